Context: an optimization exercise on an open-source flow, tuned for a short achievable clock period and few clock cycles. The choices shown serve that exercise and are no tape-out recipe.
Only simulation tests tie the RTL to the original design; equivalence was not proved.
The runs stand in the order in which they began. Some may have run side by side, so a run need not build on the results above it, and the first need not be the original design.
Not every run is shown, and edits may drop behaviour that the tests do not exercise.

==> design.v <==
`timescale 1ns / 1ps
package plc_pkg;
    localparam int MAX_POINTS_DEF  = 7;
    localparam int COORD_BITS_DEF  = 16;
    localparam int MIN_POINTS      = 2;
    localparam int SAMPLE_W   = 17;
    localparam int VALUE_W    = 32;
    localparam int SEG_W      = 3;
    localparam int PCOUNT_W   = 3;
    localparam int CFG_IDX_W  = 4;
    localparam int CFG_DATA_W = 32;
    localparam int PX_LSB     = 16;
    localparam logic [CFG_IDX_W-1:0] REG_POINT_COUNT = 4'd0;
    localparam logic [CFG_IDX_W-1:0] REG_POINT_BASE  = 4'd1;
    localparam logic [PCOUNT_W-1:0] PCOUNT_RESET = 3'd2;
    localparam logic signed [VALUE_W-1:0] VALUE_MAX = 32'sh7fff_ffff;
    localparam logic signed [VALUE_W-1:0] VALUE_MIN = 32'sh8000_0000;
    typedef struct packed {
        logic [SEG_W-1:0] seg;
        logic             bypass;   
        logic             zerr;
        logic             qneg;     
    } t_tag;
endpackage
`timescale 1ns / 1ps
module plc_regs #(
    parameter int MAX_POINTS = plc_pkg::MAX_POINTS_DEF,
    parameter int COORD_BITS = plc_pkg::COORD_BITS_DEF
) (
    input  logic                            i_clk,
    input  logic                            i_rst_n,
    input  logic                            i_cfg_valid,
    output logic                            o_cfg_ready,
    input  logic [plc_pkg::CFG_IDX_W-1:0]   i_cfg_index,
    input  logic [plc_pkg::CFG_DATA_W-1:0]  i_cfg_data,
    output logic [MAX_POINTS-1:0][COORD_BITS-1:0] o_px,
    output logic [MAX_POINTS-1:0][COORD_BITS-1:0] o_py,
    output logic [plc_pkg::PCOUNT_W-1:0]    o_n_use
);
    logic [plc_pkg::PCOUNT_W-1:0]          r_count;
    logic [MAX_POINTS-1:0][COORD_BITS-1:0] r_px;
    logic [MAX_POINTS-1:0][COORD_BITS-1:0] r_py;
    logic                         w_wr;
    assign o_cfg_ready = 1'b1;
    assign w_wr        = i_cfg_valid && o_cfg_ready;
    always_ff @(posedge i_clk) begin
        if (!i_rst_n) begin
            r_count <= plc_pkg::PCOUNT_RESET;
            for (int k = 0; k < MAX_POINTS; k++) begin
                r_px[k] <= COORD_BITS'(k == 1);
                r_py[k] <= COORD_BITS'(k == 1);
            end
        end else if (w_wr) begin
            if (i_cfg_index == plc_pkg::REG_POINT_COUNT) begin
                r_count <= i_cfg_data[plc_pkg::PCOUNT_W-1:0];
            end
            for (int k = 0; k < MAX_POINTS; k++) begin
                if (i_cfg_index == plc_pkg::CFG_IDX_W'(int'(plc_pkg::REG_POINT_BASE) + k)) begin
                    r_px[k] <= i_cfg_data[plc_pkg::PX_LSB +: COORD_BITS];
                    r_py[k] <= i_cfg_data[COORD_BITS-1:0];
                end
            end
        end
    end
    always_comb begin
        if (r_count < plc_pkg::PCOUNT_W'(plc_pkg::MIN_POINTS)) begin
            o_n_use = plc_pkg::PCOUNT_W'(plc_pkg::MIN_POINTS);
        end else if (r_count > plc_pkg::PCOUNT_W'(MAX_POINTS)) begin
            o_n_use = plc_pkg::PCOUNT_W'(MAX_POINTS);
        end else begin
            o_n_use = r_count;
        end
    end
    assign o_px = r_px;
    assign o_py = r_py;
endmodule
`timescale 1ns / 1ps
module plc_stree (
    input  logic        i_clk,
    input  logic [16:0] i_ds,
    input  logic [64:0] i_ms,
    input  logic [15:0] i_y,
    input  logic        i_r,
    output logic [33:0] o_z
);
    logic [81:0] msx;
    assign msx = {{17{i_ms[64]}}, i_ms};
    logic [81:0] l0_0;
    assign l0_0 = {82{i_ds[0]}} & (msx << 0);
    logic [81:0] l0_1;
    assign l0_1 = {82{i_ds[1]}} & (msx << 1);
    logic [81:0] l0_2;
    assign l0_2 = {82{i_ds[2]}} & (msx << 2);
    logic [81:0] l0_3;
    assign l0_3 = {82{i_ds[3]}} & (msx << 3);
    logic [81:0] l0_4;
    assign l0_4 = {82{i_ds[4]}} & (msx << 4);
    logic [81:0] l0_5;
    assign l0_5 = {82{i_ds[5]}} & (msx << 5);
    logic [81:0] l0_6;
    assign l0_6 = {82{i_ds[6]}} & (msx << 6);
    logic [81:0] l0_7;
    assign l0_7 = {82{i_ds[7]}} & (msx << 7);
    logic [81:0] l0_8;
    assign l0_8 = {82{i_ds[8]}} & (msx << 8);
    logic [81:0] l0_9;
    assign l0_9 = {82{i_ds[9]}} & (msx << 9);
    logic [81:0] l0_10;
    assign l0_10 = {82{i_ds[10]}} & (msx << 10);
    logic [81:0] l0_11;
    assign l0_11 = {82{i_ds[11]}} & (msx << 11);
    logic [81:0] l0_12;
    assign l0_12 = {82{i_ds[12]}} & (msx << 12);
    logic [81:0] l0_13;
    assign l0_13 = {82{i_ds[13]}} & (msx << 13);
    logic [81:0] l0_14;
    assign l0_14 = {82{i_ds[14]}} & (msx << 14);
    logic [81:0] l0_15;
    assign l0_15 = {82{i_ds[15]}} & (msx << 15);
    logic [81:0] l0_16;
    assign l0_16 = {82{i_ds[16]}} & ((~msx) << 16);
    logic [81:0] l0_17;
    assign l0_17 = {{18{i_y[15]}}, i_y, 31'b0, i_ds[16], 16'b0};
    logic [81:0] l0_18;
    assign l0_18 = {34'b0, {48{i_r}}};
    logic [81:0] l1_0, l1_1;
    assign l1_0 = l0_0 ^ l0_1 ^ l0_2;
    assign l1_1 = {((l0_0[80:0] & l0_1[80:0]) | (l0_0[80:0] & l0_2[80:0]) | (l0_1[80:0] & l0_2[80:0])), 1'b0};
    logic [81:0] l1_2, l1_3;
    assign l1_2 = l0_3 ^ l0_4 ^ l0_5;
    assign l1_3 = {((l0_3[80:0] & l0_4[80:0]) | (l0_3[80:0] & l0_5[80:0]) | (l0_4[80:0] & l0_5[80:0])), 1'b0};
    logic [81:0] l1_4, l1_5;
    assign l1_4 = l0_6 ^ l0_7 ^ l0_8;
    assign l1_5 = {((l0_6[80:0] & l0_7[80:0]) | (l0_6[80:0] & l0_8[80:0]) | (l0_7[80:0] & l0_8[80:0])), 1'b0};
    logic [81:0] l1_6, l1_7;
    assign l1_6 = l0_9 ^ l0_10 ^ l0_11;
    assign l1_7 = {((l0_9[80:0] & l0_10[80:0]) | (l0_9[80:0] & l0_11[80:0]) | (l0_10[80:0] & l0_11[80:0])), 1'b0};
    logic [81:0] l1_8, l1_9;
    assign l1_8 = l0_12 ^ l0_13 ^ l0_14;
    assign l1_9 = {((l0_12[80:0] & l0_13[80:0]) | (l0_12[80:0] & l0_14[80:0]) | (l0_13[80:0] & l0_14[80:0])), 1'b0};
    logic [81:0] l1_10, l1_11;
    assign l1_10 = l0_15 ^ l0_16 ^ l0_17;
    assign l1_11 = {((l0_15[80:0] & l0_16[80:0]) | (l0_15[80:0] & l0_17[80:0]) | (l0_16[80:0] & l0_17[80:0])), 1'b0};
    logic [81:0] l2_0, l2_1;
    assign l2_0 = l1_0 ^ l1_1 ^ l1_2;
    assign l2_1 = {((l1_0[80:0] & l1_1[80:0]) | (l1_0[80:0] & l1_2[80:0]) | (l1_1[80:0] & l1_2[80:0])), 1'b0};
    logic [81:0] l2_2, l2_3;
    assign l2_2 = l1_3 ^ l1_4 ^ l1_5;
    assign l2_3 = {((l1_3[80:0] & l1_4[80:0]) | (l1_3[80:0] & l1_5[80:0]) | (l1_4[80:0] & l1_5[80:0])), 1'b0};
    logic [81:0] l2_4, l2_5;
    assign l2_4 = l1_6 ^ l1_7 ^ l1_8;
    assign l2_5 = {((l1_6[80:0] & l1_7[80:0]) | (l1_6[80:0] & l1_8[80:0]) | (l1_7[80:0] & l1_8[80:0])), 1'b0};
    logic [81:0] l2_6, l2_7;
    assign l2_6 = l1_9 ^ l1_10 ^ l1_11;
    assign l2_7 = {((l1_9[80:0] & l1_10[80:0]) | (l1_9[80:0] & l1_11[80:0]) | (l1_10[80:0] & l1_11[80:0])), 1'b0};
    logic [81:0] q2_0;
    logic [81:0] q2_1;
    logic [81:0] q2_2;
    logic [81:0] q2_3;
    logic [81:0] q2_4;
    logic [81:0] q2_5;
    logic [81:0] q2_6;
    logic [81:0] q2_7;
    logic [81:0] q2_8;
    always_ff @(posedge i_clk) begin
        q2_0 <= l2_0;
        q2_1 <= l2_1;
        q2_2 <= l2_2;
        q2_3 <= l2_3;
        q2_4 <= l2_4;
        q2_5 <= l2_5;
        q2_6 <= l2_6;
        q2_7 <= l2_7;
        q2_8 <= l0_18;
    end
    logic [81:0] l3_0, l3_1;
    assign l3_0 = q2_0 ^ q2_1 ^ q2_2;
    assign l3_1 = {((q2_0[80:0] & q2_1[80:0]) | (q2_0[80:0] & q2_2[80:0]) | (q2_1[80:0] & q2_2[80:0])), 1'b0};
    logic [81:0] l3_2, l3_3;
    assign l3_2 = q2_3 ^ q2_4 ^ q2_5;
    assign l3_3 = {((q2_3[80:0] & q2_4[80:0]) | (q2_3[80:0] & q2_5[80:0]) | (q2_4[80:0] & q2_5[80:0])), 1'b0};
    logic [81:0] l3_4, l3_5;
    assign l3_4 = q2_6 ^ q2_7 ^ q2_8;
    assign l3_5 = {((q2_6[80:0] & q2_7[80:0]) | (q2_6[80:0] & q2_8[80:0]) | (q2_7[80:0] & q2_8[80:0])), 1'b0};
    logic [81:0] l4_0, l4_1;
    assign l4_0 = l3_0 ^ l3_1 ^ l3_2;
    assign l4_1 = {((l3_0[80:0] & l3_1[80:0]) | (l3_0[80:0] & l3_2[80:0]) | (l3_1[80:0] & l3_2[80:0])), 1'b0};
    logic [81:0] l4_2, l4_3;
    assign l4_2 = l3_3 ^ l3_4 ^ l3_5;
    assign l4_3 = {((l3_3[80:0] & l3_4[80:0]) | (l3_3[80:0] & l3_5[80:0]) | (l3_4[80:0] & l3_5[80:0])), 1'b0};
    logic [81:0] l5_0, l5_1;
    assign l5_0 = l4_0 ^ l4_1 ^ l4_2;
    assign l5_1 = {((l4_0[80:0] & l4_1[80:0]) | (l4_0[80:0] & l4_2[80:0]) | (l4_1[80:0] & l4_2[80:0])), 1'b0};
    logic [81:0] l6_0, l6_1;
    assign l6_0 = l5_0 ^ l5_1 ^ l4_3;
    assign l6_1 = {((l5_0[80:0] & l5_1[80:0]) | (l5_0[80:0] & l4_3[80:0]) | (l5_1[80:0] & l4_3[80:0])), 1'b0};
    logic [81:0] qf_0;
    logic [81:0] qf_1;
    always_ff @(posedge i_clk) begin
        qf_0 <= l6_0;
        qf_1 <= l6_1;
    end
    logic [81:0] sum;
    assign sum = qf_0 + qf_1;
    assign o_z = sum[81:48];
endmodule
`timescale 1ns / 1ps
module plc_div #(
    parameter int NSEG = 6
) (
    input  logic                   i_clk,
    input  logic                   i_rst_n,
    input  logic [NSEG-1:0]        i_touch,
    input  logic [NSEG:0][15:0]    i_px,
    input  logic [NSEG:0][15:0]    i_py,
    output logic [NSEG-1:0][64:0]  o_ms,
    output logic [NSEG-1:0]        o_zw,
    output logic                   o_busy
);
    function automatic logic [49:0] rdig4(
        input logic [15:0] r,
        input logic [33:0] q,
        input logic [15:0] dn,
        input logic [17:0] dn3
    );
        logic [17:0] t;
        logic [18:0] d1;
        logic [18:0] d2;
        logic [18:0] d3;
        logic [17:0] rn;
        logic [1:0]  dg;
        t  = {r, 2'b00};
        d1 = {1'b0, t} - {3'b0, dn};
        d2 = {1'b0, t} - {2'b0, dn, 1'b0};
        d3 = {1'b0, t} - {1'b0, dn3};
        if (!d3[18]) begin
            rn = d3[17:0];
            dg = 2'd3;
        end else if (!d2[18]) begin
            rn = d2[17:0];
            dg = 2'd2;
        end else if (!d1[18]) begin
            rn = d1[17:0];
            dg = 2'd1;
        end else begin
            rn = t;
            dg = 2'd0;
        end
        rdig4 = {rn[15:0], q[31:0], dg};
    endfunction
    logic [NSEG-1:0] r_dirty;
    logic            w_issue;
    logic [2:0]      w_tag;
    always_comb begin
        w_issue = 1'b0;
        w_tag   = 3'd0;
        for (int k = NSEG - 1; k >= 0; k--) begin
            if (r_dirty[k]) begin
                w_issue = 1'b1;
                w_tag   = 3'(k);
            end
        end
    end
    always_ff @(posedge i_clk) begin
        if (!i_rst_n) begin
            r_dirty <= '1;
        end else begin
            for (int k = 0; k < NSEG; k++) begin
                r_dirty[k] <= (r_dirty[k] && !(w_issue && (w_tag == 3'(k)))) || i_touch[k];
            end
        end
    end
    logic [15:0]        xa, xb, ya, yb;
    logic signed [16:0] dx;
    logic signed [16:0] dy;
    logic [15:0]        dabs;
    logic [15:0]        yabs;
    logic [3:0]         lz;
    logic [15:0]        dn;
    always_comb begin
        xa = i_px[w_tag];
        xb = i_px[w_tag + 3'd1];
        ya = i_py[w_tag];
        yb = i_py[w_tag + 3'd1];
        dx   = $signed({1'b0, xb}) - $signed({1'b0, xa});
        dy   = $signed({yb[15], yb}) - $signed({ya[15], ya});
        dabs = dx[16] ? 16'(-dx) : dx[15:0];
        yabs = dy[16] ? 16'(-dy) : dy[15:0];
        lz   = 4'd0;
        for (int i = 0; i < 16; i++) begin
            if (dabs[i]) lz = 4'(15 - i);
        end
        dn = dabs << lz;
    end
    localparam int NDS = 6;
    logic [NDS+1:0]        v;
    logic [NDS+1:0][2:0]  tg;
    logic [NDS:0][15:0]    s_dn;
    logic [NDS:0][17:0]    s_dn3;
    logic [NDS+1:0][3:0]   s_lz;
    logic [NDS:0][15:0]    s_yabs;
    logic [NDS+1:0]        s_sgn;
    logic [NDS+1:0]        s_zw;
    logic [NDS:0][15:0]    s_r;
    logic [NDS:0][33:0]    s_q;
    always_ff @(posedge i_clk) begin
        if (!i_rst_n) begin
            v <= '0;
        end else begin
            v <= {v[NDS:0], w_issue};
        end
    end
    always_ff @(posedge i_clk) begin
        tg[0]     <= w_tag;
        s_dn[0]   <= dn;
        s_dn3[0]  <= {2'b0, dn} + {1'b0, dn, 1'b0};
        s_lz[0]   <= lz;
        s_yabs[0] <= yabs;
        s_sgn[0]  <= dx[16] ^ dy[16];
        s_zw[0]   <= (dx == '0);
        s_r[0]    <= 16'h4000;
        s_q[0]    <= '0;
    end
    for (genvar g = 0; g < NDS; g++) begin : g_ds
        logic [15:0] r_c;
        logic [33:0] q_c;
        always_comb begin
            logic [49:0] st;
            r_c = s_r[g];
            q_c = s_q[g];
            for (int i = 0; i < ((g == NDS - 1) ? 2 : 3); i++) begin
                st  = rdig4(r_c, q_c, s_dn[g], s_dn3[g]);
                r_c = st[49:34];
                q_c = st[33:0];
            end
        end
        always_ff @(posedge i_clk) begin
            tg[g+1]     <= tg[g];
            s_dn[g+1]   <= s_dn[g];
            s_dn3[g+1]  <= s_dn3[g];
            s_lz[g+1]   <= s_lz[g];
            s_yabs[g+1] <= s_yabs[g];
            s_sgn[g+1]  <= s_sgn[g];
            s_zw[g+1]   <= s_zw[g];
            s_r[g+1]    <= r_c;
            s_q[g+1]    <= q_c;
        end
    end
    logic [49:0] r_p1;
    always_ff @(posedge i_clk) begin
        tg[NDS+1]    <= tg[NDS];
        s_lz[NDS+1]  <= s_lz[NDS];
        s_sgn[NDS+1] <= s_sgn[NDS];
        s_zw[NDS+1]  <= s_zw[NDS];
        r_p1         <= (s_q[NDS] + 34'(s_r[NDS] != 16'd0)) * s_yabs[NDS];
    end
    logic [64:0] p1s;
    logic [64:0] ms_n;
    always_comb begin
        p1s  = 65'(r_p1) << s_lz[NDS+1];
        ms_n = s_zw[NDS+1] ? 65'd0 : (s_sgn[NDS+1] ? -p1s : p1s);
    end
    logic [NSEG-1:0][64:0] r_ms;
    logic [NSEG-1:0]       r_zw;
    always_ff @(posedge i_clk) begin
        for (int k = 0; k < NSEG; k++) begin
            if (v[NDS+1] && (tg[NDS+1] == 3'(k))) begin
                r_ms[k] <= ms_n;
                r_zw[k] <= s_zw[NDS+1];
            end
        end
    end
    assign o_ms   = r_ms;
    assign o_zw   = r_zw;
    assign o_busy = (r_dirty != '0) || (v != '0);
endmodule
`timescale 1ns / 1ps
module piecewise_linear_interpolator_core #(
    parameter int MAX_POINTS = plc_pkg::MAX_POINTS_DEF,
    parameter int COORD_BITS = plc_pkg::COORD_BITS_DEF
) (
    input  logic                                i_clk,
    input  logic                                i_rst_n,
    input  logic                                start,
    output logic                                busy,
    input  logic signed [plc_pkg::SAMPLE_W-1:0] i_sample_in,
    output logic                                o_done,
    output logic signed [plc_pkg::VALUE_W-1:0]  o_curve_value,
    output logic [plc_pkg::SEG_W-1:0]           o_segment_index,
    output logic                                o_zero_width_error,
    output logic                                o_overflow_flag,
    input  logic                                i_cfg_valid,
    output logic                                o_cfg_ready,
    input  logic [plc_pkg::CFG_IDX_W-1:0]       i_cfg_index,
    input  logic [plc_pkg::CFG_DATA_W-1:0]      i_cfg_data
);
    localparam int NSEG = MAX_POINTS - 1;
    logic [MAX_POINTS-1:0][COORD_BITS-1:0] w_px;
    logic [MAX_POINTS-1:0][COORD_BITS-1:0] w_py;
    logic [plc_pkg::PCOUNT_W-1:0]          w_n_use;
    plc_regs #(
        .MAX_POINTS (MAX_POINTS),
        .COORD_BITS (COORD_BITS)
    ) u_regs (
        .i_clk       (i_clk),
        .i_rst_n     (i_rst_n),
        .i_cfg_valid (i_cfg_valid),
        .o_cfg_ready (o_cfg_ready),
        .i_cfg_index (i_cfg_index),
        .i_cfg_data  (i_cfg_data),
        .o_px        (w_px),
        .o_py        (w_py),
        .o_n_use     (w_n_use)
    );
    logic [NSEG-1:0] w_touch;
    always_comb begin
        for (int k = 0; k < NSEG; k++) begin
            w_touch[k] = i_cfg_valid && o_cfg_ready
                && ((i_cfg_index == plc_pkg::CFG_IDX_W'(int'(plc_pkg::REG_POINT_BASE) + k))
                 || (i_cfg_index == plc_pkg::CFG_IDX_W'(int'(plc_pkg::REG_POINT_BASE) + k + 1)));
        end
    end
    logic [NSEG-1:0][64:0] w_ms;
    logic [NSEG-1:0]       w_zw;
    logic                  w_pre_busy;
    plc_div #(
        .NSEG (NSEG)
    ) u_pre (
        .i_clk   (i_clk),
        .i_rst_n (i_rst_n),
        .i_touch (w_touch),
        .i_px    (w_px),
        .i_py    (w_py),
        .o_ms    (w_ms),
        .o_zw    (w_zw),
        .o_busy  (w_pre_busy)
    );
    assign busy = w_pre_busy;
    logic w_accept;
    assign w_accept = start && !busy;
    logic [15:0]           w_s;
    logic                  w_neg;
    logic [NSEG-1:0][16:0] w_dsk;
    logic [NSEG-1:0]       w_ge;
    logic [NSEG-1:0]       w_sel;
    logic [2:0]            w_seg;
    logic [16:0]           w_ds;
    logic [64:0]           w_msel;
    logic [15:0]           w_ysel;
    assign w_s   = i_sample_in[15:0];
    assign w_neg = i_sample_in[plc_pkg::SAMPLE_W-1];
    always_comb begin
        logic stop;
        for (int k = 0; k < NSEG; k++) begin
            w_dsk[k] = {1'b0, w_s} - {1'b0, w_px[k]};
            w_ge[k]  = !w_dsk[k][16];
        end
        stop  = 1'b0;
        w_seg = 3'd0;
        for (int k = 1; k < NSEG; k++) begin
            if (!stop && (k + 1 < int'(w_n_use)) && w_ge[k]) begin
                w_seg = 3'(k);
            end else begin
                stop = 1'b1;
            end
        end
        if (w_neg) begin
            w_seg = 3'd0;
        end
        for (int k = 0; k < NSEG; k++) begin
            w_sel[k] = (w_seg == 3'(k));
        end
        w_ds   = '0;
        w_msel = '0;
        w_ysel = '0;
        for (int k = 0; k < NSEG; k++) begin
            w_ds   = w_ds   | ({17{w_sel[k] && !w_neg}} & w_dsk[k]);
            w_msel = w_msel | ({65{w_sel[k] && !w_neg}} & w_ms[k]);
            w_ysel = w_ysel | ({16{w_sel[k]}} & w_py[k]);
        end
    end
    logic [33:0] w_z;
    plc_stree u_tree (
        .i_clk (i_clk),
        .i_ds  (w_ds),
        .i_ms  (w_msel),
        .i_y   (w_ysel),
        .i_r   (w_ds[16] ^ w_msel[64]),
        .o_z   (w_z)
    );
    logic       r_done1, r_done;
    logic [2:0] r_seg1, r_seg;
    logic       r_zerr1, r_zerr;
    always_ff @(posedge i_clk) begin
        if (!i_rst_n) begin
            r_done1 <= 1'b0;
            r_done  <= 1'b0;
        end else begin
            r_done1 <= w_accept;
            r_done  <= r_done1;
        end
    end
    always_ff @(posedge i_clk) begin
        r_seg1  <= w_seg;
        r_zerr1 <= !w_neg && w_zw[w_seg];
        r_seg   <= r_seg1;
        r_zerr  <= r_zerr1;
    end
    logic                               w_ovf;
    logic signed [plc_pkg::VALUE_W-1:0] w_value;
    always_comb begin
        w_ovf = (w_z[33:31] != 3'b000) && (w_z[33:31] != 3'b111);
        if (!w_ovf) begin
            w_value = w_z[31:0];
        end else if (w_z[33]) begin
            w_value = plc_pkg::VALUE_MIN;
        end else begin
            w_value = plc_pkg::VALUE_MAX;
        end
    end
    assign o_done             = r_done;
    assign o_curve_value      = w_value;
    assign o_segment_index    = r_seg;
    assign o_zero_width_error = r_zerr;
    assign o_overflow_flag    = w_ovf;
endmodule
==> run.sh <==
#!/bin/bash
# synth_recipe.tcl (not shown) runs the flow's synth.tcl, then flattens the netlist and writes it again
# the make line also repeats each setting of config.mk as NAME=value (left out here)
make -C /OpenROAD-flow-scripts/flow DESIGN_CONFIG=/design/flow/config.mk WORK_HOME=/design/flow/orfs CLKGATE_MAP_FILE= SYNTH_SCRIPT=/design/flow/synth_recipe.tcl finish
==> config.mk <==
export PLATFORM = sky130hd
export DESIGN_NAME = piecewise_linear_interpolator_core
export DESIGN_NICKNAME = piecewise_linear_interpolator_core
export VERILOG_FILES = /design/flow/design.v
export SDC_FILE = /design/flow/constraint.sdc
export NUM_CORES = 4
export LEC_CHECK = 0
export CAP_MARGIN = 20
export CORE_MARGIN = 2
export CORE_UTILIZATION = 40
export PLACE_DENSITY = 0.6
export SETUP_SLACK_MARGIN = 1
export SLEW_MARGIN = 20
==> constraint.sdc <==
create_clock -name core_clock -period 10.0 [get_ports {i_clk}]
set_input_delay 2.0000 -clock core_clock [delete_from_list [all_inputs] [get_ports {i_clk}]]
set_output_delay 2.0000 -clock core_clock [all_outputs]
set_load 0.01 [all_outputs]
==> results of run 1 <==
cell usage after synthesis, types with 27 or more instances:
| cell | n | area share, % |
|---|---|---|
| a211oi_1 | 71 | 0.34 |
| xnor2_1 | 533 | 3.0 |
| inv_1 | 1852 | 4.5 |
| mux2_2 | 48 | 0.35 |
| mux2i_1 | 302 | 1.9 |
| o21a_1 | 134 | 0.65 |
| a21o_1 | 274 | 1.3 |
| nand2b_1 | 120 | 0.48 |
| buf_2 | 27 | 0.087 |
| edfxtp_1 | 396 | 7.7 |
| nor2_1 | 1589 | 3.8 |
| o221ai_1 | 90 | 0.51 |
| nand3_1 | 293 | 0.95 |
| a31o_2 | 29 | 0.16 |
| nand3b_1 | 30 | 0.15 |
| nor3_1 | 229 | 0.74 |
| o211ai_1 | 155 | 0.75 |
| nor2b_1 | 87 | 0.35 |
| a31oi_1 | 109 | 0.44 |
| o21bai_1 | 113 | 0.55 |
| or3_1 | 79 | 0.32 |
| ha_1 | 1182 | 9.5 |
| nor4_1 | 30 | 0.12 |
| nand2_1 | 2200 | 5.3 |
| clkbuf_1 | 622 | 1.5 |
| dfxtp_1 | 1611 | 21 |
| o31ai_1 | 40 | 0.19 |
| nand4_1 | 38 | 0.15 |
| and3_1 | 74 | 0.30 |
| o21ai_0 | 762 | 2.5 |
| a21boi_0 | 353 | 1.7 |
| fa_1 | 1548 | 20 |
| buf_1 | 47 | 0.11 |
| and2_1 | 248 | 1.0 |
| xor2_1 | 231 | 1.3 |
| nor3b_1 | 49 | 0.24 |
| a221o_1 | 33 | 0.21 |
| or2_2 | 51 | 0.21 |
| o22ai_1 | 36 | 0.15 |
| a21oi_1 | 856 | 2.8 |
| mux4_2 | 32 | 0.46 |
stage by stage:
stage | cell area, µm² | setup WS, ns | hold slack, ns | util, % | cells
5_1_grt | 178100 | 0.8384 | 0.3049 | 46.14 | 22870
2_1_floorplan | 155600 | 1.004 | 0.3096 | - | 17010
6_report | 178100 | 1.222 | 0.2875 | 46.14 | 22880
4_1_cts | 174700 | 0.8525 | 0.2936 | 45.25 | 22710
3_3_place_gp | 165700 | 0.01038 | 0.3095 | 42.94 | 22220
3_5_place_dp | 165700 | 0.03729 | 0.3120 | 42.94 | 22220
cell type report:
| class | instances | area [µm²] |
|---|---|---|
| Fill cell | 36740 | 207900 |
| Multi-Input combinational cell | 12450 | 104400 |
| Tap cell | 5175 | 6475 |
| Antenna cell | 26 | 65.06 |
| Clock buffer | 290 | 6282 |
| Timing Repair Buffer | 971 | 8404 |
| Sequential cell | 2007 | 44240 |
| Clock inverter | 112 | 1256 |
| Inverter | 1856 | 6998 |
metal layers:
layer	track usage, %	part of all wire [%]
met5	0	0.012
met4	9.106	4.2
met3	3.775	6.6
met2	40.24	47
met1	31.58	42
registers in the layout (all words and copies together), names as in the netlist, 96 cells and up:
name and cells:
u_pre.r_ms 390, u_pre.s_q 124, u_regs.r_px 112, u_pre.s_dn3 102
u_pre.s_yabs 112, u_regs.r_py 112, u_pre.s_r 96, u_pre.s_dn 96
placed cells by master, fill, tap and decap left out, drive strengths merged, types with 49 or more instances in the layout:
| cell type | n |
|---|---|
| nand2 | 2202 |
| mux2i | 304 |
| xnor2 | 534 |
| nor3b | 49 |
| o21ai | 781 |
| dfxtp | 1611 |
| clkinv | 51 |
| or2 | 55 |
| o21a | 134 |
| nand3 | 293 |
| a21oi | 859 |
| edfxtp | 396 |
| clkdlybuf4s50 | 63 |
| nor2b | 87 |
| a31oi | 109 |
| fa | 1548 |
| a21boi | 359 |
| a211oi | 76 |
| and2 | 250 |
| nor2 | 1589 |
| clkbuf | 298 |
| and3 | 74 |
| xor2 | 231 |
| nand2b | 120 |
| o221ai | 92 |
| a21o | 274 |
| inv | 1868 |
| nor3 | 231 |
| buf | 871 |
| ha | 1182 |
| or3 | 80 |
| o211ai | 156 |
| o21bai | 114 |
what timing repair did:
item / in CTS / in global routing
resized for setup: 236 / 536
setup endpoints to repair: 132 / 248
setup buffers: 85 / 130
pin swaps: 103 / 308
cloned: 2 / 10
critical path: cells and delay by family, from the launching register on:
family,cells,cell delay [ns]
fa+ha+maj,3,0.81
compound gates,29,5.32
flops,1,0.37
buf+inv,5,0.92
simple gates,9,1.29
path summary, 6_finish.rpt:
path / end / startpoint / slack (ns)
max: u_pre.s_r[81]$_DFF_P_ / u_pre.s_r[64]$_DFF_P_ / 1.22
min: u_pre.s_q[116]$_DFF_P_ / u_pre.s_q[76]$_DFF_P_ / 0.29
max reg2reg: u_pre.s_r[81]$_DFF_P_ / u_pre.s_r[64]$_DFF_P_ / 1.22
min reg2reg: u_pre.s_q[116]$_DFF_P_ / u_pre.s_q[76]$_DFF_P_ / 0.29
logic make-up (layout without fill, tap and decap cells):
family,Yosys count,after routing,synth area share [%]
muxes,384,384,2.790
xor gates and xnor gates,765,765,4.331
other,1,27,0.002417
DFF,2007,2007,28.45
buffers and inverters,2561,3229,6.244
and+or+nand+nor,5190,5192,14.58
adders and majority gates,2732,2732,29.52
AOI/OAI and AO/OA,3371,3371,14.08
==> run_results.csv, run 1 <==
group,metric,value,unit
run_status,status,"no timing/DRC/antenna violations",
timing,fin_skew,0.06563,ns
layout,drive_gt1_share,11.48,%
layout,syn_to_final_growth,14.79,%
placement,globalplace.congestion,0.9641,
critical_path,end_kind,"register",
floorplanning,start_util,40.20,%
routing,post-route-drc-count,0,
timing,worst_slew_pin_slew,1.197,ns
clock_tree,clock_latency,0.88,ns
timing,setup_violations,0,
synth,synth_edf_count,396,
synth,syn_area,155200,µm²
routing,drt_iter0_drc,9727,
critical_path,criticalPathCategory,"register to register",
critical_path,crit_fanout,17,
clock_tree,h-tree-depth,4,
global_routing,overflow,0,
critical_path,crit_slowest_cell,"dfxtp_4",
critical_path,slowest_delay,0.37,ns
clock_tree,holdBufCountCts,0,
synth,synth_ff_type,"dfxtp_1",
floorplanning,ioPinCount,97,
placement,dpl.hpwl,368700,µm
global_routing,grt_first_pass_wirelength,735200,µm
global_routing,antenna_found_initial,32,
synth,ys_seq_area_share,28.45,%
routing,first_pass_iters,7,
timing,rsz0062_at_grt,"true",
critical_path,critPathRequiredTime,10.80,ns
routing,ant_nets,0,
worst_hold_path,min_path_type,"register to register",
routing,drt-total-wl,484900,µm
synth,syn_inst,17010,
placement,port_buffers,95,
critical_path,arrival,9.58,ns
timing,hold_viol,0,
timing,relSlewSlack,19.91,%
clock_tree,cts_tree,"done",
timing,timing.final.crit_share,87.78,%
timing,fmax,113.9,MHz
routing,vias_per_cell,5.366,
timing,fin_crit,8.778,ns
timing,finalMaxSlewViolations,0,
global_routing,grt_max_degree,112,
clock_tree,cts_buffers,222,
synth,synth.distinct_cells,116,
layout,nets,20290,
global_routing,grt_pass1_vias,121800,
floorplanning,die_h,626.8,µm
clock_tree,cts_buffer_depth,4,
worst_hold_path,min_delay_path_depth,0,
routing,routedWlPerCell,21.19,µm
run,maxCapViolCount,0,
global_routing,grt_use_total,24.17,%
synth,synthArstFlopShare,0,%
critical_path,startpoint_type,"register",
floorplanning,rows,228,
floorplanning,die_w,626.8,µm
critical_path,worst_r2r_path_depth,46,
synth,yosysWarnings,4,
routing,vias,122800,
clock_tree,cts.clk_slew.worst_paths,0.07,ns
floorplanning,coreArea,386000,µm²
synth,synth-seq-cells,2007,
floorplanning,die-area,392900,µm²
clock_tree,cts.sinks,2007,
timing,fin_tns_setup,0,ns
clock_tree,cts-root-buf,"clkbuf_16",
synth,syn_area_per_cell,9.121,µm²
Testbench counts, summed over its fixed seeds: cycles 6,272.
Power of run 1 is not shown: default switching activity piles up to over one toggle a cycle in this logic, so the estimate is an artifact.
==> inputs of run 2 (changes only) <==
==> design.v (replaced) <==
`timescale 1ns / 1ps
package plc_pkg;
    localparam int MAX_POINTS_DEF  = 7;
    localparam int COORD_BITS_DEF  = 16;
    localparam int MIN_POINTS      = 2;
    localparam int SAMPLE_W   = 17;
    localparam int VALUE_W    = 32;
    localparam int SEG_W      = 3;
    localparam int PCOUNT_W   = 3;
    localparam int CFG_IDX_W  = 4;
    localparam int CFG_DATA_W = 32;
    localparam int PX_LSB     = 16;
    localparam logic [CFG_IDX_W-1:0] REG_POINT_COUNT = 4'd0;
    localparam logic [CFG_IDX_W-1:0] REG_POINT_BASE  = 4'd1;
    localparam logic [PCOUNT_W-1:0] PCOUNT_RESET = 3'd2;
    localparam logic signed [VALUE_W-1:0] VALUE_MAX = 32'sh7fff_ffff;
    localparam logic signed [VALUE_W-1:0] VALUE_MIN = 32'sh8000_0000;
    typedef struct packed {
        logic [SEG_W-1:0] seg;
        logic             bypass;   
        logic             zerr;
        logic             qneg;     
    } t_tag;
endpackage
`timescale 1ns / 1ps
module plc_regs #(
    parameter int MAX_POINTS = plc_pkg::MAX_POINTS_DEF,
    parameter int COORD_BITS = plc_pkg::COORD_BITS_DEF
) (
    input  logic                            i_clk,
    input  logic                            i_rst_n,
    input  logic                            i_cfg_valid,
    output logic                            o_cfg_ready,
    input  logic [plc_pkg::CFG_IDX_W-1:0]   i_cfg_index,
    input  logic [plc_pkg::CFG_DATA_W-1:0]  i_cfg_data,
    output logic [MAX_POINTS-1:0][COORD_BITS-1:0] o_px,
    output logic [MAX_POINTS-1:0][COORD_BITS-1:0] o_py,
    output logic [plc_pkg::PCOUNT_W-1:0]    o_n_use
);
    logic [plc_pkg::PCOUNT_W-1:0]          r_count;
    logic [MAX_POINTS-1:0][COORD_BITS-1:0] r_px;
    logic [MAX_POINTS-1:0][COORD_BITS-1:0] r_py;
    logic                         w_wr;
    assign o_cfg_ready = 1'b1;
    assign w_wr        = i_cfg_valid && o_cfg_ready;
    always_ff @(posedge i_clk) begin
        if (!i_rst_n) begin
            r_count <= plc_pkg::PCOUNT_RESET;
            for (int k = 0; k < MAX_POINTS; k++) begin
                r_px[k] <= COORD_BITS'(k == 1);
                r_py[k] <= COORD_BITS'(k == 1);
            end
        end else if (w_wr) begin
            if (i_cfg_index == plc_pkg::REG_POINT_COUNT) begin
                r_count <= i_cfg_data[plc_pkg::PCOUNT_W-1:0];
            end
            for (int k = 0; k < MAX_POINTS; k++) begin
                if (i_cfg_index == plc_pkg::CFG_IDX_W'(int'(plc_pkg::REG_POINT_BASE) + k)) begin
                    r_px[k] <= i_cfg_data[plc_pkg::PX_LSB +: COORD_BITS];
                    r_py[k] <= i_cfg_data[COORD_BITS-1:0];
                end
            end
        end
    end
    always_comb begin
        if (r_count < plc_pkg::PCOUNT_W'(plc_pkg::MIN_POINTS)) begin
            o_n_use = plc_pkg::PCOUNT_W'(plc_pkg::MIN_POINTS);
        end else if (r_count > plc_pkg::PCOUNT_W'(MAX_POINTS)) begin
            o_n_use = plc_pkg::PCOUNT_W'(MAX_POINTS);
        end else begin
            o_n_use = r_count;
        end
    end
    assign o_px = r_px;
    assign o_py = r_py;
endmodule
`timescale 1ns / 1ps
module plc_stree (
    input  logic [5:0]  i_one,
    input  logic [5:0]  i_two,
    input  logic [5:0]  i_three,
    input  logic [5:0]  i_four,
    input  logic [5:0]  i_neg,
    input  logic [64:0] i_ms,
    input  logic [66:0] i_ms3,
    input  logic [81:0] i_cn,
    output logic [81:0] o_a,
    output logic [81:0] o_b
);
    logic [81:0] m1;
    logic [81:0] m2;
    logic [81:0] m3;
    logic [81:0] m4;
    assign m1 = {{17{i_ms[64]}}, i_ms};
    assign m2 = {m1[80:0], 1'b0};
    assign m3 = {{15{i_ms3[66]}}, i_ms3};
    assign m4 = {m1[79:0], 2'b0};
    logic [81:0] pp0;
    assign pp0 = (({82{i_one[0]}} & m1) | ({82{i_two[0]}} & m2) | ({82{i_three[0]}} & m3) | ({82{i_four[0]}} & m4)) ^ {82{i_neg[0]}};
    logic [81:0] r0_0;
    assign r0_0 = pp0;
    logic [81:0] pp1;
    assign pp1 = (({82{i_one[1]}} & m1) | ({82{i_two[1]}} & m2) | ({82{i_three[1]}} & m3) | ({82{i_four[1]}} & m4)) ^ {82{i_neg[1]}};
    logic [81:0] r0_1;
    assign r0_1 = {pp1[78:0], 2'b0, i_neg[0]};
    logic [81:0] pp2;
    assign pp2 = (({82{i_one[2]}} & m1) | ({82{i_two[2]}} & m2) | ({82{i_three[2]}} & m3) | ({82{i_four[2]}} & m4)) ^ {82{i_neg[2]}};
    logic [81:0] r0_2;
    assign r0_2 = {pp2[75:0], 2'b0, i_neg[1], 3'b0};
    logic [81:0] pp3;
    assign pp3 = (({82{i_one[3]}} & m1) | ({82{i_two[3]}} & m2) | ({82{i_three[3]}} & m3) | ({82{i_four[3]}} & m4)) ^ {82{i_neg[3]}};
    logic [81:0] r0_3;
    assign r0_3 = {pp3[72:0], 2'b0, i_neg[2], 6'b0};
    logic [81:0] pp4;
    assign pp4 = (({82{i_one[4]}} & m1) | ({82{i_two[4]}} & m2) | ({82{i_three[4]}} & m3) | ({82{i_four[4]}} & m4)) ^ {82{i_neg[4]}};
    logic [81:0] r0_4;
    assign r0_4 = {pp4[69:0], 2'b0, i_neg[3], 9'b0};
    logic [81:0] pp5;
    assign pp5 = (({82{i_one[5]}} & m1) | ({82{i_two[5]}} & m2) | ({82{i_three[5]}} & m3) | ({82{i_four[5]}} & m4)) ^ {82{i_neg[5]}};
    logic [81:0] r0_5;
    assign r0_5 = {pp5[66:0], 2'b0, i_neg[4], 12'b0};
    logic [81:0] r0_6;
    assign r0_6 = i_cn;
    logic [81:0] l1_0, l1_1;
    assign l1_0 = r0_0 ^ r0_1 ^ r0_2;
    assign l1_1 = {((r0_0[80:0] & r0_1[80:0]) | (r0_0[80:0] & r0_2[80:0]) | (r0_1[80:0] & r0_2[80:0])), 1'b0};
    logic [81:0] l1_2, l1_3;
    assign l1_2 = r0_3 ^ r0_4 ^ r0_5;
    assign l1_3 = {((r0_3[80:0] & r0_4[80:0]) | (r0_3[80:0] & r0_5[80:0]) | (r0_4[80:0] & r0_5[80:0])), 1'b0};
    logic [81:0] l2_0, l2_1;
    assign l2_0 = l1_0 ^ l1_1 ^ l1_2;
    assign l2_1 = {((l1_0[80:0] & l1_1[80:0]) | (l1_0[80:0] & l1_2[80:0]) | (l1_1[80:0] & l1_2[80:0])), 1'b0};
    logic [81:0] l3_0, l3_1;
    assign l3_0 = l2_0 ^ l2_1 ^ l1_3;
    assign l3_1 = {((l2_0[80:0] & l2_1[80:0]) | (l2_0[80:0] & l1_3[80:0]) | (l2_1[80:0] & l1_3[80:0])), 1'b0};
    logic [81:0] l4_0, l4_1;
    assign l4_0 = l3_0 ^ l3_1 ^ r0_6;
    assign l4_1 = {((l3_0[80:0] & l3_1[80:0]) | (l3_0[80:0] & r0_6[80:0]) | (l3_1[80:0] & r0_6[80:0])), 1'b0};
    assign o_a = l4_0;
    assign o_b = l4_1;
endmodule
module plc_pg2 (
    input  logic [81:0] i_a,
    input  logic [81:0] i_b,
    output logic [81:0] o_p,
    output logic [81:0] o_g,
    output logic [81:0] o_t
);
    logic [81:0] g0, t0, g1, t1;
    always_comb begin
        g0 = i_a & i_b;
        t0 = i_a ^ i_b;
        for (int i = 0; i < 82; i++) begin
            g1[i] = (i >= 1) ? (g0[i] | (t0[i] & g0[i-1])) : g0[i];
            t1[i] = (i >= 1) ? (t0[i] & t0[i-1]) : t0[i];
        end
        for (int i = 0; i < 82; i++) begin
            o_g[i] = (i >= 2) ? (g1[i] | (t1[i] & g1[i-2])) : g1[i];
            o_t[i] = (i >= 2) ? (t1[i] & t1[i-2]) : t1[i];
        end
    end
    assign o_p = t0;
endmodule
module plc_cpa (
    input  logic [81:0] i_p,
    input  logic [81:0] i_g,
    input  logic [81:0] i_t,
    output logic [31:0] o_value,
    output logic        o_ovf
);
    logic [81:0] g, t, gn, tn;
    logic [33:0] z;
    always_comb begin
        g = i_g;
        t = i_t;
        for (int d = 4; d < 82; d = d * 2) begin
            for (int i = 0; i < 82; i++) begin
                gn[i] = (i >= d) ? (g[i] | (t[i] & g[i-d])) : g[i];
                tn[i] = (i >= d) ? (t[i] & t[i-d]) : t[i];
            end
            g = gn;
            t = tn;
        end
        z = i_p[81:48] ^ g[80:47];
        o_ovf = (z[33:31] != 3'b000) && (z[33:31] != 3'b111);
        if (!o_ovf) begin
            o_value = z[31:0];
        end else if (z[33]) begin
            o_value = 32'h8000_0000;
        end else begin
            o_value = 32'h7fff_ffff;
        end
    end
endmodule
module plc_mula (
    input  logic [33:0] i_a,
    input  logic        i_inc,
    input  logic [15:0] i_b,
    output logic [49:0] o_s,
    output logic [49:0] o_c
);
    logic [49:0] r0_0;
    assign r0_0 = {16'b0, {34{i_b[0]}} & i_a};
    logic [49:0] r0_1;
    assign r0_1 = {15'b0, {34{i_b[1]}} & i_a, 1'b0};
    logic [49:0] r0_2;
    assign r0_2 = {14'b0, {34{i_b[2]}} & i_a, 2'b0};
    logic [49:0] r0_3;
    assign r0_3 = {13'b0, {34{i_b[3]}} & i_a, 3'b0};
    logic [49:0] r0_4;
    assign r0_4 = {12'b0, {34{i_b[4]}} & i_a, 4'b0};
    logic [49:0] r0_5;
    assign r0_5 = {11'b0, {34{i_b[5]}} & i_a, 5'b0};
    logic [49:0] r0_6;
    assign r0_6 = {10'b0, {34{i_b[6]}} & i_a, 6'b0};
    logic [49:0] r0_7;
    assign r0_7 = {9'b0, {34{i_b[7]}} & i_a, 7'b0};
    logic [49:0] r0_8;
    assign r0_8 = {8'b0, {34{i_b[8]}} & i_a, 8'b0};
    logic [49:0] r0_9;
    assign r0_9 = {7'b0, {34{i_b[9]}} & i_a, 9'b0};
    logic [49:0] r0_10;
    assign r0_10 = {6'b0, {34{i_b[10]}} & i_a, 10'b0};
    logic [49:0] r0_11;
    assign r0_11 = {5'b0, {34{i_b[11]}} & i_a, 11'b0};
    logic [49:0] r0_12;
    assign r0_12 = {4'b0, {34{i_b[12]}} & i_a, 12'b0};
    logic [49:0] r0_13;
    assign r0_13 = {3'b0, {34{i_b[13]}} & i_a, 13'b0};
    logic [49:0] r0_14;
    assign r0_14 = {2'b0, {34{i_b[14]}} & i_a, 14'b0};
    logic [49:0] r0_15;
    assign r0_15 = {1'b0, {34{i_b[15]}} & i_a, 15'b0};
    logic [49:0] r0_16;
    assign r0_16 = {34'b0, {16{i_inc}} & i_b};
    logic [49:0] l1_0, l1_1;
    assign l1_0 = r0_0 ^ r0_1 ^ r0_2;
    assign l1_1 = {((r0_0[48:0] & r0_1[48:0]) | (r0_0[48:0] & r0_2[48:0]) | (r0_1[48:0] & r0_2[48:0])), 1'b0};
    logic [49:0] l1_2, l1_3;
    assign l1_2 = r0_3 ^ r0_4 ^ r0_5;
    assign l1_3 = {((r0_3[48:0] & r0_4[48:0]) | (r0_3[48:0] & r0_5[48:0]) | (r0_4[48:0] & r0_5[48:0])), 1'b0};
    logic [49:0] l1_4, l1_5;
    assign l1_4 = r0_6 ^ r0_7 ^ r0_8;
    assign l1_5 = {((r0_6[48:0] & r0_7[48:0]) | (r0_6[48:0] & r0_8[48:0]) | (r0_7[48:0] & r0_8[48:0])), 1'b0};
    logic [49:0] l1_6, l1_7;
    assign l1_6 = r0_9 ^ r0_10 ^ r0_11;
    assign l1_7 = {((r0_9[48:0] & r0_10[48:0]) | (r0_9[48:0] & r0_11[48:0]) | (r0_10[48:0] & r0_11[48:0])), 1'b0};
    logic [49:0] l1_8, l1_9;
    assign l1_8 = r0_12 ^ r0_13 ^ r0_14;
    assign l1_9 = {((r0_12[48:0] & r0_13[48:0]) | (r0_12[48:0] & r0_14[48:0]) | (r0_13[48:0] & r0_14[48:0])), 1'b0};
    logic [49:0] l2_0, l2_1;
    assign l2_0 = l1_0 ^ l1_1 ^ l1_2;
    assign l2_1 = {((l1_0[48:0] & l1_1[48:0]) | (l1_0[48:0] & l1_2[48:0]) | (l1_1[48:0] & l1_2[48:0])), 1'b0};
    logic [49:0] l2_2, l2_3;
    assign l2_2 = l1_3 ^ l1_4 ^ l1_5;
    assign l2_3 = {((l1_3[48:0] & l1_4[48:0]) | (l1_3[48:0] & l1_5[48:0]) | (l1_4[48:0] & l1_5[48:0])), 1'b0};
    logic [49:0] l2_4, l2_5;
    assign l2_4 = l1_6 ^ l1_7 ^ l1_8;
    assign l2_5 = {((l1_6[48:0] & l1_7[48:0]) | (l1_6[48:0] & l1_8[48:0]) | (l1_7[48:0] & l1_8[48:0])), 1'b0};
    logic [49:0] l2_6, l2_7;
    assign l2_6 = l1_9 ^ r0_15 ^ r0_16;
    assign l2_7 = {((l1_9[48:0] & r0_15[48:0]) | (l1_9[48:0] & r0_16[48:0]) | (r0_15[48:0] & r0_16[48:0])), 1'b0};
    logic [49:0] l3_0, l3_1;
    assign l3_0 = l2_0 ^ l2_1 ^ l2_2;
    assign l3_1 = {((l2_0[48:0] & l2_1[48:0]) | (l2_0[48:0] & l2_2[48:0]) | (l2_1[48:0] & l2_2[48:0])), 1'b0};
    logic [49:0] l3_2, l3_3;
    assign l3_2 = l2_3 ^ l2_4 ^ l2_5;
    assign l3_3 = {((l2_3[48:0] & l2_4[48:0]) | (l2_3[48:0] & l2_5[48:0]) | (l2_4[48:0] & l2_5[48:0])), 1'b0};
    logic [49:0] l4_0, l4_1;
    assign l4_0 = l3_0 ^ l3_1 ^ l3_2;
    assign l4_1 = {((l3_0[48:0] & l3_1[48:0]) | (l3_0[48:0] & l3_2[48:0]) | (l3_1[48:0] & l3_2[48:0])), 1'b0};
    logic [49:0] l4_2, l4_3;
    assign l4_2 = l3_3 ^ l2_6 ^ l2_7;
    assign l4_3 = {((l3_3[48:0] & l2_6[48:0]) | (l3_3[48:0] & l2_7[48:0]) | (l2_6[48:0] & l2_7[48:0])), 1'b0};
    logic [49:0] l5_0, l5_1;
    assign l5_0 = l4_0 ^ l4_1 ^ l4_2;
    assign l5_1 = {((l4_0[48:0] & l4_1[48:0]) | (l4_0[48:0] & l4_2[48:0]) | (l4_1[48:0] & l4_2[48:0])), 1'b0};
    logic [49:0] l6_0, l6_1;
    assign l6_0 = l5_0 ^ l5_1 ^ l4_3;
    assign l6_1 = {((l5_0[48:0] & l5_1[48:0]) | (l5_0[48:0] & l4_3[48:0]) | (l5_1[48:0] & l4_3[48:0])), 1'b0};
    assign o_s = l6_0;
    assign o_c = l6_1;
endmodule
module plc_mulb (
    input  logic [49:0] i_a,
    input  logic [15:0] i_b,
    output logic [81:0] o_s,
    output logic [81:0] o_c
);
    logic [81:0] r0_0;
    assign r0_0 = {32'b0, {50{i_b[0]}} & i_a};
    logic [81:0] r0_1;
    assign r0_1 = {31'b0, {50{i_b[1]}} & i_a, 1'b0};
    logic [81:0] r0_2;
    assign r0_2 = {30'b0, {50{i_b[2]}} & i_a, 2'b0};
    logic [81:0] r0_3;
    assign r0_3 = {29'b0, {50{i_b[3]}} & i_a, 3'b0};
    logic [81:0] r0_4;
    assign r0_4 = {28'b0, {50{i_b[4]}} & i_a, 4'b0};
    logic [81:0] r0_5;
    assign r0_5 = {27'b0, {50{i_b[5]}} & i_a, 5'b0};
    logic [81:0] r0_6;
    assign r0_6 = {26'b0, {50{i_b[6]}} & i_a, 6'b0};
    logic [81:0] r0_7;
    assign r0_7 = {25'b0, {50{i_b[7]}} & i_a, 7'b0};
    logic [81:0] r0_8;
    assign r0_8 = {24'b0, {50{i_b[8]}} & i_a, 8'b0};
    logic [81:0] r0_9;
    assign r0_9 = {23'b0, {50{i_b[9]}} & i_a, 9'b0};
    logic [81:0] r0_10;
    assign r0_10 = {22'b0, {50{i_b[10]}} & i_a, 10'b0};
    logic [81:0] r0_11;
    assign r0_11 = {21'b0, {50{i_b[11]}} & i_a, 11'b0};
    logic [81:0] r0_12;
    assign r0_12 = {20'b0, {50{i_b[12]}} & i_a, 12'b0};
    logic [81:0] r0_13;
    assign r0_13 = {19'b0, {50{i_b[13]}} & i_a, 13'b0};
    logic [81:0] r0_14;
    assign r0_14 = {18'b0, {50{i_b[14]}} & i_a, 14'b0};
    logic [81:0] r0_15;
    assign r0_15 = {17'b0, {50{i_b[15]}} & i_a, 15'b0};
    logic [81:0] l1_0, l1_1;
    assign l1_0 = r0_0 ^ r0_1 ^ r0_2;
    assign l1_1 = {((r0_0[80:0] & r0_1[80:0]) | (r0_0[80:0] & r0_2[80:0]) | (r0_1[80:0] & r0_2[80:0])), 1'b0};
    logic [81:0] l1_2, l1_3;
    assign l1_2 = r0_3 ^ r0_4 ^ r0_5;
    assign l1_3 = {((r0_3[80:0] & r0_4[80:0]) | (r0_3[80:0] & r0_5[80:0]) | (r0_4[80:0] & r0_5[80:0])), 1'b0};
    logic [81:0] l1_4, l1_5;
    assign l1_4 = r0_6 ^ r0_7 ^ r0_8;
    assign l1_5 = {((r0_6[80:0] & r0_7[80:0]) | (r0_6[80:0] & r0_8[80:0]) | (r0_7[80:0] & r0_8[80:0])), 1'b0};
    logic [81:0] l1_6, l1_7;
    assign l1_6 = r0_9 ^ r0_10 ^ r0_11;
    assign l1_7 = {((r0_9[80:0] & r0_10[80:0]) | (r0_9[80:0] & r0_11[80:0]) | (r0_10[80:0] & r0_11[80:0])), 1'b0};
    logic [81:0] l1_8, l1_9;
    assign l1_8 = r0_12 ^ r0_13 ^ r0_14;
    assign l1_9 = {((r0_12[80:0] & r0_13[80:0]) | (r0_12[80:0] & r0_14[80:0]) | (r0_13[80:0] & r0_14[80:0])), 1'b0};
    logic [81:0] l2_0, l2_1;
    assign l2_0 = l1_0 ^ l1_1 ^ l1_2;
    assign l2_1 = {((l1_0[80:0] & l1_1[80:0]) | (l1_0[80:0] & l1_2[80:0]) | (l1_1[80:0] & l1_2[80:0])), 1'b0};
    logic [81:0] l2_2, l2_3;
    assign l2_2 = l1_3 ^ l1_4 ^ l1_5;
    assign l2_3 = {((l1_3[80:0] & l1_4[80:0]) | (l1_3[80:0] & l1_5[80:0]) | (l1_4[80:0] & l1_5[80:0])), 1'b0};
    logic [81:0] l2_4, l2_5;
    assign l2_4 = l1_6 ^ l1_7 ^ l1_8;
    assign l2_5 = {((l1_6[80:0] & l1_7[80:0]) | (l1_6[80:0] & l1_8[80:0]) | (l1_7[80:0] & l1_8[80:0])), 1'b0};
    logic [81:0] l3_0, l3_1;
    assign l3_0 = l2_0 ^ l2_1 ^ l2_2;
    assign l3_1 = {((l2_0[80:0] & l2_1[80:0]) | (l2_0[80:0] & l2_2[80:0]) | (l2_1[80:0] & l2_2[80:0])), 1'b0};
    logic [81:0] l3_2, l3_3;
    assign l3_2 = l2_3 ^ l2_4 ^ l2_5;
    assign l3_3 = {((l2_3[80:0] & l2_4[80:0]) | (l2_3[80:0] & l2_5[80:0]) | (l2_4[80:0] & l2_5[80:0])), 1'b0};
    logic [81:0] l4_0, l4_1;
    assign l4_0 = l3_0 ^ l3_1 ^ l3_2;
    assign l4_1 = {((l3_0[80:0] & l3_1[80:0]) | (l3_0[80:0] & l3_2[80:0]) | (l3_1[80:0] & l3_2[80:0])), 1'b0};
    logic [81:0] l4_2, l4_3;
    assign l4_2 = l3_3 ^ l1_9 ^ r0_15;
    assign l4_3 = {((l3_3[80:0] & l1_9[80:0]) | (l3_3[80:0] & r0_15[80:0]) | (l1_9[80:0] & r0_15[80:0])), 1'b0};
    logic [81:0] l5_0, l5_1;
    assign l5_0 = l4_0 ^ l4_1 ^ l4_2;
    assign l5_1 = {((l4_0[80:0] & l4_1[80:0]) | (l4_0[80:0] & l4_2[80:0]) | (l4_1[80:0] & l4_2[80:0])), 1'b0};
    logic [81:0] l6_0, l6_1;
    assign l6_0 = l5_0 ^ l5_1 ^ l4_3;
    assign l6_1 = {((l5_0[80:0] & l5_1[80:0]) | (l5_0[80:0] & l4_3[80:0]) | (l5_1[80:0] & l4_3[80:0])), 1'b0};
    assign o_s = l6_0;
    assign o_c = l6_1;
endmodule
`timescale 1ns / 1ps
module plc_rdig16 (
    input  logic [15:0]      i_r,
    input  logic [35:0]      i_q,
    input  logic [7:0][19:0] i_odd,
    output logic [15:0]      o_r,
    output logic [35:0]      o_q
);
    logic [15:1][19:0] mul;
    logic [19:0]       t;
    logic [15:1][20:0] dif;
    logic [16:1]       ge;
    logic [19:0]       r_n;
    logic [3:0]        d;
    assign t = {i_r, 4'b0};
    always_comb begin
        for (int j = 1; j <= 15; j++) begin
            if (j % 8 == 0)      mul[j] = {i_odd[0][16:0], 3'b0};
            else if (j % 4 == 0) mul[j] = {i_odd[(j / 4 - 1) / 2][17:0], 2'b0};
            else if (j % 2 == 0) mul[j] = {i_odd[(j / 2 - 1) / 2][18:0], 1'b0};
            else                 mul[j] = i_odd[(j - 1) / 2];
        end
        ge[16] = 1'b0;
        for (int j = 1; j <= 15; j++) begin
            dif[j] = {1'b0, t} - {1'b0, mul[j]};
            ge[j]  = !dif[j][20];
        end
        r_n = ge[1] ? 20'b0 : t;
        d   = 4'd0;
        for (int j = 1; j <= 15; j++) begin
            if (ge[j] && !ge[j+1]) begin
                r_n = r_n | dif[j][19:0];
                d   = d | 4'(j);
            end
        end
    end
    assign o_r = r_n[15:0];
    assign o_q = {i_q[31:0], d};
endmodule
module plc_div #(
    parameter int NSEG = 6
) (
    input  logic                   i_clk,
    input  logic                   i_rst_n,
    input  logic                   i_wr,
    input  logic [2:0]             i_wpt,
    input  logic [15:0]            i_wx,
    input  logic [15:0]            i_wy,
    input  logic [NSEG:0][15:0]    i_px,
    input  logic [NSEG:0][15:0]    i_py,
    output logic [NSEG-1:0][64:0]  o_ms,
    output logic [NSEG-1:0][66:0]  o_ms3,
    output logic [NSEG-1:0][81:0]  o_cn,
    output logic [NSEG-1:0][81:0]  o_cn1,
    output logic [NSEG-1:0]        o_zw,
    output logic [NSEG-1:0]        o_pend
);
    logic [NSEG-1:0] r_dirty;
    logic [NSEG-1:0] w_touch;
    logic            w_issue;
    logic [2:0]      w_tag;
    logic            w_new_a;
    logic            w_new_b;
    always_comb begin
        for (int k = 0; k < NSEG; k++) begin
            w_touch[k] = i_wr && ((i_wpt == 3'(k)) || (i_wpt == 3'(k + 1)));
        end
        w_issue = 1'b0;
        w_tag   = 3'd0;
        w_new_a = 1'b0;
        w_new_b = 1'b0;
        if (i_wr) begin
            w_issue = 1'b1;
            if (i_wpt == 3'd0) begin
                w_tag   = 3'd0;
                w_new_a = 1'b1;
            end else begin
                w_tag   = i_wpt - 3'd1;
                w_new_b = 1'b1;
            end
        end else begin
            for (int k = NSEG - 1; k >= 0; k--) begin
                if (r_dirty[k]) begin
                    w_issue = 1'b1;
                    w_tag   = 3'(k);
                end
            end
        end
    end
    always_ff @(posedge i_clk) begin
        if (!i_rst_n) begin
            r_dirty <= '1;
        end else begin
            for (int k = 0; k < NSEG; k++) begin
                r_dirty[k] <= (r_dirty[k] || w_touch[k]) && !(w_issue && (w_tag == 3'(k)));
            end
        end
    end
    logic [15:0] xa, xb, ya, yb;
    logic [16:0] dxp, dxn, dyp, dyn;
    logic        negx, negy;
    always_comb begin
        xa = w_new_a ? i_wx : i_px[w_tag];
        ya = w_new_a ? i_wy : i_py[w_tag];
        xb = w_new_b ? i_wx : i_px[w_tag + 3'd1];
        yb = w_new_b ? i_wy : i_py[w_tag + 3'd1];
        dxp  = {1'b0, xb} - {1'b0, xa};
        dxn  = {1'b0, xa} - {1'b0, xb};
        dyp  = {yb[15], yb} - {ya[15], ya};
        dyn  = {ya[15], ya} - {yb[15], yb};
        negx = dxp[16];
        negy = dyp[16];
    end
    localparam int NDS = 4;
    localparam int NST = NDS + 6;
    logic [NST-1:0]      v;
    logic [NST-1:0][2:0] tg;
    logic [NST-1:0]      s_sgn;
    logic [NST-1:0]      s_zw;
    logic [NST-1:0][3:0] s_lz;
    logic [NDS+2:0][15:0] s_yabs;
    always_ff @(posedge i_clk) begin
        if (!i_rst_n) begin
            v <= '0;
        end else begin
            v <= {v[NST-2:0], w_issue};
        end
    end
    logic [15:0] a_dabs;
    always_ff @(posedge i_clk) begin
        tg[0]     <= w_tag;
        s_sgn[0]  <= negx ^ negy;
        s_zw[0]   <= (xa == xb);
        a_dabs    <= negx ? dxn[15:0] : dxp[15:0];
        s_yabs[0] <= negy ? dyn[15:0] : dyp[15:0];
        s_lz[0]   <= '0;
    end
    logic [3:0]  lz;
    logic [15:0] dn;
    always_comb begin
        lz = 4'd0;
        for (int i = 0; i < 16; i++) begin
            if (a_dabs[i]) lz = 4'(15 - i);
        end
        dn = a_dabs << lz;
    end
    logic [15:0] a_dn;
    always_ff @(posedge i_clk) begin
        tg[1]     <= tg[0];
        s_sgn[1]  <= s_sgn[0];
        s_zw[1]   <= s_zw[0];
        s_lz[1]   <= lz;
        s_yabs[1] <= s_yabs[0];
        a_dn      <= dn;
    end
    logic [NDS:0][7:0][19:0] s_odd;
    logic [NDS:0][15:0]      s_r;
    logic [NDS:0][35:0]      s_q;
    always_ff @(posedge i_clk) begin
        tg[2]     <= tg[1];
        s_sgn[2]  <= s_sgn[1];
        s_zw[2]   <= s_zw[1];
        s_lz[2]   <= s_lz[1];
        s_yabs[2] <= s_yabs[1];
        for (int j = 0; j < 8; j++) begin
            s_odd[0][j] <= 20'(2 * j + 1) * {4'b0, a_dn};
        end
        if (a_dn == 16'h8000) begin
            s_r[0] <= 16'd0;
            s_q[0] <= 36'd2;
        end else begin
            s_r[0] <= 16'(-a_dn);
            s_q[0] <= 36'd1;
        end
    end
    for (genvar g = 0; g < NDS; g++) begin : g_ds
        logic [47:0]  dr;
        logic [107:0] dq;
        assign dr[15:0] = s_r[g];
        assign dq[35:0] = s_q[g];
        for (genvar i = 0; i < 2; i++) begin : g_dig
            plc_rdig16 u_dig (
                .i_r   (dr[16*i +: 16]),
                .i_q   (dq[36*i +: 36]),
                .i_odd (s_odd[g]),
                .o_r   (dr[16*(i+1) +: 16]),
                .o_q   (dq[36*(i+1) +: 36])
            );
        end
        always_ff @(posedge i_clk) begin
            tg[g+3]     <= tg[g+2];
            s_sgn[g+3]  <= s_sgn[g+2];
            s_zw[g+3]   <= s_zw[g+2];
            s_lz[g+3]   <= s_lz[g+2];
            s_yabs[g+3] <= s_yabs[g+2];
            s_odd[g+1]  <= s_odd[g];
            s_r[g+1]    <= dr[47:32];
            s_q[g+1]    <= dq[107:72];
        end
    end
    logic [49:0] m1_s, m1_c;
    plc_mula u_mula (
        .i_a   (s_q[NDS][33:0]),
        .i_inc (s_r[NDS] != 16'd0),
        .i_b   (s_yabs[NDS+2]),
        .o_s   (m1_s),
        .o_c   (m1_c)
    );
    logic [49:0] r_m1s, r_m1c;
    always_ff @(posedge i_clk) begin
        tg[NDS+3]    <= tg[NDS+2];
        s_sgn[NDS+3] <= s_sgn[NDS+2];
        s_zw[NDS+3]  <= s_zw[NDS+2];
        s_lz[NDS+3]  <= s_lz[NDS+2];
        r_m1s        <= m1_s;
        r_m1c        <= m1_c;
    end
    logic [49:0] p1;
    logic [64:0] p1s;
    logic [15:0] xa3;
    logic [81:0] m2_s, m2_c;
    assign p1  = r_m1s + r_m1c;
    assign p1s = 65'(p1) << s_lz[NDS+3];
    assign xa3 = i_px[tg[NDS+3]];
    plc_mulb u_mulb (
        .i_a (p1),
        .i_b (xa3),
        .o_s (m2_s),
        .o_c (m2_c)
    );
    logic [81:0] r_m2s, r_m2c;
    logic [64:0] r_msv;
    always_ff @(posedge i_clk) begin
        tg[NDS+4]    <= tg[NDS+3];
        s_sgn[NDS+4] <= s_sgn[NDS+3];
        s_zw[NDS+4]  <= s_zw[NDS+3];
        s_lz[NDS+4]  <= s_lz[NDS+3];
        r_m2s        <= m2_s;
        r_m2c        <= m2_c;
        r_msv        <= s_zw[NDS+3] ? 65'd0 : (s_sgn[NDS+3] ? -p1s : p1s);
    end
    logic [15:0] ya4;
    logic [81:0] ta, tb, yw, ka, kb;
    logic [81:0] c0s, c0c, c1s, c1c, c2s, c2c;
    logic [66:0] ms3_n;
    always_comb begin
        ya4 = i_py[tg[NDS+4]];
        yw  = {{18{ya4[15]}}, ya4, 48'h0};
        ta  = s_zw[NDS+4] ? 82'd0 : (r_m2s << s_lz[NDS+4]);
        tb  = s_zw[NDS+4] ? 82'd0 : (r_m2c << s_lz[NDS+4]);
        if (!s_sgn[NDS+4]) begin
            ta = ~ta;
            tb = ~tb;
        end
        ka  = s_sgn[NDS+4] ? 82'd0 : 82'd2;
        kb  = s_sgn[NDS+4] ? 82'hffff_ffff_ffff : 82'h1_0000_0000_0001;
        c0s = yw ^ ta ^ tb;
        c0c = {((yw[80:0] & ta[80:0]) | (yw[80:0] & tb[80:0]) | (ta[80:0] & tb[80:0])), 1'b0};
        c1s = c0s ^ c0c ^ ka;
        c1c = {((c0s[80:0] & c0c[80:0]) | (c0s[80:0] & ka[80:0]) | (c0c[80:0] & ka[80:0])), 1'b0};
        c2s = c0s ^ c0c ^ kb;
        c2c = {((c0s[80:0] & c0c[80:0]) | (c0s[80:0] & kb[80:0]) | (c0c[80:0] & kb[80:0])), 1'b0};
        ms3_n = {{2{r_msv[64]}}, r_msv} + {r_msv[64], r_msv, 1'b0};
    end
    logic [81:0] r_c1s, r_c1c, r_c2s, r_c2c;
    logic [64:0] r_msv5;
    logic [66:0] r_ms3v;
    always_ff @(posedge i_clk) begin
        tg[NDS+5]   <= tg[NDS+4];
        s_zw[NDS+5] <= s_zw[NDS+4];
        r_c1s       <= c1s;
        r_c1c       <= c1c;
        r_c2s       <= c2s;
        r_c2c       <= c2c;
        r_msv5      <= r_msv;
        r_ms3v      <= ms3_n;
    end
    logic [81:0] cn_n, cn1_n;
    assign cn_n  = r_c1s + r_c1c;
    assign cn1_n = r_c2s + r_c2c;
    logic [NSEG-1:0][64:0] r_ms;
    logic [NSEG-1:0][66:0] r_ms3;
    logic [NSEG-1:0][81:0] r_cn;
    logic [NSEG-1:0][81:0] r_cn1;
    logic [NSEG-1:0]       r_zw;
    always_ff @(posedge i_clk) begin
        for (int k = 0; k < NSEG; k++) begin
            if (v[NST-1] && (tg[NST-1] == 3'(k))) begin
                r_ms[k]  <= r_msv5;
                r_ms3[k] <= r_ms3v;
                r_cn[k]  <= cn_n;
                r_cn1[k] <= cn1_n;
                r_zw[k]  <= s_zw[NST-1];
            end
        end
    end
    always_comb begin
        for (int k = 0; k < NSEG; k++) begin
            o_pend[k] = r_dirty[k];
            for (int i = 0; i < NST; i++) begin
                if (v[i] && (tg[i] == 3'(k))) o_pend[k] = 1'b1;
            end
        end
    end
    assign o_ms  = r_ms;
    assign o_ms3 = r_ms3;
    assign o_cn  = r_cn;
    assign o_cn1 = r_cn1;
    assign o_zw = r_zw;
endmodule
`timescale 1ns / 1ps
module piecewise_linear_interpolator_core #(
    parameter int MAX_POINTS = plc_pkg::MAX_POINTS_DEF,
    parameter int COORD_BITS = plc_pkg::COORD_BITS_DEF
) (
    input  logic                                i_clk,
    input  logic                                i_rst_n,
    input  logic                                start,
    output logic                                busy,
    input  logic signed [plc_pkg::SAMPLE_W-1:0] i_sample_in,
    output logic                                o_done,
    output logic signed [plc_pkg::VALUE_W-1:0]  o_curve_value,
    output logic [plc_pkg::SEG_W-1:0]           o_segment_index,
    output logic                                o_zero_width_error,
    output logic                                o_overflow_flag,
    input  logic                                i_cfg_valid,
    output logic                                o_cfg_ready,
    input  logic [plc_pkg::CFG_IDX_W-1:0]       i_cfg_index,
    input  logic [plc_pkg::CFG_DATA_W-1:0]      i_cfg_data
);
    localparam int NSEG = MAX_POINTS - 1;
    logic [MAX_POINTS-1:0][COORD_BITS-1:0] w_px;
    logic [MAX_POINTS-1:0][COORD_BITS-1:0] w_py;
    logic [plc_pkg::PCOUNT_W-1:0]          w_n_use;
    plc_regs #(
        .MAX_POINTS (MAX_POINTS),
        .COORD_BITS (COORD_BITS)
    ) u_regs (
        .i_clk       (i_clk),
        .i_rst_n     (i_rst_n),
        .i_cfg_valid (i_cfg_valid),
        .o_cfg_ready (o_cfg_ready),
        .i_cfg_index (i_cfg_index),
        .i_cfg_data  (i_cfg_data),
        .o_px        (w_px),
        .o_py        (w_py),
        .o_n_use     (w_n_use)
    );
    logic       w_pt_wr;
    logic [2:0] w_wpt;
    assign w_pt_wr = i_cfg_valid && o_cfg_ready
                  && (i_cfg_index >= plc_pkg::REG_POINT_BASE)
                  && (i_cfg_index <  plc_pkg::CFG_IDX_W'(int'(plc_pkg::REG_POINT_BASE) + MAX_POINTS));
    assign w_wpt   = 3'(i_cfg_index - plc_pkg::REG_POINT_BASE);
    logic [NSEG-1:0][64:0] w_ms;
    logic [NSEG-1:0][66:0] w_ms3;
    logic [NSEG-1:0][81:0] w_cn;
    logic [NSEG-1:0][81:0] w_cn1;
    logic [NSEG-1:0]       w_zw;
    logic [NSEG-1:0]       w_pend;
    plc_div #(
        .NSEG (NSEG)
    ) u_pre (
        .i_clk   (i_clk),
        .i_rst_n (i_rst_n),
        .i_wr    (w_pt_wr),
        .i_wpt   (w_wpt),
        .i_wx    (i_cfg_data[plc_pkg::PX_LSB +: COORD_BITS]),
        .i_wy    (i_cfg_data[COORD_BITS-1:0]),
        .i_px    (w_px),
        .i_py    (w_py),
        .o_ms    (w_ms),
        .o_ms3   (w_ms3),
        .o_cn    (w_cn),
        .o_cn1   (w_cn1),
        .o_zw    (w_zw),
        .o_pend  (w_pend)
    );
    logic        r_hold;
    logic [16:0] r_hs;
    logic [16:0] w_sin;
    assign busy  = r_hold;
    assign w_sin = r_hold ? r_hs : i_sample_in;
    logic [15:0]     w_s;
    logic            w_neg;
    logic [NSEG-1:0] w_ge;
    logic [NSEG-1:0] w_sel;
    logic [2:0]      w_seg;
    logic            w_zerr;
    logic            w_wait;
    assign w_s   = w_sin[15:0];
    assign w_neg = w_sin[plc_pkg::SAMPLE_W-1];
    plc_search u_search (
        .i_s     (w_s),
        .i_neg   (w_neg),
        .i_px    (w_px[NSEG-1:0]),
        .i_n_use (w_n_use),
        .i_pend  (w_pend),
        .i_zw    (w_zw),
        .o_ge    (w_ge),
        .o_sel   (w_sel),
        .o_seg   (w_seg),
        .o_zerr  (w_zerr),
        .o_busy  (w_wait)
    );
    logic w_accept;
    logic w_go;
    assign w_accept = start && !busy;
    assign w_go     = (w_accept || r_hold) && !w_wait;
    always_ff @(posedge i_clk) begin
        if (!i_rst_n) begin
            r_hold <= 1'b0;
        end else begin
            r_hold <= (w_accept || r_hold) && w_wait;
        end
    end
    always_ff @(posedge i_clk) begin
        if (!r_hold) begin
            r_hs <= i_sample_in;
        end
    end
    logic [5:0] w_one;
    logic [5:0] w_two;
    logic [5:0] w_three;
    logic [5:0] w_four;
    logic [5:0] w_bneg;
    always_comb begin
        logic [18:0] sx;
        logic [3:0]  grp;
        sx = {2'b00, w_s, 1'b0};
        for (int j = 0; j < 6; j++) begin
            grp = sx[3*j +: 4];
            w_bneg[j]  = grp[3];
            w_one[j]   = 1'b0;
            w_two[j]   = 1'b0;
            w_three[j] = 1'b0;
            w_four[j]  = 1'b0;
            case (grp)
                4'b0001, 4'b0010, 4'b1101, 4'b1110: w_one[j]   = 1'b1;
                4'b0011, 4'b0100, 4'b1011, 4'b1100: w_two[j]   = 1'b1;
                4'b0101, 4'b0110, 4'b1001, 4'b1010: w_three[j] = 1'b1;
                4'b0111, 4'b1000:                   w_four[j]  = 1'b1;
                default: ;
            endcase
        end
    end
    logic [NSEG-1:0][81:0] w_ta;
    logic [NSEG-1:0][81:0] w_tb;
    logic [81:0]           w_sa;
    logic [81:0]           w_sb;
    logic [81:0]           w_pp;
    logic [81:0]           w_pg;
    logic [81:0]           w_pt;
    logic [81:0]           r_pp;
    logic [81:0]           r_pg;
    logic [81:0]           r_pt;
    for (genvar k = 0; k < NSEG; k++) begin : g_tree
        plc_stree u_tree (
            .i_one   (w_one),
            .i_two   (w_two),
            .i_three (w_three),
            .i_four  (w_four),
            .i_neg   (w_bneg),
            .i_ms    (w_ms[k]),
            .i_ms3   (w_ms3[k]),
            .i_cn    ((!w_ge[k] ^ w_ms[k][64]) ? w_cn1[k] : w_cn[k]),
            .o_a     (w_ta[k]),
            .o_b     (w_tb[k])
        );
    end
    always_comb begin
        w_sa = {82{w_neg}} & {{18{w_py[0][15]}}, w_py[0], 48'h0};
        w_sb = '0;
        for (int k = 0; k < NSEG; k++) begin
            w_sa = w_sa | ({82{w_sel[k] && !w_neg}} & w_ta[k]);
            w_sb = w_sb | ({82{w_sel[k] && !w_neg}} & w_tb[k]);
        end
    end
    plc_pg2 u_pg2 (
        .i_a (w_sa),
        .i_b (w_sb),
        .o_p (w_pp),
        .o_g (w_pg),
        .o_t (w_pt)
    );
    always_ff @(posedge i_clk) begin
        r_pp <= w_pp;
        r_pg <= w_pg;
        r_pt <= w_pt;
    end
    logic       r_done;
    logic [2:0] r_seg;
    logic       r_zerr;
    always_ff @(posedge i_clk) begin
        if (!i_rst_n) begin
            r_done <= 1'b0;
        end else begin
            r_done <= w_go;
        end
    end
    always_ff @(posedge i_clk) begin
        r_seg  <= w_seg;
        r_zerr <= w_zerr;
    end
    logic                               w_ovf;
    logic signed [plc_pkg::VALUE_W-1:0] w_value;
    plc_cpa u_cpa (
        .i_p     (r_pp),
        .i_g     (r_pg),
        .i_t     (r_pt),
        .o_value (w_value),
        .o_ovf   (w_ovf)
    );
    assign o_done             = r_done;
    assign o_curve_value      = w_value;
    assign o_segment_index    = r_seg;
    assign o_zero_width_error = r_zerr;
    assign o_overflow_flag    = w_ovf;
endmodule
module plc_search (
    input  logic [15:0]      i_s,
    input  logic             i_neg,
    input  logic [5:0][15:0] i_px,
    input  logic [2:0]       i_n_use,
    input  logic [5:0]       i_pend,
    input  logic [5:0]       i_zw,
    output logic [5:0]       o_ge,
    output logic [5:0]       o_sel,
    output logic [2:0]       o_seg,
    output logic             o_zerr,
    output logic             o_busy
);
    logic [6:0] reach;
    always_comb begin
        for (int k = 0; k < 6; k++) begin
            o_ge[k] = (i_s >= i_px[k]);
        end
        reach[0] = 1'b1;
        for (int k = 1; k < 6; k++) begin
            reach[k] = reach[k-1] && (k + 1 < int'(i_n_use)) && o_ge[k];
        end
        reach[6] = 1'b0;
        o_seg = 3'd0;
        for (int k = 0; k < 6; k++) begin
            o_sel[k] = i_neg ? (k == 0) : (reach[k] && !reach[k+1]);
            if (o_sel[k]) o_seg = 3'(k);
        end
        o_zerr = !i_neg && ((i_zw & o_sel) != '0);
        o_busy = !i_neg && ((i_pend & o_sel) != '0);
    end
endmodule
--- a/config.mk
+++ b/config.mk
@@ -8,6 +8,8 @@
 export CAP_MARGIN = 20
 export CORE_MARGIN = 2
-export CORE_UTILIZATION = 40
-export PLACE_DENSITY = 0.6
-export SETUP_SLACK_MARGIN = 1
+export CORE_UTILIZATION = 35
+export MIN_ROUTING_LAYER = met2
+export PLACE_DENSITY = 0.55
+export SETUP_SLACK_MARGIN = 3.5
 export SLEW_MARGIN = 20
+export SYNTH_HIERARCHICAL = 1
==> run 2 against run 1 <==
  * The flow now stops in global routing (5_1_grt)
  * Area after synthesis grew to 2.8 times the previous value
  * Synthesized cell count increased to 2.7 times the previous value
==> run_results.csv, run 2 <==
group,metric,value,unit
run_status,status,"stopped before the end",
run_status,stop_stage,"global routing (5_1_grt)",
run_status,error,"[ERROR GRT-0116] Global routing finished with congestion. Check the congestion regions in the DRC Viewer.",
global_routing,overflow,1442,
clock_tree,cts_buffer_depth,5,
synth,syn_area,427600,µm²
floorplanning,die_w,1109,µm
floorplanning,start_util,35.04,%
global_routing,grt_pass1_vias,641200,
floorplanning,die_h,1109,µm
placement,port_buffers,95,
global_routing,grt_use_total,67.98,%
global_routing,grt_max_degree,116,
clock_tree,cts-root-buf,"clkbuf_16",
synth,syn_area_per_cell,9.414,µm²
clock_tree,cts_buffers,533,
placement,globalplace.congestion,1.198,
clock_tree,holdBufCountCts,0,
synth,syn_inst,45430,
clock_tree,h-tree-depth,6,
floorplanning,ioPinCount,97,
placement,dpl.hpwl,1919000,µm
floorplanning,rows,406,
global_routing,grt_first_pass_wirelength,3936000,µm
synth,yosysWarnings,13,
-- run 2: metrics by stage --
step | instances | utilization (%) | hold WS, ns | setup WS (ns) | cell area (µm²)
4_1_cts | 63360 | 42.04 | 0.2600 | 2.952 | 512900
3_5_place_dp | 60960 | 37.51 | 0.3121 | 0.5564 | 457700
3_3_place_gp | 60940 | 37.48 | 0.3098 | 0.04809 | 457300
2_1_floorplan | 45570 | - | 0.3096 | 1.645 | 428200
-- run 2: how the worst max path moves through the flow --
stage | depth (start not counted) | slack (ns) | startpoint | end
CTS | 26 | 2.95 | u_pre.s_r[32]$_DFF_P_ | u_pre.s_r[60]$_DFF_P_
detailed placement | 19 | 0.56 | i_sample_in[2] | r_pg[76]$_DFF_P_
global placement | 29 | 0.05 | i_cfg_index[0] | u_pre.a_dabs[14]$_DFF_P_
floorplan | 8 | 1.64 | u_pre.tg[28]$_DFF_P_ | r_hold$_SDFF_PN0_
-- run 2: what timing repair did --
action,CTS
setup buffers,1309
gates resized for setup,4591
pin swaps,1464
endpoints found under the setup margin,528
gates cloned,130
-- run 2: per-layer routing --
metal  GRT usage [%]  overflow
met5           57.10       189
met4           44.26       111
met3           78.44      1057
met2           72.16        85
met1               -         -
Testbench counts for the RTL of run 2, summed over its fixed seeds: cycles 3,636.
==> inputs of run 3 (changes only) <==
==> design.v: back to that of run 1 <==
--- a/config.mk
+++ b/config.mk
@@ -8,8 +8,6 @@
 export CAP_MARGIN = 20
 export CORE_MARGIN = 2
-export CORE_UTILIZATION = 35
-export MIN_ROUTING_LAYER = met2
-export PLACE_DENSITY = 0.55
-export SETUP_SLACK_MARGIN = 3.5
+export CORE_UTILIZATION = 40
+export PLACE_DENSITY = 0.6
+export SETUP_SLACK_MARGIN = 3
 export SLEW_MARGIN = 20
-export SYNTH_HIERARCHICAL = 1
==> run 3 against run 2 <==
  * Now clean on timing, DRC and antenna
  * Synthesized cell count decreased by 63%
  * Area after synthesis is 64% lower
==> run_results.csv, run 3 <==
group,metric,value,unit
global_routing,grt_max_degree,130,
routing,vias_per_cell,5.448,
floorplanning,die_h,626.8,µm
synth,synth_compound_area_share,14.08,%
critical_path,r2r-start,"u_pre.s_dn[68]$_DFF_P_",
timing,timing.final.crit_share,86.25,%
routing,post-route-drc-count,0,
placement,dpl.hpwl,367700,µm
global_routing,grt_use_total,24.12,%
critical_path,crit_family,"compound AO/OA/AOI/OAI gates",
layout,syn_to_final_growth,20.77,%
critical_path,end_kind,"register",
synth,synth.distinct_cells,116,
critical_path,crit_slowest_cell,"ha_1",
worst_hold_path,min_path_type,"register to register",
timing,worst_slew_pin_slew,1.208,ns
timing,setup_violations,0,
clock_tree,cts_buffers,215,
timing,relSlewSlack,18.80,%
synth,syn_area,155200,µm²
layout,reg.largest.list,"u_pre.r_ms x390, u_pre.s_q x124",
synth,synthTopCellsByArea,"dfxtp_1 (21%), fa_1 (20%), ha_1 (9.5%)",
layout,final_common_cell,"nand2_1",
routing,drt_iter0_drc,10080,
synth,yosys.area_share.simple,14.58,%
synth,synth_top_cell_area_share,20.79,%
synth,synth_ff_type,"dfxtp_1",
routing,routedWlPerCell,22.07,µm
layout,finalInstanceArea,187400,µm²
routing,ant_nets,0,
worst_hold_path,worstHoldStart,"u_pre.s_lz[12]$_DFF_P_",
run,maxCapViolCount,0,
placement,globalplace.congestion,0.9766,
synth,synth_xor_area_share,4.331,%
clock_tree,clock_latency,0.91,ns
global_routing,grt_pass1_vias,122700,
clock_tree,cts_buffer_depth,4,
critical_path,slowest_delay,0.43,ns
clock_tree,cts.clk_slew.worst_paths,0.06,ns
layout,drive_gt1_share,17.53,%
critical_path,startpoint_type,"register",
floorplanning,ioPinCount,97,
clock_tree,cts-root-buf,"clkbuf_16",
synth,synth_most_common_cell,"nand2_1",
placement,port_buffers,95,
synth,yosysTopAreaCell,"dfxtp_1",
synth,yosysWarnings,4,
timing,rsz0062_at_grt,"true",
clock_tree,cts_tree,"done",
critical_path,criticalPathCategory,"register to register",
synth,synthAdderAreaFrac,29.52,%
run_status,status,"no timing/DRC/antenna violations",
synth,synthArstFlopShare,0,%
synth,synth_common_cells,"nand2_1 (2200), inv_1 (1852), dfxtp_1 (1611), nor2_1 (1589), fa_1 (1548)",
routing,drt-total-wl,512800,µm
floorplanning,rows,228,
synth,synth_edf_count,396,
floorplanning,start_util,40.20,%
synth,ys_seq_area_share,28.45,%
clock_tree,h-tree-depth,4,
synth,muxShareOfSynthArea,2.790,%
critical_path,crit_fanout,6,
floorplanning,die_w,626.8,µm
synth,synth_comb_area_leader,"adder cells",
routing,vias,126600,
routing,first_pass_iters,9,
placement,postPlaceCellArea,165300,µm²
layout,mostFrequentLayoutCells,"nand2_1 (2140), inv_1 (1771), dfxtp_1 (1541)",
critical_path,arrival,9.39,ns
global_routing,overflow,0,
critical_path,crit_buf_inv,20,
layout,nets,20660,
timing,fmax,115.9,MHz
layout,largest-register,"u_pre.r_ms",
synth,syn_area_per_cell,9.121,µm²
clock_tree,cts.sinks,2007,
timing,hold_ws,0.2754,ns
critical_path,critPathRequiredTime,10.77,ns
floorplanning,die-area,392900,µm²
critical_path,crit_path_start,"u_pre.s_dn[68]$_DFF_P_",
timing,fin_skew,0.08180,ns
timing,finalMaxSlewViolations,0,
critical_path,timing.critical_path.mode_cell,"buf_4",
global_routing,antenna_found_initial,45,
floorplanning,coreArea,386000,µm²
timing,fin_tns_setup,0,ns
timing,fin_crit,8.625,ns
timing,hold_viol,0,
synth,synth-seq-cells,2007,
layout,largest_reg_flops,390,
global_routing,grt_first_pass_wirelength,735500,µm
synth,syn_inst,17010,
[run 3: path summary, 6_finish.rpt]
kind                            end  slack [ns]  cells past startpoint
max           u_pre.s_r[85]$_DFF_P_        1.38                     49
min          u_pre.s_lz[16]$_DFF_P_        0.28                      0
max reg2reg   u_pre.s_r[85]$_DFF_P_        1.38                     49
min reg2reg  u_pre.s_lz[16]$_DFF_P_        0.28                      0
[run 3: cell families (layout without fill, tap and decap cells)]
family	count (synthesis)	after routing
multiplexers	384	384
XOR/XNOR	765	765
buffers and inverters	2561	3584
AO/OA/AOI/OAI	3371	3374
adder cells (fa/ha/maj)	2732	2732
other	1	20
AND/OR/NAND/NOR	5190	5197
flip-flops	2007	2007
[run 3: routing by layer]
metal | GRT usage, % | part of all wire [%]
met5 | 0 | 0.018
met1 | 31.91 | 42
met2 | 40.24 | 47
met3 | 2.879 | 6.7
met4 | 9.431 | 5.1
[run 3: what timing repair did]
item / in CTS / in global routing
endpoints found under the setup margin: 757 / 765
resized for setup: 501 / 1476
setup buffers: 251 / 523
cloned: 9 / 50
pin swaps: 227 / 635
hold buffers: 0 / 0
[run 3: layout make-up]
class	instances	area, µm²
clock buffer	291	6072
multi-input combinational	12450	109600
tap	5175	6475
antenna	19	47.55
fill	35710	198600
clock inverter	100	1119
timing repair buffer	1337	12660
inverter	1856	7111
sequential	2007	44280
[run 3: through the flow]
stage / std cells / util [%] / setup slack (ns)
after CTS: 22650 / 45.59 / 1.284
after global routing: 23230 / 48.54 / 0.9170
final: 23240 / 48.55 / 1.375
after detailed placement: 21990 / 42.82 / 0.1443
after global placement: 21990 / 42.82 / 0.1970
after floorplan: 17010 / - / 1.369
[run 3: worst reg2reg max path: cells and delay by family, from the launching register on]
kind / cells / cell delay, ns
buf+inv: 20 / 2.61
flops: 1 / 0.40
compound gates: 17 / 3.57
mux: 1 / 0.14
fa+ha+maj: 3 / 0.99
simple gates: 8 / 0.83
Testbench counts for the RTL of run 3, summed over its fixed seeds: cycles 6,272.
Power of run 3 is left out for the same reason.
==> inputs of run 4 (changes only) <==
--- a/config.mk
+++ b/config.mk
@@ -12,2 +12,3 @@
 export SETUP_SLACK_MARGIN = 3
 export SLEW_MARGIN = 20
+export SYNTH_HIERARCHICAL = 1
==> run 4 against run 3 <==
  * Critical path type unchanged
  * Routed wire length is 1.8% higher
  * Final cell count up 2.3%
  * Still clean
  * Critical path depth shrank 18
  * First-iteration DRC count is 8.5% lower
  * Largest cell class unchanged
  * Count of clock-buffer cells in the layout rose by 6
  * Flip-flop and latch count did not move
  * Fmax rose by 6.1%
  * Final area up 5.0%
==> run_results.csv, run 4 <==
group,metric,value,unit
run_status,status,"no timing/DRC/antenna violations",
floorplanning,coreArea,402300,µm²
routing,drt-total-wl,522000,µm
critical_path,worst_r2r_path_depth,31,
timing,setup_violations,0,
routing,ant_nets,0,
layout,drive_gt1_share,18.65,%
critical_path,slowest_delay,0.65,ns
critical_path,ff2ff_setup_slack,1.87,ns
synth,synth_ff_type,"dfxtp_1",
synth,synthTopCellsByArea,"dfxtp_1 (20%), fa_1 (19%), ha_1 (9.2%)",
layout,largest_reg_flops,390,
routing,post-route-drc-count,0,
floorplanning,ioPinCount,97,
critical_path,r2r-start,"u_pre.s_r[111]$_DFF_P_",
worst_hold_path,min_delay_path_depth,0,
critical_path,end_kind,"register",
placement,placedCellCount,22380,
layout,mostFrequentLayoutCells,"nand2_1 (1870), inv_1 (1831), fa_1 (1543)",
routing,vias_per_cell,5.526,
floorplanning,die_w,639.5,µm
critical_path,timing.critical_path.mode_cell,"fa_1",
floorplanning,start_util,40.16,%
global_routing,antenna_found_initial,32,
worst_hold_path,min_to,"u_pre.s_yabs[46]$_DFF_P_",
clock_tree,cts_buffers,220,
critical_path,startpoint_type,"register",
synth,syn_inst,17340,
timing,setup_slack,1.873,ns
clock_tree,clock_latency,0.91,ns
floorplanning,die-area,409000,µm²
synth,syn_area,161600,µm²
timing,hold_viol,0,
timing,fmax,123.0,MHz
routing,first_pass_iters,7,
worst_hold_path,worstHoldStart,"u_pre.s_yabs[30]$_DFF_P_",
critical_path,critPathRequiredTime,10.82,ns
clock_tree,cts_tree,"done",
routing,routedWlPerCell,21.96,µm
clock_tree,cts_buffer_depth,4,
clock_tree,cts-root-buf,"clkbuf_16",
routing,dr_wl_met3,31280,µm
layout,final_common_cell,"nand2_1",
timing,finalMaxSlewViolations,0,
worst_hold_path,min_path_type,"register to register",
clock_tree,cts.sinks,2007,
clock_tree,cts.clk_slew.worst_paths,0.06,ns
routing,vias,131400,
timing,fin_crit,8.127,ns
placement,globalplace.congestion,0.9361,
synth,yosysTopAreaCell,"dfxtp_1",
layout,nets,21080,
routing,top_layer_used,"met5",
floorplanning,die_h,639.5,µm
synth,synth_most_common_cell,"nand2_1",
synth,yosysWarnings,10,
synth,synth.distinct_cells,115,
synth,synth_common_cells,"nand2_1 (1931), inv_1 (1928), dfxtp_1 (1611), fa_1 (1548), ha_1 (1185)",
synth,synth_top_cell_area_share,19.96,%
synth,syn_area_per_cell,9.316,µm²
routing,met2WireLength,248000,µm
global_routing,grt_first_pass_wirelength,792700,µm
layout,largest-register,"u_pre.r_ms",
routing,wl_met1,211600,µm
layout,stdcell_count,23770,
global_routing,grt_pass1_vias,133900,
timing,fin_skew,0.1088,ns
layout,reg.largest.list,"u_pre.r_ms x390, u_pre.s_q x124",
timing,fin_tns_setup,0,ns
clock_tree,holdBufCountCts,0,
global_routing,overflow,0,
layout,nFillCells,37010,
critical_path,criticalPathCategory,"register to register",
global_routing,grt_use_total,24.83,%
synth,synth_edf_count,396,
synth,ys_seq_area_share,27.32,%
synth,synthArstFlopShare,0,%
routing,drt_iter0_drc,9225,
critical_path,crit_fanout,5,
placement,place_ws,0.7306,ns
timing,hold_ws,0.2456,ns
floorplanning,rows,233,
clock_tree,h-tree-depth,4,
critical_path,r2r_end,"u_pre.r_p1[48]$_DFF_P_",
timing,worst_slew_pin_slew,1.162,ns
critical_path,arrival,8.94,ns
critical_path,crit_slowest_cell,"a2111oi_0",
timing,timing.final.crit_share,81.27,%
timing,rsz0062_at_grt,"true",
run,maxCapViolCount,0,
layout,syn_to_final_growth,21.82,%
global_routing,grt_max_degree,93,
timing,relSlewSlack,22.52,%
placement,dpl.hpwl,376900,µm
placement,port_buffers,95,
synth,synth-seq-cells,2007,
run 4: cell count changes in the layout (fill, tap and decap cells not counted), moves of 89 or more:
cell	change
ha_1	-118
and2_1	+704
a21boi_0	-279
mux2i_1	+203
a221oi_1	+97
nor2_1	-737
nand2_1	-270
o21ai_0	-89
run 4: Yosys stat by module (local to each module, per instance), excerpt:
module / area, µm² / copies in the design / flip-flops and latches
piecewise_linear_interpolator_core: 9333 / 1 / 10
plc_stree: 51270 / 1 / 708
run 4: worst max path at each step:
stage / startpoint / endpoint / slack [ns] / cells after the start
after floorplan: u_pre.s_r[110]$_DFF_P_ / u_pre.r_p1[49]$_DFF_P_ / 2.29 / 36
after global placement: u_pre.s_r[106]$_DFF_P_ / u_pre.r_p1[47]$_DFF_P_ / 0.82 / 31
after CTS: u_pre.s_r[111]$_DFF_P_ / u_pre.r_p1[47]$_DFF_P_ / 1.87 / 35
final: u_pre.s_r[111]$_DFF_P_ / u_pre.r_p1[48]$_DFF_P_ / 1.87 / 31
after detailed placement: u_pre.s_dn[58]$_DFF_P_ / u_pre.s_r[77]$_DFF_P_ / 0.73 / 36
after global routing: u_pre.s_r[111]$_DFF_P_ / u_pre.r_p1[47]$_DFF_P_ / 1.60 / 35
run 4: what timing repair did:
| item | in CTS | in global routing |
|---|---|---|
| setup endpoints to repair | 694 | 711 |
| pin swaps | 536 | 428 |
| cloned | 29 | 7 |
| setup buffers | 703 | 238 |
| gates resized for setup | 1410 | 593 |
run 4: area by class of cell:
cell class	count	area [µm²]	area share [%]
clock inverter	98	1112	0.5652
timing repair buffer	1417	13140	6.677
multi-input combinational	12710	117800	59.84
timing repair inverter	1	6.256	0.003179
clock buffer	297	6287	3.194
tap	5287	6615	3.361
antenna	19	47.55	0.02416
inverter	1934	7495	3.808
sequential	2007	44340	22.53
run 4: kinds of logic (layout without fill, tap and decap cells):
| logic type | Yosys count | count (layout) | synth area share (%) |
|---|---|---|---|
| muxes | 616 | 616 | 4.323 |
| and+or+nand+nor | 5043 | 5052 | 15.09 |
| adders and majority gates | 2733 | 2733 | 28.36 |
| AOI/OAI and AO/OA | 3450 | 3456 | 14.02 |
| DFF | 2007 | 2007 | 27.32 |
| buffers and inverters | 2637 | 3747 | 6.251 |
| xor gates and xnor gates | 855 | 855 | 4.635 |
| other | 1 | 20 | 0.002321 |
run 4: metrics by stage:
stage | cell area [µm²] | utilization (%)
after CTS | 191800 | 47.67
after global routing | 196800 | 48.92
after detailed placement | 171500 | 42.63
final | 196800 | 48.92
after floorplan | 164100 | -
after global placement | 171500 | 42.63
run 4: critical path, delay by kind of cell, from the launching register on:
kind / cells / cell delay [ns]
flip-flops: 1 / 0.32
adder cells (fa/ha/maj): 8 / 3.64
AO/OA/AOI/OAI: 7 / 1.91
AND/OR/NAND/NOR: 9 / 1.44
buffers and inverters: 5 / 0.43
XOR/XNOR: 2 / 0.35
run 4: routing by layer:
layer,vias to the layer above,GRT usage (%)
met3,1390,3.641
li1,60620,-
met5,-,0
met2,4423,42.19
met4,10,12.31
met1,64930,30.73
Power of run 4 is left out for the same reason.

afterwards: timing with drivers on the ports:
No port has a modelled driver above. Below, the same layouts with a new extraction and two added sets of constraints.
Step 1 sets driving cells, clkbuf_16 on the clock port and buf_2 on the other inputs (assumed; they add their load-dependent delay and slew).
Step 2 moves the port delays by t, midway between the first and last clock arrival at a register: inputs arrive t later, outputs are due t later. That takes back most of the time a late clock gives input paths.
Three values: no drivers, after step 1, after step 2; two values: the first two.
| run | t (ns) | setup slack, ns | hold slack, ns | slew at the worst register clock pin (ns) | pins driven straight from the clock port |
|---|---|---|---|---|---|
| run 1 | 0.960 | 1.222 / 1.222 / 0.430 | 0.288 / 0.288 / 0.288 | 0.08 / 0.08 | 1 |
| run 3 | 0.978 | 1.375 / 1.369 / 1.375 | 0.275 / 0.275 / 0.275 | 0.07 / 0.07 | 1 |
| run 4 | 0.977 | 1.873 / 1.873 / 1.873 | 0.246 / 0.246 / 0.246 | 0.07 / 0.07 | 1 |
After both steps setup and hold are still met in every run listed. For run 1, which loses most, drivers alone change the setup slack by 0.000 ns; drivers and shift together by -0.792 ns.
